From an optimization exercise on the open Yosys and OpenROAD flow, aimed at small area and a short achievable clock period; shortcuts taken in it are not production practice. RTL that was checked went through simulation tests only; none was proved equivalent to the original. Runs are listed by start time; runs that overlapped did not see each other's results, and the first one shown may already differ from the original design. Some runs may be left out. An edit can pass the tests and still lose a function that they never use. For runs 3 and 4, only the layout was checked, not whether the RTL still works. Power figures rest on the tool's default switching activity, not on a simulated workload.

[design/flow/design.v]
`timescale 1ns/1ps
package mips_pkg;
	typedef logic [31:0] word_t;
	typedef logic [4:0]  reg_addr_t;
	typedef logic [5:0]  opcode_t;
	typedef logic [5:0]  funct_t;
	typedef logic [1:0]  alu_op_t;
	typedef logic [3:0]  alu_ctrl_t;
	localparam opcode_t OP_RTYPE = 6'h00;
	localparam opcode_t OP_BEQ   = 6'h04;
	localparam opcode_t OP_ADDI  = 6'h08;
	localparam opcode_t OP_LW    = 6'h23;
	localparam opcode_t OP_SW    = 6'h2b;
	localparam funct_t FUNCT_SLL = 6'h00;
	localparam funct_t FUNCT_SRL = 6'h02;
	localparam funct_t FUNCT_ADD = 6'h20;
	localparam funct_t FUNCT_SUB = 6'h22;
	localparam funct_t FUNCT_AND = 6'h24;
	localparam funct_t FUNCT_OR  = 6'h25;
	localparam funct_t FUNCT_SLT = 6'h2a;
	localparam alu_op_t ALUOP_ADD   = 2'b00;
	localparam alu_op_t ALUOP_SUB   = 2'b01;
	localparam alu_op_t ALUOP_FUNCT = 2'b10;
	localparam alu_ctrl_t ALU_AND = 4'b0000;
	localparam alu_ctrl_t ALU_OR  = 4'b0001;
	localparam alu_ctrl_t ALU_ADD = 4'b0010;
	localparam alu_ctrl_t ALU_SUB = 4'b0110;
	localparam alu_ctrl_t ALU_SLT = 4'b0111;
	localparam alu_ctrl_t ALU_SLL = 4'b1000;
	localparam alu_ctrl_t ALU_SRL = 4'b1001;
endpackage
`timescale 1ns/1ps
import mips_pkg::*;
module decode_control (
	input  mips_pkg::opcode_t i_opcode,
	output logic              o_regdst,
	output logic              o_alusrc,
	output logic              o_branch,
	output logic              o_memread,
	output logic              o_memwrite,
	output logic              o_memtoreg,
	output logic              o_regwrite,
	output mips_pkg::alu_op_t o_aluop
);
	always_comb
	begin
		o_regdst   = 1'b0;
		o_alusrc   = 1'b0;
		o_branch   = 1'b0;
		o_memread  = 1'b0;
		o_memwrite = 1'b0;
		o_memtoreg = 1'b0;
		o_regwrite = 1'b0;
		o_aluop    = ALUOP_ADD;
		case (i_opcode)
			OP_RTYPE:
			begin
				o_regdst   = 1'b1;
				o_regwrite = 1'b1;
				o_aluop    = ALUOP_FUNCT;
			end
			OP_ADDI:
			begin
				o_alusrc   = 1'b1;
				o_regwrite = 1'b1;
			end
			OP_LW:
			begin
				o_alusrc   = 1'b1;
				o_memread  = 1'b1;
				o_memtoreg = 1'b1;
				o_regwrite = 1'b1;
			end
			OP_SW:
			begin
				o_alusrc   = 1'b1;
				o_memwrite = 1'b1;
			end
			OP_BEQ:
			begin
				o_branch = 1'b1;
				o_aluop  = ALUOP_SUB;
			end
			default:
			begin
				o_aluop = ALUOP_ADD;
			end
		endcase
	end
endmodule
`timescale 1ns/1ps
import mips_pkg::*;
module register_file #(
	parameter int P_RF_DEPTH = 32
) (
	input  logic                i_clk,
	input  logic                i_reset,
	input  mips_pkg::reg_addr_t i_rs_addr,
	input  mips_pkg::reg_addr_t i_rt_addr,
	input  logic                i_wb_en,
	input  mips_pkg::reg_addr_t i_wb_addr,
	input  mips_pkg::word_t     i_wb_data,
	output mips_pkg::word_t     o_rs_data,
	output mips_pkg::word_t     o_rt_data
);
	logic [31:0] regs [0:P_RF_DEPTH-1];
	logic  wr_ok;
	assign wr_ok = i_wb_en && (i_wb_addr != '0) && (int'(i_wb_addr) < P_RF_DEPTH);
	function automatic logic [31:0] read_port(input logic [4:0] addr);
		logic [31:0] data;
		data = '0;
		if ((addr != '0) && (int'(addr) < P_RF_DEPTH))
		begin
			if (wr_ok && (addr == i_wb_addr))
				data = i_wb_data;
			else
				data = regs[int'(addr)];
		end
		read_port = data;
	endfunction
	always_comb
	begin
		o_rs_data = read_port(i_rs_addr);
		o_rt_data = read_port(i_rt_addr);
	end
	always_ff @(posedge i_clk)
	begin
		if (i_reset)
		begin
			for (int i = 0; i < P_RF_DEPTH; i++)
				regs[i] <= '0;
		end
		else if (wr_ok)
		begin
			regs[int'(i_wb_addr)] <= i_wb_data;
		end
	end
endmodule
`timescale 1ns/1ps
import mips_pkg::*;
module decode_stage #(
	parameter int P_RF_DEPTH = 32
) (
	input  logic                i_clk,
	input  logic                i_reset,
	input  logic                i_instr_valid,
	input  mips_pkg::word_t     i_instr,
	input  mips_pkg::word_t     i_next_pc,
	input  logic                i_wb_en,
	input  mips_pkg::reg_addr_t i_wb_addr,
	input  mips_pkg::word_t     i_wb_data,
	output logic                o_id_ex_valid,
	output logic                o_id_ex_regdst,
	output logic                o_id_ex_alusrc,
	output mips_pkg::alu_op_t   o_id_ex_aluop,
	output logic                o_id_ex_branch,
	output logic                o_id_ex_memread,
	output logic                o_id_ex_memwrite,
	output logic                o_id_ex_memtoreg,
	output logic                o_id_ex_regwrite,
	output mips_pkg::word_t     o_id_ex_next_pc,
	output mips_pkg::word_t     o_id_ex_data_rs,
	output mips_pkg::word_t     o_id_ex_data_rt,
	output mips_pkg::word_t     o_id_ex_sign_ext,
	output mips_pkg::reg_addr_t o_id_ex_addr_rt,
	output mips_pkg::reg_addr_t o_id_ex_addr_rd
);
	mips_pkg::opcode_t   opcode;
	mips_pkg::reg_addr_t addr_rs;
	mips_pkg::reg_addr_t addr_rt;
	mips_pkg::reg_addr_t addr_rd;
	mips_pkg::word_t     sign_ext;
	mips_pkg::word_t     rs_data;
	mips_pkg::word_t     rt_data;
	logic    regdst;
	logic    alusrc;
	logic    branch;
	logic    memread;
	logic    memwrite;
	logic    memtoreg;
	logic    regwrite;
	mips_pkg::alu_op_t aluop;
	assign opcode   = i_instr[31:26];
	assign addr_rs  = i_instr[25:21];
	assign addr_rt  = i_instr[20:16];
	assign addr_rd  = i_instr[15:11];
	assign sign_ext = {{16{i_instr[15]}}, i_instr[15:0]};
	decode_control u_control (
		.i_opcode   (opcode),
		.o_regdst   (regdst),
		.o_alusrc   (alusrc),
		.o_branch   (branch),
		.o_memread  (memread),
		.o_memwrite (memwrite),
		.o_memtoreg (memtoreg),
		.o_regwrite (regwrite),
		.o_aluop    (aluop)
	);
	register_file #(
		.P_RF_DEPTH (P_RF_DEPTH)
	) u_regfile (
		.i_clk     (i_clk),
		.i_reset   (i_reset),
		.i_rs_addr (addr_rs),
		.i_rt_addr (addr_rt),
		.i_wb_en   (i_wb_en),
		.i_wb_addr (i_wb_addr),
		.i_wb_data (i_wb_data),
		.o_rs_data (rs_data),
		.o_rt_data (rt_data)
	);
	always_ff @(posedge i_clk)
	begin
		if (i_reset)
		begin
			o_id_ex_valid    <= 1'b0;
			o_id_ex_regdst   <= 1'b0;
			o_id_ex_alusrc   <= 1'b0;
			o_id_ex_aluop    <= ALUOP_ADD;
			o_id_ex_branch   <= 1'b0;
			o_id_ex_memread  <= 1'b0;
			o_id_ex_memwrite <= 1'b0;
			o_id_ex_memtoreg <= 1'b0;
			o_id_ex_regwrite <= 1'b0;
		end
		else
		begin
			o_id_ex_valid    <= i_instr_valid;
			o_id_ex_regdst   <= i_instr_valid & regdst;
			o_id_ex_alusrc   <= i_instr_valid & alusrc;
			o_id_ex_aluop    <= i_instr_valid ? aluop : ALUOP_ADD;
			o_id_ex_branch   <= i_instr_valid & branch;
			o_id_ex_memread  <= i_instr_valid & memread;
			o_id_ex_memwrite <= i_instr_valid & memwrite;
			o_id_ex_memtoreg <= i_instr_valid & memtoreg;
			o_id_ex_regwrite <= i_instr_valid & regwrite;
		end
	end
	always_ff @(posedge i_clk)
	begin
		o_id_ex_next_pc  <= i_next_pc;
		o_id_ex_data_rs  <= rs_data;
		o_id_ex_data_rt  <= rt_data;
		o_id_ex_sign_ext <= sign_ext;
		o_id_ex_addr_rt  <= addr_rt;
		o_id_ex_addr_rd  <= addr_rd;
	end
endmodule
`timescale 1ns/1ps
import mips_pkg::*;
module alu_control (
	input  mips_pkg::alu_op_t   i_aluop,
	input  mips_pkg::funct_t    i_funct,
	output mips_pkg::alu_ctrl_t o_alu_ctrl
);
	mips_pkg::alu_ctrl_t funct_ctrl;
	always_comb
	begin
		case (i_funct)
			FUNCT_ADD: funct_ctrl = ALU_ADD;
			FUNCT_SUB: funct_ctrl = ALU_SUB;
			FUNCT_AND: funct_ctrl = ALU_AND;
			FUNCT_OR:  funct_ctrl = ALU_OR;
			FUNCT_SLT: funct_ctrl = ALU_SLT;
			FUNCT_SLL: funct_ctrl = ALU_SLL;
			FUNCT_SRL: funct_ctrl = ALU_SRL;
			default:   funct_ctrl = ALU_ADD;
		endcase
	end
	always_comb
	begin
		case (i_aluop)
			ALUOP_ADD:   o_alu_ctrl = ALU_ADD;
			ALUOP_SUB:   o_alu_ctrl = ALU_SUB;
			ALUOP_FUNCT: o_alu_ctrl = funct_ctrl;
			default:     o_alu_ctrl = ALU_ADD;
		endcase
	end
endmodule
`timescale 1ns/1ps
import mips_pkg::*;
module alu (
	input  mips_pkg::word_t     i_a,
	input  mips_pkg::word_t     i_b,
	input  logic [4:0]          i_shamt,
	input  mips_pkg::alu_ctrl_t i_alu_ctrl,
	output mips_pkg::word_t     o_result,
	output logic                o_zero
);
	logic less;
	assign less = $signed(i_a) < $signed(i_b);
	always_comb
	begin
		case (i_alu_ctrl)
			ALU_AND:
				o_result = i_a & i_b;
			ALU_OR:
				o_result = i_a | i_b;
			ALU_ADD:
				o_result = i_a + i_b;
			ALU_SUB:
				o_result = i_a - i_b;
			ALU_SLT:
				o_result = {31'b0, less};
			ALU_SLL:
				o_result = i_b << i_shamt;
			ALU_SRL:
				o_result = i_b >> i_shamt;
			default:
				o_result = '0;
		endcase
	end
	assign o_zero = (o_result == '0);
endmodule
`timescale 1ns/1ps
import mips_pkg::*;
module execute_stage (
	input  logic                i_clk,
	input  logic                i_reset,
	input  logic                i_id_ex_valid,
	input  logic                i_id_ex_regdst,
	input  logic                i_id_ex_alusrc,
	input  mips_pkg::alu_op_t   i_id_ex_aluop,
	input  logic                i_id_ex_branch,
	input  logic                i_id_ex_memread,
	input  logic                i_id_ex_memwrite,
	input  logic                i_id_ex_memtoreg,
	input  logic                i_id_ex_regwrite,
	input  mips_pkg::word_t     i_id_ex_next_pc,
	input  mips_pkg::word_t     i_id_ex_data_rs,
	input  mips_pkg::word_t     i_id_ex_data_rt,
	input  mips_pkg::word_t     i_id_ex_sign_ext,
	input  mips_pkg::reg_addr_t i_id_ex_addr_rt,
	input  mips_pkg::reg_addr_t i_id_ex_addr_rd,
	output logic                o_ex_valid,
	output logic                o_branch,
	output logic                o_memread,
	output logic                o_memwrite,
	output logic                o_memtoreg,
	output logic                o_regwrite,
	output mips_pkg::word_t     o_branch_target,
	output logic                o_zero,
	output mips_pkg::word_t     o_alu_result,
	output mips_pkg::word_t     o_store_data,
	output mips_pkg::reg_addr_t o_dest_addr
);
	mips_pkg::word_t     branch_target;
	mips_pkg::word_t     alu_b;
	mips_pkg::word_t     alu_result;
	logic      alu_zero;
	mips_pkg::alu_ctrl_t alu_ctrl;
	mips_pkg::reg_addr_t dest_addr;
	assign branch_target = i_id_ex_next_pc + {i_id_ex_sign_ext[29:0], 2'b00};
	assign alu_b         = i_id_ex_alusrc ? i_id_ex_sign_ext : i_id_ex_data_rt;
	assign dest_addr     = i_id_ex_regdst ? i_id_ex_addr_rd : i_id_ex_addr_rt;
	alu_control u_alu_control (
		.i_aluop    (i_id_ex_aluop),
		.i_funct    (i_id_ex_sign_ext[5:0]),
		.o_alu_ctrl (alu_ctrl)
	);
	alu u_alu (
		.i_a        (i_id_ex_data_rs),
		.i_b        (alu_b),
		.i_shamt    (i_id_ex_sign_ext[10:6]),
		.i_alu_ctrl (alu_ctrl),
		.o_result   (alu_result),
		.o_zero     (alu_zero)
	);
	always_ff @(posedge i_clk)
	begin
		if (i_reset)
		begin
			o_ex_valid <= 1'b0;
			o_branch   <= 1'b0;
			o_memread  <= 1'b0;
			o_memwrite <= 1'b0;
			o_memtoreg <= 1'b0;
			o_regwrite <= 1'b0;
		end
		else
		begin
			o_ex_valid <= i_id_ex_valid;
			o_branch   <= i_id_ex_branch;
			o_memread  <= i_id_ex_memread;
			o_memwrite <= i_id_ex_memwrite;
			o_memtoreg <= i_id_ex_memtoreg;
			o_regwrite <= i_id_ex_regwrite;
		end
	end
	always_ff @(posedge i_clk)
	begin
		o_branch_target <= branch_target;
		o_zero          <= alu_zero;
		o_alu_result    <= alu_result;
		o_store_data    <= i_id_ex_data_rt;
		o_dest_addr     <= dest_addr;
	end
endmodule
`timescale 1ns/1ps
module mips_id_ex #(
	parameter int P_RF_DEPTH = 32
) (
	input  logic                i_clk,
	input  logic                i_reset,
	input  logic                i_instr_valid,
	input  mips_pkg::word_t     i_instr,
	input  mips_pkg::word_t     i_next_pc,
	input  logic                i_wb_en,
	input  mips_pkg::reg_addr_t i_wb_addr,
	input  mips_pkg::word_t     i_wb_data,
	output logic                o_ex_valid,
	output logic                o_branch,
	output logic                o_memread,
	output logic                o_memwrite,
	output logic                o_memtoreg,
	output logic                o_regwrite,
	output mips_pkg::word_t     o_branch_target,
	output logic                o_zero,
	output mips_pkg::word_t     o_alu_result,
	output mips_pkg::word_t     o_store_data,
	output mips_pkg::reg_addr_t o_dest_addr
);
	logic                id_ex_valid;
	logic                id_ex_regdst;
	logic                id_ex_alusrc;
	mips_pkg::alu_op_t   id_ex_aluop;
	logic                id_ex_branch;
	logic                id_ex_memread;
	logic                id_ex_memwrite;
	logic                id_ex_memtoreg;
	logic                id_ex_regwrite;
	mips_pkg::word_t     id_ex_next_pc;
	mips_pkg::word_t     id_ex_data_rs;
	mips_pkg::word_t     id_ex_data_rt;
	mips_pkg::word_t     id_ex_sign_ext;
	mips_pkg::reg_addr_t id_ex_addr_rt;
	mips_pkg::reg_addr_t id_ex_addr_rd;
	decode_stage #(
		.P_RF_DEPTH (P_RF_DEPTH)
	) u_decode (
		.i_clk         (i_clk),
		.i_reset       (i_reset),
		.i_instr_valid (i_instr_valid),
		.i_instr       (i_instr),
		.i_next_pc     (i_next_pc),
		.i_wb_en       (i_wb_en),
		.i_wb_addr     (i_wb_addr),
		.i_wb_data     (i_wb_data),
		.o_id_ex_valid    (id_ex_valid),
		.o_id_ex_regdst   (id_ex_regdst),
		.o_id_ex_alusrc   (id_ex_alusrc),
		.o_id_ex_aluop    (id_ex_aluop),
		.o_id_ex_branch   (id_ex_branch),
		.o_id_ex_memread  (id_ex_memread),
		.o_id_ex_memwrite (id_ex_memwrite),
		.o_id_ex_memtoreg (id_ex_memtoreg),
		.o_id_ex_regwrite (id_ex_regwrite),
		.o_id_ex_next_pc  (id_ex_next_pc),
		.o_id_ex_data_rs  (id_ex_data_rs),
		.o_id_ex_data_rt  (id_ex_data_rt),
		.o_id_ex_sign_ext (id_ex_sign_ext),
		.o_id_ex_addr_rt  (id_ex_addr_rt),
		.o_id_ex_addr_rd  (id_ex_addr_rd)
	);
	execute_stage u_execute (
		.i_clk           (i_clk),
		.i_reset         (i_reset),
		.i_id_ex_valid    (id_ex_valid),
		.i_id_ex_regdst   (id_ex_regdst),
		.i_id_ex_alusrc   (id_ex_alusrc),
		.i_id_ex_aluop    (id_ex_aluop),
		.i_id_ex_branch   (id_ex_branch),
		.i_id_ex_memread  (id_ex_memread),
		.i_id_ex_memwrite (id_ex_memwrite),
		.i_id_ex_memtoreg (id_ex_memtoreg),
		.i_id_ex_regwrite (id_ex_regwrite),
		.i_id_ex_next_pc  (id_ex_next_pc),
		.i_id_ex_data_rs  (id_ex_data_rs),
		.i_id_ex_data_rt  (id_ex_data_rt),
		.i_id_ex_sign_ext (id_ex_sign_ext),
		.i_id_ex_addr_rt  (id_ex_addr_rt),
		.i_id_ex_addr_rd  (id_ex_addr_rd),
		.o_ex_valid      (o_ex_valid),
		.o_branch        (o_branch),
		.o_memread       (o_memread),
		.o_memwrite      (o_memwrite),
		.o_memtoreg      (o_memtoreg),
		.o_regwrite      (o_regwrite),
		.o_branch_target (o_branch_target),
		.o_zero          (o_zero),
		.o_alu_result    (o_alu_result),
		.o_store_data    (o_store_data),
		.o_dest_addr     (o_dest_addr)
	);
endmodule
[design/flow/run.sh]
#!/bin/bash
# synth_recipe.tcl (not shown) runs the flow's synth.tcl, then flattens the netlist and writes it again
# the make line also repeats each setting of config.mk as NAME=value (left out here)
make -C /OpenROAD-flow-scripts/flow DESIGN_CONFIG=/design/flow/config.mk WORK_HOME=/design/flow/orfs CLKGATE_MAP_FILE= SYNTH_SCRIPT=/design/flow/synth_recipe.tcl finish
[design/flow/config.mk]
export PLATFORM = sky130hd
export DESIGN_NAME = mips_id_ex
export DESIGN_NICKNAME = mips_id_ex
export VERILOG_FILES = /design/flow/design.v
export SDC_FILE = /design/flow/constraint.sdc
export NUM_CORES = 4
export LEC_CHECK = 0
export CAP_MARGIN = 20
export CORE_MARGIN = 2
export CORE_UTILIZATION = 25
export PLACE_DENSITY = 0.45
export SLEW_MARGIN = 20
[design/flow/constraint.sdc]
create_clock -name core_clock -period 5.5 [get_ports {i_clk}]
set_input_delay 1.1000 -clock core_clock [delete_from_list [all_inputs] [get_ports {i_clk}]]
set_output_delay 1.1000 -clock core_clock [all_outputs]
set_load 0.01 [all_outputs]
==> run summary, run 1 <==
status=finished clean; clock latency reported for the late side of the worst-skew pair=870 ps; via count of the first global-routing pass=around 52000; period utilization=about 96%; CORE AREA=285000 sq um; number of antenna-violating nets in the routed design=0; maximum buffer depth of the clock tree=4; CP Data Arrival Time=6000 ps; largest driver fanout on the critical path=42; port bufs=212; largest net degree at the start of global routing=69; count of routing violations after the opening detailed-route iteration=slightly below 6000; mux contribution to synthesized area=between 20% and 30%; Req. time, crit path=6250 ps; Root Buffer=sky130_fd_sc_hd__clkbuf_16; number of warning messages in the yosys log=6; relative slew slack=23.9%; fraction of the mapped netlist area in adder cells=under 10%; placement-stage cell area=around 80000 sq um; Post-Synthesis Mean Instance Area=12.7 sq um; count of vias placed by the detailed router=just over 50000; per-cell via count in the routed design=5.31; # placed instances=around 9400; unrepaired setup endpoints after global routing=no; worst setup path category=flip-flop to flip-flop; initial antenna violation count=36; dominant synthesized flop cell=sky130_fd_sc_hd__edfxtp_1; main combinational cell family by area after synthesis=multiplexers; endpoint of the lowest-slack register-to-register path=u_execute.o_zero; Worst path slowest cell=sky130_fd_sc_hd__ha_2; power density over cell area=330 nW/um^2; post-layout min period=roughly 5300 ps; final core utilization=around 30%; number of nets in the layout=a little over 6000; Non-Filler Cell Area, Final=84400 sq um; leakage=about 30 nW; overflow left after global routing=0; worst hold path type=flip-flop to flip-flop; total number of H-tree levels=4; post-synthesis cell type count=91; sum of net half-perimeters after detailed placement=about 200000 um; critical path capture point type=flip-flop; Sum Neg Setup Slack=0 ps; leading cell type in the layout, fill and taps excluded=sky130_fd_sc_hd__edfxtp_1; count of boundary I/O pins=between 200 and 250; layout-stage area growth over the synthesis result=18.1%; compound-gate portion of the synthesized area=~9%; start point of the critical path=u_decode.o_id_ex_alusrc; final number of hold-violating endpoints=0; depth of the worst register-to-register path=16; CP peak stage delay=530 ps; share of synthesized area occupied by flip-flops and latches=between 40 and 50%; register cell area after layout=approximately 35000 sq um; area fraction in and, or, nand and nor cells after synthesis=between 10% and 20%; Worst Tran Pin Value=around 1100 ps; fraction of final layout cells sized beyond drive strength 1=between 20% and 30%; share of async-settable or async-resettable flops after synthesis=0%; Sink Count=approximately 1300; Worst R2R Start=u_decode.o_id_ex_alusrc; clock skew=between 50 and 60 ps; Max Fclk=190 MHz; xor and xnor area share after synthesis=0.613%; register-to-register setup slack=around 250 ps; FF+latch count, synth=between 1000 and 1500; global-route usage over all layers=approximately 20%; Core Rows=between 150 and 200; DRC violation count after routing=0; dominant cell type by count on the critical path=sky130_fd_sc_hd__a21oi_1; worst voltage drop across the vdd grid=0.222 mV; Initial Util=about a quarter; TritonCTS clock tree=built; last element of the critical path=u_execute.o_zero; post-route insts no fill=9700; Routed WL per cell=between 30 and 40 um; kind of start point of the critical path=flip-flop; gpl congestion=just over 0.9; wire length reported by the detailed router=306000 um; hold_buf cts=0; wire length of the first global-routing pass=around 420000 um; chain of cells forming the critical path=buf_12 > and2_1 > a21oi_1 > ha_2 > inv_1 > a211o_1 > or3_1 > o211ai_1 > o221ai_1 > a21oi_1 > o22ai_1 > mux2i_1 > a221o_1 > nor4_1 > nand4_1 > nor2_1; Horiz. Die Dim=538 um; CTS clock-pin slew for the worst setup and hold paths=about 60 ps; number of setup violations in the final report=0; clock buffers created by TritonCTS=around 160; fill cell total of the finished layout=~29000; Vert. Die Dim=approximately 540 um; Multi-input gate area=between 30000 and 40000 sq um; max-cap check violation count=0; floorplan die area=~290000 sq um; Final Slew Violations=0; Pre-Repair DR Iteration Count=6; gate count after technology mapping=between 5000 and 6000; total standard cell area after synthesis=71400 sq um; leading cell types in the layout, fill and taps excluded=sky130_fd_sc_hd__edfxtp_1, sky130_fd_sc_hd__and2_1, sky130_fd_sc_hd__mux4_2; number of synthesized flops with an enable pin=approximately 1000
kinds of logic (layout without fill, tap and decap cells):
group / after synthesis / after routing
other cells: 1 / 44
xor+xnor: 50 / 50
compound gates: 933 / 933
flops: 1257 / 1257
simple gates: 1717 / 1717
mux: 861 / 861
fa+ha+maj: 139 / 139
buf+inv: 665 / 937
state kept, by name, indices dropped and copies added (netlist names), 2 cells and up:
signal                     cells
u_decode.o_id_ex_next_pc      32
u_decode.o_id_ex_data_rs      32
u_decode.o_id_ex_aluop         2
u_execute.o_alu_result        32
u_decode.o_id_ex_sign_ext     16
u_decode.o_id_ex_data_rt      32
u_execute.o_store_data        32
u_decode.o_id_ex_addr_rt       5
u_execute.o_branch_target     32
u_decode.u_regfile.regs     1024
u_execute.o_dest_addr          5
through the flow:
step,power [mW],hold WS [ps],setup slack (ps)
after floorplan,14.9,310,2.96
after global placement,18.0,312,174
after detailed placement,18.0,320,251
after CTS,27.9,332,215
after global routing,28.8,344,62.9
final,27.8,332,247
routing by layer:
metal / wire length, um / track usage, %
met3: 21500 / 3.55
met1: 132000 / 28.0
met4: 11400 / 6.96
met2: 141000 / 33.0
met5: 104 / 0
final cells by class:
type	instances	share of cell area (%)
diodes	12	0.0356
clock buffers	208	5.02
clock inverters	63	0.576
inverters	134	0.596
multi-input cells	3732	40.1
flip-flops and latches	1257	42.0
well taps	3762	5.58
repair buffers	532	6.10
worst max-delay path: cells and delay by family (launching register included):
family / cells / cell delay, ps
AO/OA/AOI/OAI: 7 / 2300
adder cells (fa/ha/maj): 1 / 530
buffers and inverters: 2 / 360
flip-flops: 1 / 430
multiplexers: 1 / 150
AND/OR/NAND/NOR: 5 / 1360
synth_stat cells, types with 53 or more instances:
cell	instances	share of area, %
sky130_fd_sc_hd__edfxtp_1	1024	43
sky130_fd_sc_hd__nand2b_1	53	0.46
sky130_fd_sc_hd__a221oi_1	63	0.77
sky130_fd_sc_hd__buf_1	82	0.43
sky130_fd_sc_hd__ha_1	136	2.4
sky130_fd_sc_hd__mux2_2	88	1.4
sky130_fd_sc_hd__clkbuf_1	416	2.2
sky130_fd_sc_hd__mux4_2	508	16
sky130_fd_sc_hd__dfxtp_1	233	6.5
sky130_fd_sc_hd__a211oi_1	81	0.85
sky130_fd_sc_hd__o21ai_0	119	0.83
sky130_fd_sc_hd__mux2i_1	262	3.7
sky130_fd_sc_hd__nor2_1	253	1.3
sky130_fd_sc_hd__and2_1	1002	8.8
sky130_fd_sc_hd__inv_1	132	0.69
sky130_fd_sc_hd__nand2_1	154	0.81
sky130_fd_sc_hd__o211ai_1	60	0.63
sky130_fd_sc_hd__o22ai_1	94	0.82
sky130_fd_sc_hd__a21oi_1	224	1.6
worst min path at each step:
stage / start / end / depth (start not counted)
floorplan: u_decode.o_id_ex_next_pc[0] / u_execute.o_branch_target[0] / 0
global placement: u_decode.o_id_ex_next_pc[0] / u_execute.o_branch_target[0] / 0
detailed placement: u_decode.o_id_ex_next_pc[0] / u_execute.o_branch_target[0] / 0
CTS: u_decode.o_id_ex_next_pc[0] / u_execute.o_branch_target[0] / 0
global route: u_decode.o_id_ex_next_pc[0] / u_execute.o_branch_target[0] / 0
finish: u_decode.o_id_ex_next_pc[0] / u_execute.o_branch_target[0] / 0
report_power, final:
group / switching [mW] / internal (mW) / total [mW]
Combinational: 3.71 / 2.54 / 6.25
Sequential: 0.606 / 11.0 / 11.6
Clock: 4.30 / 5.64 / 9.94
Total: 8.62 / 19.2 / 27.8
timing repair:
item	4_1_cts	5_1_grt
setup buffers	0	2
gates resized for setup	0	2
setup endpoints to repair	0	1
==> run 2: changes to the inputs <==
==> design/flow/design.v (replaced) <==
`timescale 1ns/1ps
package mips_pkg;
	typedef logic [31:0] word_t;
	typedef logic [4:0]  reg_addr_t;
	typedef logic [5:0]  opcode_t;
	typedef logic [5:0]  funct_t;
	typedef logic [1:0]  alu_op_t;
	typedef logic [3:0]  alu_ctrl_t;
	localparam opcode_t OP_RTYPE = 6'h00;
	localparam opcode_t OP_BEQ   = 6'h04;
	localparam opcode_t OP_ADDI  = 6'h08;
	localparam opcode_t OP_LW    = 6'h23;
	localparam opcode_t OP_SW    = 6'h2b;
	localparam funct_t FUNCT_SLL = 6'h00;
	localparam funct_t FUNCT_SRL = 6'h02;
	localparam funct_t FUNCT_ADD = 6'h20;
	localparam funct_t FUNCT_SUB = 6'h22;
	localparam funct_t FUNCT_AND = 6'h24;
	localparam funct_t FUNCT_OR  = 6'h25;
	localparam funct_t FUNCT_SLT = 6'h2a;
	localparam alu_op_t ALUOP_ADD   = 2'b00;
	localparam alu_op_t ALUOP_SUB   = 2'b01;
	localparam alu_op_t ALUOP_FUNCT = 2'b10;
	localparam alu_ctrl_t ALU_AND = 4'b0000;
	localparam alu_ctrl_t ALU_OR  = 4'b0001;
	localparam alu_ctrl_t ALU_ADD = 4'b0010;
	localparam alu_ctrl_t ALU_SUB = 4'b0110;
	localparam alu_ctrl_t ALU_SLT = 4'b0111;
	localparam alu_ctrl_t ALU_SLL = 4'b1000;
	localparam alu_ctrl_t ALU_SRL = 4'b1001;
endpackage
`timescale 1ns/1ps
module mips_id_ex #(
	parameter int P_RF_DEPTH = 32
) (
	input  logic                i_clk,
	input  logic                i_reset,
	input  logic                i_instr_valid,
	input  mips_pkg::word_t     i_instr,
	input  mips_pkg::word_t     i_next_pc,
	input  logic                i_wb_en,
	input  mips_pkg::reg_addr_t i_wb_addr,
	input  mips_pkg::word_t     i_wb_data,
	output logic                o_ex_valid,
	output logic                o_branch,
	output logic                o_memread,
	output logic                o_memwrite,
	output logic                o_memtoreg,
	output logic                o_regwrite,
	output mips_pkg::word_t     o_branch_target,
	output logic                o_zero,
	output mips_pkg::word_t     o_alu_result,
	output mips_pkg::word_t     o_store_data,
	output mips_pkg::reg_addr_t o_dest_addr
);
	logic [31:1][31:0] regs;
	logic [31:1]       wsel;
	logic [31:0]       wdata;
	logic              wr_ok;
	assign wr_ok = i_wb_en && (i_wb_addr != 5'd0);
	assign wdata = i_reset ? 32'd0 : i_wb_data;
	always_comb
	begin
		for (int i = 1; i < 32; i++)
			wsel[i] = i_reset | (i_wb_en & (i_wb_addr == 5'(i)));
	end
	always_ff @(posedge i_clk)
	begin
		for (int i = 1; i < 32; i++)
			if (wsel[i])
				regs[i] <= wdata;
	end
	logic [5:0]  opcode;
	logic [5:0]  funct;
	logic [4:0]  addr_rs;
	logic [4:0]  addr_rt;
	logic [4:0]  addr_rd;
	logic        is_r, is_addi, is_lw, is_sw, is_beq;
	logic        f_sub, f_and, f_or, f_slt, f_sll, f_srl;
	logic        v;
	assign opcode  = i_instr[31:26];
	assign funct   = i_instr[5:0];
	assign addr_rs = i_instr[25:21];
	assign addr_rt = i_instr[20:16];
	assign addr_rd = i_instr[15:11];
	assign is_r    = (opcode == 6'h00);
	assign is_addi = (opcode == 6'h08);
	assign is_lw   = (opcode == 6'h23);
	assign is_sw   = (opcode == 6'h2b);
	assign is_beq  = (opcode == 6'h04);
	assign f_sub = (funct == 6'h22);
	assign f_and = (funct == 6'h24);
	assign f_or  = (funct == 6'h25);
	assign f_slt = (funct == 6'h2a);
	assign f_sll = (funct == 6'h00);
	assign f_srl = (funct == 6'h02);
	assign v = i_instr_valid & ~i_reset;
	logic [31:0] rs_raw, rt_raw, rs_data, rt_data;
	always_comb
	begin
		rs_raw = 32'd0;
		rt_raw = 32'd0;
		for (int i = 1; i < 32; i++)
		begin
			rs_raw = rs_raw | ({32{addr_rs == 5'(i)}} & regs[i]);
			rt_raw = rt_raw | ({32{addr_rt == 5'(i)}} & regs[i]);
		end
	end
	assign rs_data = (wr_ok && (i_wb_addr == addr_rs)) ? i_wb_data : rs_raw;
	assign rt_data = (wr_ok && (i_wb_addr == addr_rt)) ? i_wb_data : rt_raw;
	logic        id_valid, id_branch, id_memread, id_memwrite, id_regwrite;
	logic        id_alusrc, id_sub, id_and, id_or, id_slt, id_sll, id_srl;
	logic [31:0] id_rs, id_rt, id_target;
	logic [15:0] id_imm;
	logic [4:0]  id_dest;
	always_ff @(posedge i_clk)
	begin
		id_valid    <= v;
		id_branch   <= v & is_beq;
		id_memread  <= v & is_lw;
		id_memwrite <= v & is_sw;
		id_regwrite <= v & (is_r | is_addi | is_lw);
	end
	always_ff @(posedge i_clk)
	begin
		id_alusrc <= is_addi | is_lw | is_sw;
		id_sub    <= is_beq | (is_r & (f_sub | f_slt));
		id_and    <= is_r & f_and;
		id_or     <= is_r & f_or;
		id_slt    <= is_r & f_slt;
		id_sll    <= is_r & f_sll;
		id_srl    <= is_r & f_srl;
		id_rs     <= rs_data;
		id_rt     <= rt_data;
		id_imm    <= i_instr[15:0];
		id_target <= i_next_pc + {{14{i_instr[15]}}, i_instr[15:0], 2'b00};
		id_dest   <= is_r ? addr_rd : addr_rt;
	end
	logic [31:0] b, bx, sum, shl, shr, res;
	logic [32:0] sum33;
	logic        slt, z_sum, z_and, z_or, z_shl, z_shr, zero;
	logic [31:0] k;
	assign b     = id_alusrc ? {{16{id_imm[15]}}, id_imm} : id_rt;
	assign bx    = b ^ {32{id_sub}};
	assign sum33 = {id_rs, 1'b1} + {bx, id_sub};
	assign sum   = sum33[32:1];
	assign slt   = (id_rs[31] ^ id_rt[31]) ? id_rs[31] : sum[31];
	assign shl   = id_rt << id_imm[10:6];
	assign shr   = id_rt >> id_imm[10:6];
	always_comb
	begin
		if (id_and)
			res = id_rs & id_rt;
		else if (id_or)
			res = id_rs | id_rt;
		else if (id_slt)
			res = {31'd0, slt};
		else if (id_sll)
			res = shl;
		else if (id_srl)
			res = shr;
		else
			res = sum;
	end
	assign k     = {id_rs[30:0] | bx[30:0], id_sub};
	assign z_sum = ((id_rs ^ bx) == k);
	assign z_and = ((id_rs & id_rt) == 32'd0);
	assign z_or  = ((id_rs | id_rt) == 32'd0);
	assign z_shl = (shl == 32'd0);
	assign z_shr = (shr == 32'd0);
	always_comb
	begin
		if (id_and)
			zero = z_and;
		else if (id_or)
			zero = z_or;
		else if (id_slt)
			zero = ~slt;
		else if (id_sll)
			zero = z_shl;
		else if (id_srl)
			zero = z_shr;
		else
			zero = z_sum;
	end
	always_ff @(posedge i_clk)
	begin
		o_ex_valid <= id_valid & ~i_reset;
		o_branch   <= id_branch & ~i_reset;
		o_memread  <= id_memread & ~i_reset;
		o_memwrite <= id_memwrite & ~i_reset;
		o_memtoreg <= id_memread & ~i_reset;
		o_regwrite <= id_regwrite & ~i_reset;
	end
	always_ff @(posedge i_clk)
	begin
		o_branch_target <= id_target;
		o_zero          <= zero;
		o_alu_result    <= res;
		o_store_data    <= id_rt;
		o_dest_addr     <= id_dest;
	end
endmodule
==> run summary, run 2 <==
status=finished clean; Initial Util=25.2% (+0.13 points); port bufs=212 (unchanged); source of the worst hold timing path=id_target[14]; fraction of final layout cells sized beyond drive strength 1=14.4% (-6.8 points); count of routing violations after the opening detailed-route iteration=10707 (+80%); relative slew slack=12.6% (-11 points); Non-Filler Cell Area, Final=69100 sq um (-18%); register-to-register setup slack=1220 ps (+970 ps); leading cell types in the layout, fill and taps excluded=sky130_fd_sc_hd__edfxtp_1, sky130_fd_sc_hd__a22oi_1, sky130_fd_sc_hd__a221oi_1; Post-Synthesis Mean Instance Area=12.9 sq um (+1.5%); Final Slew Violations=0 (unchanged); FF+latch count, synth=1228 (-2.3%); layout-stage area growth over the synthesis result=21.6%; worst voltage drop across the vdd grid=0.250 mV (+13%); post-synthesis cell type count=95 (+4.4%); worst-case hold path end point=o_branch_target[14]; count of vias placed by the detailed router=49506 (-3.9%); leakage=23.3 nW (-22%); Worst Tran Pin Value=1310 ps (+170 ps); worst hold path type=flip-flop to flip-flop; floorplan die area=231000 sq um (-20%); gpl congestion=0.974 (+4.2%); maximum buffer depth of the clock tree=3 (-1); leading cell type in the layout, fill and taps excluded=sky130_fd_sc_hd__edfxtp_1; max-cap check violation count=0 (unchanged); Root Buffer=sky130_fd_sc_hd__clkbuf_16; Core Rows=174 (-11%); gate count after technology mapping=4405 (-22%); post-layout min period=4280 ps (-970 ps); cell type with the largest total area after synthesis=sky130_fd_sc_hd__edfxtp_1; total number of H-tree levels=4 (unchanged); placement-stage cell area=64500 sq um (-19%); Setup WS pre-CTS=613 ps (+362 ps); period utilization=77.9% (-18 points); Sink Count=1228 (-2.3%); total standard cell area after synthesis=56800 sq um (-20%); endpoint of the lowest-slack register-to-register path=o_zero; per-cell via count in the routed design=6.37 (+20%); share of async-settable or async-resettable flops after synthesis=0% (unchanged); number of warning messages in the yosys log=1 (-5); largest driver fanout on the critical path=17 (-60%); power after layout=27.0 mW (-3.1%); dominant synthesized flop cell=sky130_fd_sc_hd__edfxtp_1; critical path capture point type=flip-flop; unrepaired setup endpoints after global routing=no; Routed WL per cell=40.8 um (+29%); worst setup path category=flip-flop to flip-flop; most common cell in the synthesized netlist=sky130_fd_sc_hd__edfxtp_1; clock skew=58.4 ps (+6.21 ps); clock latency reported for the late side of the worst-skew pair=830 ps (-40 ps); sum of net half-perimeters after detailed placement=198000 um (-2.1%); number of antenna-violating nets in the routed design=0 (unchanged); final number of hold-violating endpoints=0 (unchanged); Vert. Die Dim=481 um (-11%); Max Fclk=233 MHz (+23%); global-route usage over all layers=26.4% (+5.9 points); number of nets in the layout=4855 (-20%); TritonCTS clock tree=built; minimum setup slack in the final design=1220 ps (+970 ps); wire length of the first global-routing pass=419000 um (-1.2%); Hold Slack=305 ps (-27.7 ps); count of boundary I/O pins=213 (unchanged); kind of start point of the critical path=flip-flop; CP Data Arrival Time=4980 ps (-1020 ps); number of setup violations in the final report=0 (unchanged); Post-CTS Resized=0 (unchanged); wire length reported by the detailed router=317000 um (+3.6%); share of synthesized area occupied by flip-flops and latches=60.8% (+11 points); largest net degree at the start of global routing=69 (unchanged); Horiz. Die Dim=481 um (-11%); DRC violation count after routing=0 (unchanged); power density over cell area=391 nW/um^2 (+18%); Sum Neg Setup Slack=0 ps (unchanged); initial antenna violation count=29 (-19%); overflow left after global routing=0 (unchanged); hold_buf cts=0 (unchanged); post-CTS repair timing setup buffer count=0 (unchanged); leading cell types by total area after synthesis=sky130_fd_sc_hd__edfxtp_1, sky130_fd_sc_hd__dfxtp_1, sky130_fd_sc_hd__a22oi_1; clock buffers created by TritonCTS=131 (-17%); instance count along the most critical hold path=0 (unchanged); Pre-Repair DR Iteration Count=13 (+7); CTS clock-pin slew for the worst setup and hold paths=90 ps (+30 ps); depth of the worst register-to-register path=14 (-2); number of synthesized flops with an enable pin=992 (-3.1%); flip-flop count of the largest register, all copies and words added=992 (-3.1%); via count of the first global-routing pass=46178 (-11%); Req. time, crit path=6200 ps (-50 ps); most frequent cells after synthesis=sky130_fd_sc_hd__edfxtp_1, sky130_fd_sc_hd__a22oi_1, sky130_fd_sc_hd__clkbuf_1; largest reg by FF count=regs; CORE AREA=225000 sq um (-21%); area share of the leading cell type in the synthesized netlist=52.5% (+9.4 points); Worst R2R Start=id_alusrc
run 2: changes by cell type after synthesis, sizes merged, moves of 65 or more:
cell,delta
a211oi,-65
nand2,-74
o22ai,-70
a222oi,+65
clkbuf,-135
a22oi,+407
and2,-998
mux4,-445
nand4,+154
mux2i,-197
a221oi,+192
a22o,+243
run 2: power breakdown:
group          switching, mW  internal (mW)
clock                   4.06           5.14
combinational           3.56           2.05
sequential             0.999           11.2
total                   8.62           18.4
run 2: worst max-delay path: stages (launching register included):
cell and delay (ps):
sky130_fd_sc_hd__dfxtp_1 390, sky130_fd_sc_hd__clkinv_1 500, sky130_fd_sc_hd__a21oi_1 350, sky130_fd_sc_hd__xnor2_1 170
sky130_fd_sc_hd__inv_1 70, sky130_fd_sc_hd__ha_1 460, sky130_fd_sc_hd__and3_1 290, sky130_fd_sc_hd__nand4_1 120
sky130_fd_sc_hd__a21o_1 210, sky130_fd_sc_hd__a311oi_2 370, sky130_fd_sc_hd__a21oi_4 140, sky130_fd_sc_hd__a2111oi_2 390
sky130_fd_sc_hd__o21ai_0 190, sky130_fd_sc_hd__a31o_1 310, sky130_fd_sc_hd__a31o_1 240
run 2: layout make-up:
cell class	instances	area, sq um
fillers	22498	156000
inverters	113	424
clock inverters	64	857
repair buffers	460	4670
well taps	2992	3740
diodes	15	37.5
flip-flops and latches	1228	34500
multi-input cells	2722	21200
clock buffers	177	3570
run 2: through the flow:
stage               utilization, %  instances
floorplan                        -       4405
global placement              28.6       7513
detailed placement            28.6       7513
CTS                           30.6       7754
global route                  30.6       7759
finish                        30.7       7771
run 2: cells by family (layout without fill, tap and decap cells):
logic type                 after synthesis  count (layout)  synth area share [%]
xor gates and xnor gates               114             114                  1.76
and+or+nand+nor                        878             878                  7.90
AOI/OAI and AO/OA                     1477            1477                  19.9
buffers and inverters                  455             814                  3.25
other                                    0              15                     0
DFF                                   1228            1228                  60.8
muxes                                  159             159                  4.33
adders and majority gates               94              94                  2.08
run 2: worst max path at each step:
stage	start	endpoint	slack (ps)	depth (start not counted)
3_5_place_dp	i_wb_addr[3]	id_rs[2]	610	9
4_1_cts	id_alusrc	o_zero	1280	14
5_1_grt	id_alusrc	o_zero	970	14
3_3_place_gp	i_wb_addr[3]	id_rs[16]	530	8
6_report	id_alusrc	o_zero	1220	14
2_1_floorplan	id_alusrc	o_zero	1710	16
run 2: metal layers:
layer / track usage (%) / part of all wire [%] / up-vias
met5: 0.0829 / 0.040 / -
met4: 14.6 / 6.7 / 16
met3: 8.83 / 13 / 1263
met2: 39.4 / 43 / 4848
met1: 33.5 / 37 / 24818
li1: - / - / 18561
==> run 3: changes to the inputs <==
--- a/design/flow/design.v
+++ b/design/flow/design.v
@@ -108,10 +108,16 @@
 	end
 	assign rs_data = (wr_ok && (i_wb_addr == addr_rs)) ? i_wb_data : rs_raw;
 	assign rt_data = (wr_ok && (i_wb_addr == addr_rt)) ? i_wb_data : rt_raw;
+	logic        alusrc, sub;
+	logic [31:0] sext, bx;
+	assign alusrc = is_addi | is_lw | is_sw;
+	assign sub    = is_beq | (is_r & (f_sub | f_slt));
+	assign sext   = {{16{i_instr[15]}}, i_instr[15:0]};
+	assign bx     = (alusrc ? sext : rt_data) ^ {32{sub}};
 	logic        id_valid, id_branch, id_memread, id_memwrite, id_regwrite;
-	logic        id_alusrc, id_sub, id_and, id_or, id_slt, id_sll, id_srl;
-	logic [31:0] id_rs, id_rt, id_target;
-	logic [15:0] id_imm;
+	logic        id_sub, id_sum, id_and, id_or, id_slt, id_sll, id_srl;
+	logic [31:0] id_rs, id_bx, id_rt, id_target;
+	logic [4:0]  id_shamt;
 	logic [4:0]  id_dest;
 	always_ff @(posedge i_clk)
 	begin
@@ -123,66 +129,43 @@
 	end
 	always_ff @(posedge i_clk)
 	begin
-		id_alusrc <= is_addi | is_lw | is_sw;
-		id_sub    <= is_beq | (is_r & (f_sub | f_slt));
+		id_sub    <= sub;
 		id_and    <= is_r & f_and;
 		id_or     <= is_r & f_or;
 		id_slt    <= is_r & f_slt;
 		id_sll    <= is_r & f_sll;
 		id_srl    <= is_r & f_srl;
+		id_sum    <= ~(is_r & (f_and | f_or | f_slt | f_sll | f_srl));
 		id_rs     <= rs_data;
+		id_bx     <= bx;
 		id_rt     <= rt_data;
-		id_imm    <= i_instr[15:0];
-		id_target <= i_next_pc + {{14{i_instr[15]}}, i_instr[15:0], 2'b00};
+		id_shamt  <= i_instr[10:6];
+		id_target <= i_next_pc + {sext[29:0], 2'b00};
 		id_dest   <= is_r ? addr_rd : addr_rt;
 	end
-	logic [31:0] b, bx, sum, shl, shr, res;
+	logic [31:0] sum, shl, shr, res;
 	logic [32:0] sum33;
 	logic        slt, z_sum, z_and, z_or, z_shl, z_shr, zero;
 	logic [31:0] k;
-	assign b     = id_alusrc ? {{16{id_imm[15]}}, id_imm} : id_rt;
-	assign bx    = b ^ {32{id_sub}};
-	assign sum33 = {id_rs, 1'b1} + {bx, id_sub};
+	assign sum33 = {id_rs, 1'b1} + {id_bx, id_sub};
 	assign sum   = sum33[32:1];
-	assign slt   = (id_rs[31] ^ id_rt[31]) ? id_rs[31] : sum[31];
-	assign shl   = id_rt << id_imm[10:6];
-	assign shr   = id_rt >> id_imm[10:6];
-	always_comb
-	begin
-		if (id_and)
-			res = id_rs & id_rt;
-		else if (id_or)
-			res = id_rs | id_rt;
-		else if (id_slt)
-			res = {31'd0, slt};
-		else if (id_sll)
-			res = shl;
-		else if (id_srl)
-			res = shr;
-		else
-			res = sum;
-	end
-	assign k     = {id_rs[30:0] | bx[30:0], id_sub};
-	assign z_sum = ((id_rs ^ bx) == k);
-	assign z_and = ((id_rs & id_rt) == 32'd0);
-	assign z_or  = ((id_rs | id_rt) == 32'd0);
+	assign slt   = (id_rs[31] == id_bx[31]) ? id_rs[31] : sum[31];
+	assign shl   = id_bx << id_shamt;
+	assign shr   = id_bx >> id_shamt;
+	assign res = ({32{id_sum}} & sum)
+	           | ({32{id_and}} & (id_rs & id_bx))
+	           | ({32{id_or}}  & (id_rs | id_bx))
+	           | ({32{id_slt}} & {31'd0, slt})
+	           | ({32{id_sll}} & shl)
+	           | ({32{id_srl}} & shr);
+	assign k     = {id_rs[30:0] | id_bx[30:0], id_sub};
+	assign z_sum = ((id_rs ^ id_bx) == k);
+	assign z_and = ((id_rs & id_bx) == 32'd0);
+	assign z_or  = ((id_rs | id_bx) == 32'd0);
 	assign z_shl = (shl == 32'd0);
 	assign z_shr = (shr == 32'd0);
-	always_comb
-	begin
-		if (id_and)
-			zero = z_and;
-		else if (id_or)
-			zero = z_or;
-		else if (id_slt)
-			zero = ~slt;
-		else if (id_sll)
-			zero = z_shl;
-		else if (id_srl)
-			zero = z_shr;
-		else
-			zero = z_sum;
-	end
+	assign zero = (id_sum & z_sum) | (id_and & z_and) | (id_or & z_or)
+	            | (id_slt & ~slt) | (id_sll & z_shl) | (id_srl & z_shr);
 	always_ff @(posedge i_clk)
 	begin
 		o_ex_valid <= id_valid & ~i_reset;
==> design/flow/flow/run.sh (new file) <==
#!/bin/bash
# Standard layout with two changes: a plain buffer cell on the ports in place of the tool's
# default pick, and no full/half-adder cell extraction in synthesis (plain gates for abc).
set -euo pipefail
export BUFFER_PORTS_ARGS="-buffer_cell sky130_fd_sc_hd__buf_4"
bash standard.sh ADDER_MAP_FILE= finish > standard_flow.log 2>&1
==> design/flow/standard.sh (new file) <==
#!/bin/bash
# synth_recipe.tcl (not shown) runs the flow's synth.tcl, then flattens the netlist and writes it again
# the make line also repeats each setting of config.mk as NAME=value (left out here)
make -C /OpenROAD-flow-scripts/flow DESIGN_CONFIG=/design/flow/config.mk WORK_HOME=/design/flow/orfs CLKGATE_MAP_FILE= SYNTH_SCRIPT=/design/flow/synth_recipe.tcl "${@:-finish}"
--- a/design/flow/config.mk
+++ b/design/flow/config.mk
@@ -7,6 +7,7 @@
 export LEC_CHECK = 0
 export CAP_MARGIN = 20
 export CORE_MARGIN = 2
-export CORE_UTILIZATION = 25
-export PLACE_DENSITY = 0.45
+export CORE_UTILIZATION = 40
+export PLACE_DENSITY = 0.55
+export SETUP_SLACK_MARGIN = 2.8
 export SLEW_MARGIN = 20
removed: design/flow/run.sh
==> run summary, run 3 <==
status=finished clean; largest net degree at the start of global routing=75 (+8.7%); register-to-register setup slack=2120 ps (+900 ps); per-cell via count in the routed design=7.38 (+16%); Multi-input gate area=22700 sq um (+6.9%); Req. time, crit path=6230 ps (+30 ps); count of vias placed by the detailed router=51315 (+3.7%); gpl congestion=1.04 (+6.6%); Sink Count=1249 (+1.7%); largest driver fanout on the critical path=19 (+2); register cell area after layout=35000 sq um (+1.4%); flip-flop count of the largest register, all copies and words added=992 (unchanged); worst hold path type=flip-flop to flip-flop; endpoint of the lowest-slack register-to-register path=o_zero; overflow left after global routing=0 (unchanged); depth of the worst register-to-register path=11 (-3); Core Rows=137 (-21%); fill cell total of the finished layout=11761 (-48%); power density over cell area=379 nW/um^2 (-3.0%); count of routing violations after the opening detailed-route iteration=11517 (+7.6%); most common cell in the synthesized netlist=sky130_fd_sc_hd__edfxtp_1; share of async-settable or async-resettable flops after synthesis=0% (unchanged); largest reg by FF count=regs; port bufs=212 (unchanged); relative slew slack=13.9% (+1.2 points); initial antenna violation count=18 (-38%); share of synthesized area occupied by flip-flops and latches=61.9% (+1.1 points); number of warning messages in the yosys log=1 (unchanged); number of antenna-violating nets in the routed design=0 (unchanged); number of synthesized flops with an enable pin=992 (unchanged); cell type with the largest total area after synthesis=sky130_fd_sc_hd__edfxtp_1; leading cell types in the layout, fill and taps excluded=sky130_fd_sc_hd__edfxtp_1, sky130_fd_sc_hd__buf_4, sky130_fd_sc_hd__a22oi_1; wire length of the first global-routing pass=406000 um (-3.1%); clock buffers created by TritonCTS=137 (+4.6%); CORE AREA=140000 sq um (-38%); most frequent cells after synthesis=sky130_fd_sc_hd__edfxtp_1, sky130_fd_sc_hd__a22oi_1, sky130_fd_sc_hd__clkbuf_1; Final Slew Violations=0 (unchanged); leading cell types by total area after synthesis=sky130_fd_sc_hd__edfxtp_1, sky130_fd_sc_hd__dfxtp_1, sky130_fd_sc_hd__a22oi_1; critical path capture point type=flip-flop; unrepaired setup endpoints after global routing=yes; Worst Tran Pin Value=1290 ps (-15.6 ps); fraction of final layout cells sized beyond drive strength 1=30.8% (+16 points); layout-stage area growth over the synthesis result=28.4%; CTS clock-pin slew for the worst setup and hold paths=60 ps (-30 ps); TritonCTS clock tree=built; number of nets in the layout=5063 (+4.3%); clock skew=26.8 ps (-31.6 ps); leakage=25.6 nW (+10%); total number of H-tree levels=4 (unchanged); worst-case hold path end point=o_store_data[23]; post-layout min period=3380 ps (-902 ps); instance count along the most critical hold path=0 (unchanged); kind of start point of the critical path=flip-flop; dominant synthesized flop cell=sky130_fd_sc_hd__edfxtp_1; post-route insts no fill=6957 (-10%); sum of net half-perimeters after detailed placement=189000 um (-4.8%); maximum buffer depth of the clock tree=3 (unchanged); global-route usage over all layers=41.0% (+15 points); FF+latch count, synth=1249 (+1.7%); clock latency reported for the late side of the worst-skew pair=820 ps (about the same); gate count after technology mapping=4405 (unchanged); CP Data Arrival Time=4110 ps (-870 ps); floorplan die area=144000 sq um (-38%); DRC violation count after routing=0 (unchanged); Sum Neg Setup Slack=0 ps (unchanged); Horiz. Die Dim=380 um (-21%); # placed instances=6375 (-15%); Worst R2R Start=id_shamt[0]; Pre-Repair DR Iteration Count=13 (unchanged); power after layout=27.5 mW (+1.8%); Max Fclk=296 MHz (+27%); Vert. Die Dim=380 um (-21%); Initial Util=40.4% (+15 points); worst voltage drop across the vdd grid=0.357 mV (+43%); wire length reported by the detailed router=310000 um (-2.2%); Routed WL per cell=44.6 um (+9.2%); start point of the critical path=id_shamt[0]; number of setup violations in the final report=0 (unchanged); area share of the leading cell type in the synthesized netlist=52.8% (+0.35 points); worst setup path category=flip-flop to flip-flop; final number of hold-violating endpoints=0 (unchanged); final core utilization=51.9% (+21 points); leading cell type in the layout, fill and taps excluded=sky130_fd_sc_hd__edfxtp_1; total standard cell area after synthesis=56400 sq um (-0.66%); max-cap check violation count=0 (unchanged); via count of the first global-routing pass=47417 (+2.7%); count of boundary I/O pins=213 (unchanged); Root Buffer=sky130_fd_sc_hd__clkbuf_16; period utilization=61.5% (-16 points); source of the worst hold timing path=id_rt[23]; post-synthesis cell type count=84 (-12%); Post-Synthesis Mean Instance Area=12.8 sq um (-0.66%); hold_buf cts=0 (unchanged)
run 3: layout make-up:
class,instances,share of cell area (%)
inverters,26,0.150
clock buffers,176,5.22
repair inverters,1,0.00691
diodes,16,0.0553
clock inverters,70,1.03
repair buffers,794,10.6
well taps,1876,3.24
flip-flops and latches,1249,48.3
multi-input cells,2749,31.3
run 3: critical path, stage by stage, from the launching register on:
cell,delay (ps)
sky130_fd_sc_hd__dfxtp_4,510
sky130_fd_sc_hd__buf_12,220
sky130_fd_sc_hd__mux4_2,520
sky130_fd_sc_hd__mux2i_1,180
sky130_fd_sc_hd__nand2_1,280
sky130_fd_sc_hd__a21oi_1,280
sky130_fd_sc_hd__a21oi_2,120
sky130_fd_sc_hd__nor4_1,340
sky130_fd_sc_hd__buf_4,210
sky130_fd_sc_hd__nand4_1,110
sky130_fd_sc_hd__nor4_2,270
sky130_fd_sc_hd__a2111o_1,230
run 3: per-layer routing:
metal	global-route usage (%)	share of wire, %	vias to the layer above
met5	0	0.043	-
met4	29.9	9.6	14
met3	17.7	16	1704
met2	60.4	42	5441
met1	47.6	33	24968
li1	-	-	19188
run 3: worst max-delay path by stage:
stage	end	slack, ps	cells after the start
after floorplan	id_target[27]	2110	11
after global placement	id_bx[22]	790	10
after detailed placement	id_bx[18]	1010	12
after CTS	o_zero	2080	11
after global routing	o_zero	2020	11
final	o_zero	2120	11
run 3: cells by family (layout without fill, tap and decap cells):
group	after synthesis	after routing	synth area share, %
xor+xnor	159	159	2.47
buf+inv	413	1067	2.91
compound gates	1487	1488	20.2
flops	1249	1249	61.9
fa+ha+maj	30	30	0.543
mux	152	152	3.93
other cells	0	16	0
simple gates	915	920	8.06
run 3: timing repair:
item,CTS,global route
cloned,5,8
gates resized for setup,204,273
setup buffers,193,113
endpoints found under the hold margin,0,0
pin swaps,99,153
endpoints found under the setup margin,299,167
run 3: power breakdown:
part           switching, mW  leakage (nW)  internal, mW
Combinational           3.41          11.7          2.12
Sequential              1.10          11.8          11.4
Clock                   4.03          2.19          5.41
Total                   8.55          25.6          18.9
run 3: through the flow:
step | area [sq um] | hold WS (ps) | setup WS, ps
2_1_floorplan | 58100 | 310 | 2110
3_3_place_gp | 62400 | 310 | 787
3_5_place_dp | 62500 | 312 | 1010
4_1_cts | 69900 | 317 | 2080
5_1_grt | 72400 | 328 | 2020
6_report | 72500 | 317 | 2120
==> run 4: changes to the inputs <==
==> design/flow/flow/run.sh (replaced) <==
#!/bin/bash
# Standard layout with three changes: a plain buffer cell on the ports in place of the tool's
# default pick, no full/half-adder cell extraction in synthesis (plain gates for abc), and a
# clock tree of smaller buffers without dummy loads.
set -euo pipefail
export BUFFER_PORTS_ARGS="-buffer_cell sky130_fd_sc_hd__buf_4"
export CTS_ARGS="-sink_clustering_enable -repair_clock_nets -dont_use_dummy_load -root_buf sky130_fd_sc_hd__clkbuf_16 -buf_list sky130_fd_sc_hd__clkbuf_8 -sink_clustering_size 20"
bash standard.sh ADDER_MAP_FILE= finish > standard_flow.log 2>&1
==> run summary, run 4 <==
status=finished clean; TritonCTS clock tree=built; area fraction in and, or, nand and nor cells after synthesis=8.06% (unchanged); max-cap check violation count=0 (unchanged); share of synthesized area occupied by flip-flops and latches=61.9% (unchanged); CP Data Arrival Time=3940 ps (-170 ps); FF+latch count, synth=1249 (unchanged); number of antenna-violating nets in the routed design=0 (unchanged); Vert. Die Dim=380 um (unchanged); final number of hold-violating endpoints=0 (unchanged); layout-stage area growth over the synthesis result=26.3%; kind of start point of the critical path=flip-flop; Post-Synthesis Mean Instance Area=12.8 sq um (unchanged); fraction of the mapped netlist area in adder cells=0.543% (unchanged); area share of the leading cell type in the synthesized netlist=52.8% (unchanged); floorplan die area=144000 sq um (unchanged); Final Slew Violations=0 (unchanged); main combinational cell family by area after synthesis=compound AO/OA/AOI/OAI gates; Core Rows=137 (unchanged); clock group share of total power=27.5% (-6.9 points); per-cell via count in the routed design=7.42 (+0.63%); Non-Filler Cell Area, Final=71300 sq um (-1.7%); worst hold path type=flip-flop to flip-flop; power after layout=24.9 mW (-9.2%); critical path capture point type=flip-flop; post-route insts no fill=6933 (-0.34%); largest driver fanout on the critical path=9 (-10); leading cell types in the layout, fill and taps excluded=sky130_fd_sc_hd__edfxtp_1, sky130_fd_sc_hd__buf_4, sky130_fd_sc_hd__a22oi_1; fraction of final layout cells sized beyond drive strength 1=31.8% (+1.0 points); compound-gate portion of the synthesized area=20.2% (unchanged); number of warning messages in the yosys log=1 (unchanged); wire length reported by the detailed router=312000 um (+0.59%); share of async-settable or async-resettable flops after synthesis=0% (unchanged); wire length of the first global-routing pass=408000 um (+0.33%); number of synthesized flops with an enable pin=992 (unchanged); unrepaired setup endpoints after global routing=yes; count of vias placed by the detailed router=51459 (+0.28%); maximum buffer depth of the clock tree=3 (unchanged); via count of the first global-routing pass=47925 (+1.1%); fraction of power consumed by sequential logic=50.0% (+4.5 points); placement-stage cell area=62500 sq um (unchanged); register-to-register setup slack=2160 ps (+50 ps); relative slew slack=14.5% (+0.57 points); Setup WS pre-CTS=1010 ps (unchanged); total number of H-tree levels=4 (unchanged); cell type with the largest total area after synthesis=sky130_fd_sc_hd__edfxtp_1; post-layout min period=3340 ps (-45.6 ps); Horiz. Die Dim=380 um (unchanged); largest reg by FF count=regs; chain of cells forming the critical path=a31oi_4 > nor3_2 > a221o_1 > a221o_1 > a31oi_4 > o221ai_4 > maj3_2 > o2bb2ai_4 > maj3_2 > o21ai_0; hold_buf cts=0 (unchanged); Root Buffer=sky130_fd_sc_hd__clkbuf_16; flip-flop count of the largest register, all copies and words added=992 (unchanged); count of boundary I/O pins=213 (unchanged); switching share of total power=32.3% (+1.2 points); port bufs=212 (unchanged); dominant synthesized flop cell=sky130_fd_sc_hd__edfxtp_1; Pre-Repair DR Iteration Count=12 (-1); CORE AREA=140000 sq um (unchanged); number of nets in the layout=5147 (+1.7%); Worst path slowest cell=sky130_fd_sc_hd__o21ai_0; gpl congestion=1.04 (unchanged); global-route usage over all layers=41.2% (+0.18 points); Switching Power=8.06 mW (-5.7%); depth of the worst register-to-register path=10 (-1); clock skew=95.2 ps (+68.4 ps); clock latency reported for the late side of the worst-skew pair=810 ps (about the same); count of routing violations after the opening detailed-route iteration=11743 (+2.0%); total standard cell area after synthesis=56400 sq um (unchanged); Sink Count=1249 (unchanged); mux contribution to synthesized area=3.93% (unchanged); CP peak stage delay=450 ps (-70 ps); Int Pwr=16.9 mW (-11%); post-synthesis cell type count=84 (unchanged); most common cell in the synthesized netlist=sky130_fd_sc_hd__edfxtp_1; clock buffers created by TritonCTS=209 (+53%); leakage=25.1 nW (-2.1%); leading cell type in the layout, fill and taps excluded=sky130_fd_sc_hd__edfxtp_1; Max Fclk=300 MHz (+1.4%); worst setup path category=flip-flop to flip-flop; minimum setup slack in the final design=2160 ps (+45.6 ps); Req. time, crit path=6110 ps (-120 ps); logic gate share of total power=22.5% (+2.4 points); Initial Util=40.4% (unchanged); number of setup violations in the final report=0 (unchanged); largest net degree at the start of global routing=75 (unchanged); final core utilization=51.0% (-0.87 points); Sum Neg Setup Slack=0 ps (unchanged); power density over cell area=350 nW/um^2 (-7.7%); Worst Tran Pin Value=1280 ps (-8.57 ps); DRC violation count after routing=0 (unchanged); xor and xnor area share after synthesis=2.47% (unchanged); most frequent cells after synthesis=sky130_fd_sc_hd__edfxtp_1, sky130_fd_sc_hd__a22oi_1, sky130_fd_sc_hd__clkbuf_1; CTS clock-pin slew for the worst setup and hold paths=60 ps (about the same); Hold Slack=283 ps (-34.0 ps); # placed instances=6375 (unchanged); period utilization=60.7% (-0.83 points); leading cell types by total area after synthesis=sky130_fd_sc_hd__edfxtp_1, sky130_fd_sc_hd__dfxtp_1, sky130_fd_sc_hd__a22oi_1; instance count along the most critical hold path=0 (unchanged); overflow left after global routing=0 (unchanged); Routed WL per cell=45.0 um (+0.94%); worst voltage drop across the vdd grid=0.270 mV (-24%); initial antenna violation count=25 (+7); gate count after technology mapping=4405 (unchanged); sum of net half-perimeters after detailed placement=189000 um (unchanged)
## run 4: critical path: cells and delay by family, from the launching register on
kind,cells,cell delay (ps)
simple gates,1,60
flops,1,410
compound gates,7,1980
fa+ha+maj,2,720
## run 4: kinds of logic after synthesis
kind of cell | Yosys count
muxes | 152
AOI/OAI and AO/OA | 1487
buffers and inverters | 413
adders and majority gates | 30
DFF | 1249
xor gates and xnor gates | 159
and+or+nand+nor | 915
## run 4: power by group through the flow
stage	clock [mW]	combinational, mW	sequential (mW)
5_1_grt	7.23	5.71	12.5
2_1_floorplan	0	2.60	12.0
3_5_place_dp	0	4.60	12.6
3_3_place_gp	0	4.60	12.6
6_report	6.85	5.60	12.5
4_1_cts	6.88	4.96	12.4
## run 4: area by class of cell
class	count	area (sq um)
Inverter	26	109
Sequential cell	1249	35000
Timing Repair Buffer	807	7920
Timing Repair inverter	1	5.00
Fill cell	11926	68400
Antenna cell	17	42.5
Clock buffer	209	2890
Tap cell	1876	2350
Multi-Input combinational cell	2748	22900
## run 4: path summary, 6_finish.rpt
path              startpoint               end
setup / recovery   id_rs[10]   o_alu_result[0]
hold / removal     id_rt[20]  o_store_data[20]
setup reg to reg   id_rs[10]   o_alu_result[0]
hold reg to reg    id_rt[20]  o_store_data[20]
## run 4: layer usage
layer	routed length [um]	global-route usage, %	vias to the layer above
met3	49500	18.3	1794
li1	-	-	19209
met5	143	0.165	-
met2	130000	60.0	5570
met1	101000	47.5	24864
met4	31400	31.5	22
## run 4: what timing repair did
| action | CTS | global route |
|---|---|---|
| gates resized for setup | 221 | 296 |
| setup buffers | 202 | 115 |
| pin swaps | 99 | 167 |
| cloned | 7 | 8 |
| endpoints found under the setup margin | 317 | 177 |
==> run 5: changes to the inputs <==
--- a/design/flow/design.v
+++ b/design/flow/design.v
@@ -95,29 +95,45 @@
 	assign f_sll = (funct == 6'h00);
 	assign f_srl = (funct == 6'h02);
 	assign v = i_instr_valid & ~i_reset;
-	logic [31:0] rs_raw, rt_raw, rs_data, rt_data;
+	logic [31:1] dec_rs, dec_rt, wr_dec;
+	logic        byp_rs, byp_rt;
+	logic [31:0] rs_data, rt_data;
 	always_comb
 	begin
-		rs_raw = 32'd0;
-		rt_raw = 32'd0;
 		for (int i = 1; i < 32; i++)
 		begin
-			rs_raw = rs_raw | ({32{addr_rs == 5'(i)}} & regs[i]);
-			rt_raw = rt_raw | ({32{addr_rt == 5'(i)}} & regs[i]);
+			wr_dec[i] = i_wb_en & (i_wb_addr == 5'(i));
+			dec_rs[i] = (addr_rs == 5'(i)) & ~wr_dec[i];
+			dec_rt[i] = (addr_rt == 5'(i)) & ~wr_dec[i];
 		end
 	end
-	assign rs_data = (wr_ok && (i_wb_addr == addr_rs)) ? i_wb_data : rs_raw;
-	assign rt_data = (wr_ok && (i_wb_addr == addr_rt)) ? i_wb_data : rt_raw;
+	assign byp_rs = wr_ok & (i_wb_addr == addr_rs);
+	assign byp_rt = wr_ok & (i_wb_addr == addr_rt);
+	always_comb
+	begin
+		rs_data = {32{byp_rs}} & i_wb_data;
+		rt_data = {32{byp_rt}} & i_wb_data;
+		for (int i = 1; i < 32; i++)
+		begin
+			rs_data = rs_data | ({32{dec_rs[i]}} & regs[i]);
+			rt_data = rt_data | ({32{dec_rt[i]}} & regs[i]);
+		end
+	end
 	logic        alusrc, sub;
-	logic [31:0] sext, bx;
+	logic [31:0] sext, bx, pp, gg;
 	assign alusrc = is_addi | is_lw | is_sw;
 	assign sub    = is_beq | (is_r & (f_sub | f_slt));
 	assign sext   = {{16{i_instr[15]}}, i_instr[15:0]};
-	assign bx     = (alusrc ? sext : rt_data) ^ {32{sub}};
+	assign bx     = alusrc ? sext : (rt_data ^ {32{sub}});
+	assign pp     = rs_data ^ bx;
+	assign gg     = rs_data & bx;
+	logic [4:0] shamt, rot;
+	assign shamt = i_instr[10:6];
+	assign rot   = f_srl ? shamt : (5'd0 - shamt);
 	logic        id_valid, id_branch, id_memread, id_memwrite, id_regwrite;
-	logic        id_sub, id_sum, id_and, id_or, id_slt, id_sll, id_srl;
-	logic [31:0] id_rs, id_bx, id_rt, id_target;
-	logic [4:0]  id_shamt;
+	logic        id_sub, id_sum, id_slt, id_and, id_or, id_sh, id_srl;
+	logic [31:0] id_p, id_g, id_rt, id_target;
+	logic [4:0]  id_shamt, id_rot;
 	logic [4:0]  id_dest;
 	always_ff @(posedge i_clk)
 	begin
@@ -130,42 +146,53 @@
 	always_ff @(posedge i_clk)
 	begin
 		id_sub    <= sub;
+		id_sum    <= ~(is_r & (f_and | f_or | f_slt | f_sll | f_srl));
+		id_slt    <= is_r & f_slt;
 		id_and    <= is_r & f_and;
 		id_or     <= is_r & f_or;
-		id_slt    <= is_r & f_slt;
-		id_sll    <= is_r & f_sll;
-		id_srl    <= is_r & f_srl;
-		id_sum    <= ~(is_r & (f_and | f_or | f_slt | f_sll | f_srl));
-		id_rs     <= rs_data;
-		id_bx     <= bx;
+		id_sh     <= is_r & (f_sll | f_srl);
+		id_srl    <= f_srl;
+		id_p      <= pp;
+		id_g      <= gg;
 		id_rt     <= rt_data;
-		id_shamt  <= i_instr[10:6];
+		id_shamt  <= shamt;
+		id_rot    <= rot;
 		id_target <= i_next_pc + {sext[29:0], 2'b00};
 		id_dest   <= is_r ? addr_rd : addr_rt;
 	end
-	logic [31:0] sum, shl, shr, res;
-	logic [32:0] sum33;
-	logic        slt, z_sum, z_and, z_or, z_shl, z_shr, zero;
+	logic [31:0] gk0, gk1, gk2, gk3, gk4, gk5;
+	logic [31:0] pk0, pk1, pk2, pk3, pk4;
+	logic [32:0] carry;
+	logic [31:0] sum, keep, shin, shout, logic_res, res;
+	logic        slt, z_sum, z_logic, zero;
 	logic [31:0] k;
-	assign sum33 = {id_rs, 1'b1} + {id_bx, id_sub};
-	assign sum   = sum33[32:1];
-	assign slt   = (id_rs[31] == id_bx[31]) ? id_rs[31] : sum[31];
-	assign shl   = id_bx << id_shamt;
-	assign shr   = id_bx >> id_shamt;
-	assign res = ({32{id_sum}} & sum)
-	           | ({32{id_and}} & (id_rs & id_bx))
-	           | ({32{id_or}}  & (id_rs | id_bx))
-	           | ({32{id_slt}} & {31'd0, slt})
-	           | ({32{id_sll}} & shl)
-	           | ({32{id_srl}} & shr);
-	assign k     = {id_rs[30:0] | id_bx[30:0], id_sub};
-	assign z_sum = ((id_rs ^ id_bx) == k);
-	assign z_and = ((id_rs & id_bx) == 32'd0);
-	assign z_or  = ((id_rs | id_bx) == 32'd0);
-	assign z_shl = (shl == 32'd0);
-	assign z_shr = (shr == 32'd0);
-	assign zero = (id_sum & z_sum) | (id_and & z_and) | (id_or & z_or)
-	            | (id_slt & ~slt) | (id_sll & z_shl) | (id_srl & z_shr);
+	assign gk0 = {id_g[31:1], id_g[0] | (id_p[0] & id_sub)};
+	assign pk0 = id_p;
+	assign gk1 = gk0 | (pk0 & {gk0[30:0], 1'b0});
+	assign pk1 = pk0 & {pk0[30:0], 1'b1};
+	assign gk2 = gk1 | (pk1 & {gk1[29:0], 2'b0});
+	assign pk2 = pk1 & {pk1[29:0], 2'b11};
+	assign gk3 = gk2 | (pk2 & {gk2[27:0], 4'b0});
+	assign pk3 = pk2 & {pk2[27:0], 4'hf};
+	assign gk4 = gk3 | (pk3 & {gk3[23:0], 8'b0});
+	assign pk4 = pk3 & {pk3[23:0], 8'hff};
+	assign gk5 = gk4 | (pk4 & {gk4[15:0], 16'b0});
+	assign carry = {gk5, id_sub};
+	assign sum   = id_p ^ carry[31:0];
+	assign slt   = id_p[31] ? ~carry[31] : id_g[31];
+	assign keep = id_srl ? (32'hffff_ffff << id_shamt) : (32'hffff_ffff >> id_shamt);
+	assign shin  = id_rt & keep;
+	assign shout = {shin, shin} >> id_rot;
+	assign logic_res = ({32{id_and}} & id_g)
+	                 | ({32{id_or}}  & (id_g | id_p))
+	                 | ({32{id_sh}}  & shout);
+	assign res = ({32{id_sum}} & sum) | ({32{id_slt}} & {31'd0, slt}) | logic_res;
+	assign k       = {id_g[30:0] | id_p[30:0], id_sub};
+	assign z_sum   = (id_p == k);
+	assign z_logic = ((({32{id_and}} & id_g)
+	                 | ({32{id_or}}  & (id_g | id_p))
+	                 | ({32{id_sh}}  & shin)) == 32'd0);
+	assign zero = id_sum ? z_sum : (id_slt ? ~slt : z_logic);
 	always_ff @(posedge i_clk)
 	begin
 		o_ex_valid <= id_valid & ~i_reset;
==> design/flow/flow/run.sh (replaced) <==
#!/bin/bash
# Standard layout with three changes: a plain buffer cell on the ports in place of the tool's
# default pick, no full/half-adder cell extraction in synthesis (plain gates for abc), and a
# clock tree of smaller buffers without dummy loads.
set -euo pipefail
export BUFFER_PORTS_ARGS="-buffer_cell sky130_fd_sc_hd__buf_2"
export CTS_ARGS="-sink_clustering_enable -repair_clock_nets -dont_use_dummy_load -root_buf sky130_fd_sc_hd__clkbuf_16 -buf_list sky130_fd_sc_hd__clkbuf_8 -sink_clustering_size 20"
bash standard.sh ADDER_MAP_FILE= finish > standard_flow.log 2>&1
==> run summary, run 5 <==
gate count after technology mapping=4226 (-4.1%); depth of the worst register-to-register path=12 (+2); FF+latch count, synth=1253 (+0.32%); Worst R2R Start=id_shamt[3]; CORE AREA=136000 sq um (-2.8%); worst hold path type=flip-flop to flip-flop; Initial Util=40.4% (about the same); port bufs=212 (unchanged); layout-stage area growth over the synthesis result=26.9%; Req. time, crit path=6220 ps (+110 ps); CP peak stage delay=470 ps (+20 ps); largest reg by FF count=regs; maximum buffer depth of the clock tree=3 (unchanged); number of antenna-violating nets in the routed design=0 (unchanged); Root Buffer=sky130_fd_sc_hd__clkbuf_16; wire length reported by the detailed router=301000 um (-3.5%); # placed instances=6111 (-4.1%); most common cell in the synthesized netlist=sky130_fd_sc_hd__edfxtp_1; leakage=23.9 nW (-4.7%); flip-flop count of the largest register, all copies and words added=992 (unchanged); area share of the leading cell type in the synthesized netlist=54.3% (+1.5 points); Worst Tran Pin Value=1220 ps (-62.8 ps); largest net degree at the start of global routing=50 (-33%); initial antenna violation count=18 (-28%); clock skew=95.5 ps (+0.313 ps); dominant synthesized flop cell=sky130_fd_sc_hd__edfxtp_1; Sink Count=1253 (+0.32%); status=finished clean; DRC violation count after routing=0 (unchanged); count of boundary I/O pins=213 (unchanged); number of setup violations in the final report=0 (unchanged); number of nets in the layout=5023 (-2.4%); CTS clock-pin slew for the worst setup and hold paths=50 ps (about the same); post-route insts no fill=6719 (-3.1%); count of vias placed by the detailed router=51195 (-0.51%); start point of the critical path=i_wb_addr[0]; chain of cells forming the critical path=buf_8 > or2_4 > buf_4 > nor2_2 > nor3_4 > buf_12 > a22o_1 > a221oi_1 > nand3_1 > nor4_4 > buf_4 > xnor2_1; cell type with the largest total area after synthesis=sky130_fd_sc_hd__edfxtp_1; TritonCTS clock tree=built; post-synthesis cell type count=92 (+9.5%); unrepaired setup endpoints after global routing=yes; Pre-Repair DR Iteration Count=12 (unchanged); Post-Synthesis Mean Instance Area=13.0 sq um (+1.4%); leading cell types in the layout, fill and taps excluded=sky130_fd_sc_hd__edfxtp_1, sky130_fd_sc_hd__a22oi_1, sky130_fd_sc_hd__buf_4; post-layout min period=3210 ps (-130 ps); clock buffers created by TritonCTS=205 (-1.9%); Vert. Die Dim=374 um (-1.4%); floorplan die area=140000 sq um (-2.7%); Final Slew Violations=0 (unchanged); count of routing violations after the opening detailed-route iteration=12219 (+4.1%); critical path capture point type=flip-flop; power after layout=23.8 mW (-4.4%); Sum Neg Setup Slack=0 ps (unchanged); fraction of final layout cells sized beyond drive strength 1=31.3% (-0.56 points); Routed WL per cell=44.8 um (-0.40%); relative slew slack=16.5% (+2.1 points); share of synthesized area occupied by flip-flops and latches=63.8% (+1.9 points); leading cell type in the layout, fill and taps excluded=sky130_fd_sc_hd__edfxtp_1; Worst path slowest cell=sky130_fd_sc_hd__nor4_4; period utilization=58.3% (-2.4 points); number of warning messages in the yosys log=1 (unchanged); power density over cell area=342 nW/um^2 (-2.2%); global-route usage over all layers=41.2% (about the same); worst voltage drop across the vdd grid=0.224 mV (-17%); CP Data Arrival Time=3930 ps (about the same); leading cell types by total area after synthesis=sky130_fd_sc_hd__edfxtp_1, sky130_fd_sc_hd__a22oi_1, sky130_fd_sc_hd__dfxtp_1; total number of H-tree levels=4 (unchanged); kind of start point of the critical path=primary input; sum of net half-perimeters after detailed placement=163000 um (-14%); Horiz. Die Dim=374 um (-1.4%); number of synthesized flops with an enable pin=992 (unchanged); most frequent cells after synthesis=sky130_fd_sc_hd__edfxtp_1, sky130_fd_sc_hd__a22oi_1, sky130_fd_sc_hd__dfxtp_1; share of async-settable or async-resettable flops after synthesis=0% (unchanged); worst setup path category=primary input to flip-flop; final number of hold-violating endpoints=0 (unchanged); via count of the first global-routing pass=47179 (-1.6%); max-cap check violation count=0 (unchanged); total standard cell area after synthesis=54900 sq um (-2.7%); dominant cell type by count on the critical path=sky130_fd_sc_hd__buf_4; gpl congestion=0.962 (-7.4%); Core Rows=135 (-1.5%); overflow left after global routing=0 (unchanged); per-cell via count in the routed design=7.62 (+2.7%); source of the worst hold timing path=id_target[12]; hold_buf cts=0 (unchanged); wire length of the first global-routing pass=396000 um (-2.8%); Max Fclk=312 MHz (+4.1%); clock latency reported for the late side of the worst-skew pair=820 ps (about the same); instance count along the most critical hold path=0 (unchanged); largest driver fanout on the critical path=32 (+23)
run 5: cell types whose count changed in the layout (fill, tap and decap cells not counted), sizes merged, moves of 31 or more:
| cell | change |
|---|---|
| a211oi | +35 |
| a21oi | -81 |
| a221oi | -217 |
| a22o | -222 |
| a22oi | +439 |
| mux2i | -34 |
| mux4 | -31 |
| nand2 | +34 |
| nand4 | +88 |
| nor2 | -121 |
| nor3 | -42 |
| or4 | +35 |
run 5: worst paths after layout:
kind / to / slack [ps]
worst min register to register: o_branch_target[12] / 270
worst min-delay path: o_branch_target[12] / 270
worst max register to register: o_alu_result[9] / 2520
worst max-delay path: id_p[12] / 2290
run 5: final cells by class:
| cell class | instances | area [sq um] |
|---|---|---|
| repair buffers | 810 | 8110 |
| well taps | 1781 | 2230 |
| repair inverters | 1 | 5.00 |
| clock buffers | 205 | 2830 |
| fillers | 11555 | 66200 |
| multi-input cells | 2616 | 21200 |
| flip-flops and latches | 1253 | 35100 |
| diodes | 22 | 55.1 |
| inverters | 31 | 133 |
run 5: cells by family (layout without fill, tap and decap cells):
group                      Yosys count  count (layout)  share of synthesized area [%]
xor gates and xnor gates           155             155                           2.47
other                                0              22                              0
muxes                               87              87                           2.13
adders and majority gates            7               7                          0.128
and+or+nand+nor                    965             965                           9.66
DFF                               1253            1253                           63.8
buffers and inverters              357            1047                           2.70
AOI/OAI and AO/OA                 1402            1402                           19.1
run 5: per-layer routing:
layer / part of all wire (%) / global-route usage [%]
met5: 0.12 / 1.54
met4: 11 / 31.7
met2: 40 / 58.5
met3: 17 / 19.5
met1: 32 / 47.7
run 5: what timing repair did:
action                     in CTS  in global routing
resized for setup             406                228
gates cloned                   27                  6
pin swaps                     158                159
setup endpoints to repair     307                132
setup buffers                 273                 75
run 5: where the power goes:
| part | internal, mW | leakage [nW] | switching (mW) |
|---|---|---|---|
| Clock | 3.27 | 1.48 | 3.46 |
| Combinational | 1.73 | 10.6 | 2.70 |
| Sequential | 11.4 | 11.8 | 1.21 |
| Total | 16.4 | 23.9 | 7.37 |
run 5: critical path, delay by kind of cell:
kind	cells	cell delay (ps)
AND/OR/NAND/NOR	5	1220
buffers and inverters	4	710
AO/OA/AOI/OAI	2	620
XOR/XNOR	1	120
run 5: per-stage QoR:
stage | instance area (sq um) | util [%] | worst slack, ps | hold slack (ps)
after floorplan | 55700 | - | 2240 | 310
after global placement | 59800 | 44.1 | 1010 | 311
after detailed placement | 59900 | 44.1 | 1010 | 312
after CTS | 67700 | 49.9 | 2540 | 251
after global routing | 69600 | 51.2 | 2350 | 264
final | 69600 | 51.3 | 2290 | 275
==> run 6: changes to the inputs <==
--- a/design/flow/config.mk
+++ b/design/flow/config.mk
@@ -9,5 +9,6 @@
 export CORE_MARGIN = 2
 export CORE_UTILIZATION = 40
 export PLACE_DENSITY = 0.55
-export SETUP_SLACK_MARGIN = 2.8
+export SETUP_SLACK_MARGIN = 2.55
 export SLEW_MARGIN = 20
+export TNS_END_PERCENT = 20
==> run summary, run 6 <==
worst hold path type=flip-flop to flip-flop; CORE AREA=136000 sq um (unchanged); top routing layer used=met5; Setup WS pre-CTS=969 ps (-38.5 ps); unrepaired setup endpoints after global routing=yes; dominant synthesized flop cell=sky130_fd_sc_hd__edfxtp_1; minimum setup slack in the final design=2250 ps (-46.6 ps); final number of hold-violating endpoints=0 (unchanged); Initial Util=40.4% (unchanged); number of antenna-violating nets in the routed design=0 (unchanged); detailed route wirelength on metal3=47300 um (-6.8%); Req. time, crit path=6110 ps (-110 ps); met2 routed WL=118000 um (-3.2%); number of warning messages in the yosys log=1 (unchanged); cell type with the largest total area after synthesis=sky130_fd_sc_hd__edfxtp_1; global-route usage over all layers=39.2% (-2.0 points); gate count after technology mapping=4226 (unchanged); leakage=22.2 nW (-7.2%); leading cell types by total area after synthesis=sky130_fd_sc_hd__edfxtp_1, sky130_fd_sc_hd__a22oi_1, sky130_fd_sc_hd__dfxtp_1; wire length reported by the detailed router=284000 um (-5.5%); share of async-settable or async-resettable flops after synthesis=0% (unchanged); layout-stage area growth over the synthesis result=19.2%; power density over cell area=355 nW/um^2 (+3.8%); leading cell types in the layout, fill and taps excluded=sky130_fd_sc_hd__edfxtp_1, sky130_fd_sc_hd__a22oi_1, sky130_fd_sc_hd__dfxtp_1; maximum buffer depth of the clock tree=3 (unchanged); Pre-Repair DR Iteration Count=12 (unchanged); depth of the worst register-to-register path=9 (-3); most frequent cells after synthesis=sky130_fd_sc_hd__edfxtp_1, sky130_fd_sc_hd__a22oi_1, sky130_fd_sc_hd__dfxtp_1; count of boundary I/O pins=213 (unchanged); share of synthesized area occupied by flip-flops and latches=63.8% (unchanged); source of the worst hold timing path=id_dest[0]; number of synthesized flops with an enable pin=992 (unchanged); CP Data Arrival Time=3860 ps (-70 ps); largest reg by FF count=regs; FF+latch count, synth=1253 (unchanged); leading cell type in the layout, fill and taps excluded=sky130_fd_sc_hd__edfxtp_1; flip-flop count of the largest register, all copies and words added=992 (unchanged); TritonCTS clock tree=built; Sink Count=1253 (unchanged); Sum Neg Setup Slack=0 ps (unchanged); power after layout=23.2 mW (-2.5%); overflow left after global routing=0 (unchanged); port bufs=212 (unchanged); post-route insts no fill=6495 (-3.3%); start point of the critical path=i_wb_addr[2]; Routed WL per cell=43.8 um (-2.3%); floorplan die area=140000 sq um (unchanged); clock latency reported for the late side of the worst-skew pair=850 ps (+30 ps); WL met1=93200 um (-3.3%); initial antenna violation count=13 (-5); Root Buffer=sky130_fd_sc_hd__clkbuf_16; kind of start point of the critical path=primary input; most common cell in the synthesized netlist=sky130_fd_sc_hd__edfxtp_1; status=finished clean; count of routing violations after the opening detailed-route iteration=11629 (-4.8%); register-to-register setup slack=2420 ps (-100 ps); total standard cell area after synthesis=54900 sq um (unchanged); clock skew=131 ps (+35.6 ps); area share of the leading cell type in the synthesized netlist=54.3% (unchanged); CTS clock-pin slew for the worst setup and hold paths=50 ps (about the same); post-layout min period=3250 ps (+46.6 ps); Horiz. Die Dim=374 um (unchanged); fill cell total of the finished layout=11898 (+3.0%); gpl congestion=0.996 (+3.5%); worst-case hold path end point=o_dest_addr[0]; instance count along the most critical hold path=0 (unchanged); Final Slew Violations=0 (unchanged); Vert. Die Dim=374 um (unchanged); relative slew slack=13.1% (-3.5 points); period utilization=59.1% (+0.85 points); number of setup violations in the final report=0 (unchanged); Worst R2R Start=id_shamt[2]; total number of H-tree levels=4 (unchanged); Worst Tran Pin Value=1300 ps (+83.7 ps); Max Fclk=307 MHz (-1.4%); hold_buf cts=0 (unchanged); fraction of final layout cells sized beyond drive strength 1=23.4% (-7.9 points); # placed instances=6112 (+0.016%); post-synthesis cell type count=92 (unchanged); endpoint of the lowest-slack register-to-register path=o_zero; number of nets in the layout=4805 (-4.3%); via count of the first global-routing pass=45758 (-3.0%); wire length of the first global-routing pass=378000 um (-4.5%); critical path capture point type=flip-flop; worst voltage drop across the vdd grid=0.176 mV (-22%); worst setup path category=primary input to flip-flop; sum of net half-perimeters after detailed placement=159000 um (-2.3%); clock buffers created by TritonCTS=204 (-0.49%); per-cell via count in the routed design=7.51 (-1.4%); Core Rows=135 (unchanged); count of vias placed by the detailed router=48784 (-4.7%); largest net degree at the start of global routing=56 (+12%); Post-Synthesis Mean Instance Area=13.0 sq um (unchanged); max-cap check violation count=0 (unchanged); largest driver fanout on the critical path=32 (unchanged); DRC violation count after routing=0 (unchanged)
[run 6: worst max-delay path by stage]
stage / endpoint / slack [ps] / depth (start not counted)
floorplan: id_target[28] / 2200 / 9
CTS: id_p[3] / 2500 / 12
global placement: id_p[6] / 960 / 10
global route: id_p[10] / 2360 / 14
detailed placement: id_p[6] / 970 / 10
finish: id_p[23] / 2250 / 12
[run 6: cell type report]
class | instances | area [sq um] | share of cell area [%]
Antenna cell | 16 | 40.0 | 0.0612
Clock buffer | 204 | 2820 | 4.31
Inverter | 31 | 126 | 0.193
Multi-Input combinational cell | 2616 | 19700 | 30.1
Sequential cell | 1253 | 35000 | 53.6
Tap cell | 1781 | 2230 | 3.41
Timing Repair Buffer | 593 | 5480 | 8.37
Timing Repair inverter | 1 | 5.00 | 0.00765
[run 6: report_power, final]
part           switching (mW)  internal [mW]  total [mW]
combinational            2.48           1.46        3.94
clock                    3.44           3.25        6.69
sequential               1.18           11.4        12.6
[run 6: worst max-delay path: stages]
cell	delay, ps
sky130_fd_sc_hd__buf_6	140
sky130_fd_sc_hd__and4bb_4	340
sky130_fd_sc_hd__buf_12	130
sky130_fd_sc_hd__buf_4	120
sky130_fd_sc_hd__buf_12	100
sky130_fd_sc_hd__a211oi_4	50
sky130_fd_sc_hd__buf_4	410
sky130_fd_sc_hd__a22oi_1	350
sky130_fd_sc_hd__nand4_1	190
sky130_fd_sc_hd__nor4_4	540
sky130_fd_sc_hd__buf_4	220
sky130_fd_sc_hd__xnor2_1	70
[run 6: repair_timing]
action / in CTS / in global routing
setup buffers: 114 / 33
pin swaps: 60 / 37
gates resized for setup: 180 / 53
endpoints found under the setup margin: 165 / 95
gates cloned: 13 / 3
[run 6: through the flow]
| step | hold WS, ps | area, sq um | utilization, % |
|---|---|---|---|
| 6_report | 301 | 65400 | 48.2 |
| 5_1_grt | 271 | 65400 | 48.1 |
| 4_1_cts | 275 | 64800 | 47.7 |
| 3_5_place_dp | 312 | 59700 | 43.9 |
| 3_3_place_gp | 311 | 59700 | 43.9 |
| 2_1_floorplan | 310 | 55200 | - |
[run 6: cell families (layout without fill, tap and decap cells)]
logic type,Yosys count,in the layout,share of synthesized area [%]
other cells,0,16,0
compound gates,1402,1402,19.1
fa+ha+maj,7,7,0.128
buf+inv,357,829,2.70
simple gates,965,965,9.66
mux,87,87,2.13
flops,1253,1253,63.8
xor+xnor,155,155,2.47
[run 6: per-layer routing]
metal,GRT usage (%),up-vias
met4,28.1,22
met1,45.3,23455
met5,0.446,-
li1,-,18161
met3,19.2,1723
met2,56.4,5423
==> run 7: changes to the inputs <==
--- a/design/flow/config.mk
+++ b/design/flow/config.mk
@@ -7,8 +7,8 @@
 export LEC_CHECK = 0
 export CAP_MARGIN = 20
 export CORE_MARGIN = 2
-export CORE_UTILIZATION = 40
-export PLACE_DENSITY = 0.55
+export CORE_UTILIZATION = 45
+export PLACE_DENSITY = 0.65
 export SETUP_SLACK_MARGIN = 2.55
 export SLEW_MARGIN = 20
 export TNS_END_PERCENT = 20
==> run summary, run 7 <==
placement-stage cell area=59600 sq um (about the same); clock latency reported for the late side of the worst-skew pair=820 ps (-30 ps); overflow left after global routing=0 (unchanged); leading cell types in the layout, fill and taps excluded=sky130_fd_sc_hd__edfxtp_1, sky130_fd_sc_hd__a22oi_1, sky130_fd_sc_hd__buf_4; count of routing violations after the opening detailed-route iteration=12593 (+8.3%); period utilization=59.9% (+0.75 points); leading cell type in the layout, fill and taps excluded=sky130_fd_sc_hd__edfxtp_1; source of the worst hold timing path=id_target[18]; number of setup violations in the final report=0 (unchanged); most frequent cells after synthesis=sky130_fd_sc_hd__edfxtp_1, sky130_fd_sc_hd__a22oi_1, sky130_fd_sc_hd__dfxtp_1; number of nets in the layout=4863 (+1.2%); hold_buf cts=0 (unchanged); area share of the leading cell type in the synthesized netlist=54.3% (unchanged); Initial Util=45.2% (+4.8 points); gate count after technology mapping=4226 (unchanged); critical path capture point type=flip-flop; Vert. Die Dim=353 um (-5.7%); status=finished clean; layout-stage area growth over the synthesis result=20.2%; Root Buffer=sky130_fd_sc_hd__clkbuf_16; Post-Synthesis Mean Instance Area=13.0 sq um (unchanged); kind of start point of the critical path=primary input; register-to-register setup slack=2470 ps (+50 ps); fraction of final layout cells sized beyond drive strength 1=25.0% (+1.6 points); minimum setup slack in the final design=2210 ps (-41.3 ps); floorplan die area=125000 sq um (-11%); power after layout=23.3 mW (+0.23%); clock buffers created by TritonCTS=203 (-0.49%); port bufs=212 (unchanged); flip-flop count of the largest register, all copies and words added=992 (unchanged); Sink Count=1253 (unchanged); final number of hold-violating endpoints=0 (unchanged); depth of the worst register-to-register path=8 (-1); largest net degree at the start of global routing=59 (+5.4%); Sum Neg Setup Slack=0 ps (unchanged); Req. time, crit path=6130 ps (+20 ps); max-cap check violation count=0 (unchanged); Final Slew Violations=0 (unchanged); worst-case hold path end point=o_branch_target[18]; initial antenna violation count=15 (+2); wire length reported by the detailed router=282000 um (-1.0%); via count of the first global-routing pass=46545 (+1.7%); CTS clock-pin slew for the worst setup and hold paths=60 ps (about the same); Non-Filler Cell Area, Final=66000 sq um (+0.85%); CORE AREA=121000 sq um (-11%); sum of net half-perimeters after detailed placement=161000 um (+0.82%); Worst R2R Start=id_rot[2]; Hold Slack=297 ps (-4.50 ps); number of antenna-violating nets in the routed design=0 (unchanged); leakage=22.6 nW (+1.7%); endpoint of the lowest-slack register-to-register path=o_alu_result[30]; share of synthesized area occupied by flip-flops and latches=63.8% (unchanged); Routed WL per cell=44.0 um (+0.59%); Pre-Repair DR Iteration Count=15 (+3); DRC violation count after routing=0 (unchanged); number of synthesized flops with an enable pin=992 (unchanged); post-layout min period=3290 ps (+41.3 ps); count of boundary I/O pins=213 (unchanged); wire length of the first global-routing pass=372000 um (-1.7%); largest driver fanout on the critical path=18 (-44%); Core Rows=128 (-5.2%); Max Fclk=304 MHz (-1.3%); worst hold path type=flip-flop to flip-flop; maximum buffer depth of the clock tree=3 (unchanged); share of async-settable or async-resettable flops after synthesis=0% (unchanged); post-synthesis cell type count=92 (unchanged); Horiz. Die Dim=353 um (-5.7%); total number of H-tree levels=4 (unchanged); relative slew slack=5.82% (-7.2 points); clock skew=120 ps (-11.5 ps); instance count along the most critical hold path=0 (unchanged); number of warning messages in the yosys log=1 (unchanged); Setup WS pre-CTS=864 ps (-105 ps); most common cell in the synthesized netlist=sky130_fd_sc_hd__edfxtp_1; final core utilization=54.3% (+6.2 points); dominant synthesized flop cell=sky130_fd_sc_hd__edfxtp_1; total standard cell area after synthesis=54900 sq um (unchanged); TritonCTS clock tree=built; # placed instances=5969 (-2.3%); worst setup path category=primary input to flip-flop; power density over cell area=353 nW/um^2 (-0.61%); leading cell types by total area after synthesis=sky130_fd_sc_hd__edfxtp_1, sky130_fd_sc_hd__a22oi_1, sky130_fd_sc_hd__dfxtp_1; count of vias placed by the detailed router=49940 (+2.4%); unrepaired setup endpoints after global routing=yes; cell type with the largest total area after synthesis=sky130_fd_sc_hd__edfxtp_1; CP Data Arrival Time=3930 ps (+70 ps); global-route usage over all layers=43.0% (+3.8 points); post-route insts no fill=6391 (-1.6%); largest reg by FF count=regs; worst voltage drop across the vdd grid=0.353 mV (+100%); FF+latch count, synth=1253 (unchanged); Worst Tran Pin Value=1410 ps (+109 ps); gpl congestion=1.02 (+2.0%); per-cell via count in the routed design=7.81 (+4.0%)
==> run 7: logic make-up after synthesis <==
group / after synthesis / share of synthesized area (%)
buffers and inverters: 357 / 2.70
AND/OR/NAND/NOR: 965 / 9.66
adder cells (fa/ha/maj): 7 / 0.128
flip-flops: 1253 / 63.8
AO/OA/AOI/OAI: 1402 / 19.1
multiplexers: 87 / 2.13
XOR/XNOR: 155 / 2.47
==> run 7: critical path: stages <==
cell	delay, ps
sky130_fd_sc_hd__clkbuf_4	220
sky130_fd_sc_hd__or3b_4	490
sky130_fd_sc_hd__a211oi_4	530
sky130_fd_sc_hd__buf_6	480
sky130_fd_sc_hd__a22oi_1	190
sky130_fd_sc_hd__and4_1	240
sky130_fd_sc_hd__nand2_1	70
sky130_fd_sc_hd__buf_4	170
sky130_fd_sc_hd__xnor2_1	120
sky130_fd_sc_hd__a21oi_1	110
sky130_fd_sc_hd__xnor2_1	170
==> run 7: how the worst max path moves through the flow <==
stage	startpoint	end	slack (ps)	cells past startpoint
2_1_floorplan	i_instr[7]	id_target[28]	2200	9
3_3_place_gp	i_instr[18]	id_g[21]	940	11
3_5_place_dp	i_wb_addr[0]	id_p[0]	860	12
4_1_cts	i_wb_addr[1]	id_g[16]	2420	14
5_1_grt	i_wb_addr[4]	id_p[30]	2320	13
6_report	i_instr[16]	id_p[21]	2210	11
==> run 7: area by class of cell <==
class                           count  area, sq um
Fill cell                       10145        55400
Sequential cell                  1253        35000
Multi-Input combinational cell   2618        19900
Timing Repair Buffer              650         6060
Clock buffer                      203         2810
Tap cell                         1625         2030
Inverter                           31          128
Antenna cell                       10         25.0
Timing Repair inverter              1         5.00
==> run 7: power breakdown <==
| part | total, mW | internal, mW | switching, mW |
|---|---|---|---|
| combinational | 4.03 | 1.49 | 2.54 |
| sequential | 12.6 | 11.4 | 1.14 |
| clock | 6.69 | 3.24 | 3.45 |
| total | 23.3 | 16.2 | 7.13 |
==> run 7: metal layers <==
layer  vias to the layer above  wire [um]  track usage (%)
met5                         -        790             2.98
met4                        29      30400             32.9
met3                      2039      50800             21.4
met2                      5935     112000             60.6
met1                     23671      87600             49.5
li1                      18266          -                -
==> run 7: timing repair <==
item / in CTS / in global routing
resized for setup: 184 / 117
cloned: 10 / 11
pin swaps: 99 / 58
setup endpoints to repair: 151 / 100
setup buffers: 135 / 53
==> run 8: changes to the inputs <==
==> design/flow/flow/run.sh (replaced) <==
#!/bin/bash
# Standard layout with three changes: a plain buffer cell on the ports in place of the tool's
# default pick, no full/half-adder cell extraction in synthesis (plain gates for abc), and a
# clock tree of smaller buffers without dummy loads.
set -euo pipefail
export BUFFER_PORTS_ARGS="-buffer_cell sky130_fd_sc_hd__buf_1"
export CTS_ARGS="-sink_clustering_enable -repair_clock_nets -dont_use_dummy_load -root_buf sky130_fd_sc_hd__clkbuf_16 -buf_list sky130_fd_sc_hd__clkbuf_8 -sink_clustering_size 20"
bash standard.sh ADDER_MAP_FILE= finish > standard_flow.log 2>&1
==> design/flow/config.mk (replaced) <==
export PLATFORM = sky130hd
export DESIGN_NAME = mips_id_ex
export DESIGN_NICKNAME = mips_id_ex
export VERILOG_FILES = /design/flow/design.v
export SDC_FILE = /design/flow/constraint.sdc
export NUM_CORES = 4
export LEC_CHECK = 0
export CAP_MARGIN = 10
export CORE_MARGIN = 2
export CORE_UTILIZATION = 40
export PLACE_DENSITY = 0.55
export SETUP_SLACK_MARGIN = 2.55
export SLEW_MARGIN = 10
export TNS_END_PERCENT = 20
==> run summary, run 8 <==
floorplan die area=140000 sq um (+12%); FF+latch count, synth=1253 (unchanged); number of nets in the layout=4841 (-0.45%); clock buffers created by TritonCTS=200 (-1.5%); CP peak stage delay=570 ps (+40 ps); global-route usage over all layers=39.4% (-3.5 points); CORE AREA=136000 sq um (+12%); overflow left after global routing=0 (unchanged); worst setup path category=primary input to flip-flop; gpl congestion=0.977 (-3.8%); Sum Neg Setup Slack=0 ps (unchanged); Pre-Repair DR Iteration Count=15 (unchanged); max-cap check violation count=0 (unchanged); Max Fclk=309 MHz (+1.9%); share of async-settable or async-resettable flops after synthesis=0% (unchanged); kind of start point of the critical path=primary input; CP Data Arrival Time=3840 ps (-90 ps); Post-Synthesis Mean Instance Area=13.0 sq um (unchanged); largest net degree at the start of global routing=47 (-20%); wire length of the first global-routing pass=379000 um (+1.9%); Req. time, crit path=6110 ps (-20 ps); clock skew=107 ps (-12.6 ps); leading cell types by total area after synthesis=sky130_fd_sc_hd__edfxtp_1, sky130_fd_sc_hd__a22oi_1, sky130_fd_sc_hd__dfxtp_1; Buffers & Inverters on Critical Path=3 (unchanged); relative slew slack=12.4% (+6.6 points); port bufs=212 (unchanged); Initial Util=40.4% (-4.8 points); power after layout=23.2 mW (-0.41%); number of warning messages in the yosys log=1 (unchanged); total standard cell area after synthesis=54900 sq um (unchanged); number of antenna-violating nets in the routed design=0 (unchanged); share of synthesized area occupied by flip-flops and latches=63.8% (unchanged); layout-stage area growth over the synthesis result=20.4%; area share of the leading cell type in the synthesized netlist=54.3% (unchanged); number of setup violations in the final report=0 (unchanged); sum of net half-perimeters after detailed placement=161000 um (+0.40%); gate count after technology mapping=4226 (unchanged); leading cell type in the layout, fill and taps excluded=sky130_fd_sc_hd__edfxtp_1; Worst path slowest cell=sky130_fd_sc_hd__or4_4; Worst Tran Pin Value=1280 ps (-132 ps); hold_buf cts=0 (unchanged); largest driver fanout on the critical path=11 (-7); initial antenna violation count=19 (+4); DRC violation count after routing=0 (unchanged); power density over cell area=351 nW/um^2 (-0.61%); most frequent cells after synthesis=sky130_fd_sc_hd__edfxtp_1, sky130_fd_sc_hd__a22oi_1, sky130_fd_sc_hd__dfxtp_1; worst voltage drop across the vdd grid=0.235 mV (-34%); count of boundary I/O pins=213 (unchanged); Horiz. Die Dim=374 um (+6.0%); category of cells accounting for the largest share of critical-path delay=simple AND/OR/NAND/NOR gates; number of synthesized flops with an enable pin=992 (unchanged); worst hold path type=flip-flop to flip-flop; fill cell total of the finished layout=11893 (+17%); Vert. Die Dim=374 um (+6.0%); maximum buffer depth of the clock tree=3 (unchanged); final number of hold-violating endpoints=0 (unchanged); critical path capture point type=flip-flop; status=finished clean; most common cell in the synthesized netlist=sky130_fd_sc_hd__edfxtp_1; TritonCTS clock tree=built; post-layout min period=3230 ps (-61.2 ps); leakage=22.0 nW (-2.3%); Final Slew Violations=0 (unchanged); cell type with the largest total area after synthesis=sky130_fd_sc_hd__edfxtp_1; per-cell via count in the routed design=7.61 (-2.6%); leading cell types in the layout, fill and taps excluded=sky130_fd_sc_hd__edfxtp_1, sky130_fd_sc_hd__a22oi_1, sky130_fd_sc_hd__buf_4; register cell area after layout=35000 sq um (about the same); post-route insts no fill=6534 (+2.2%); Sink Count=1253 (unchanged); flip-flop count of the largest register, all copies and words added=992 (unchanged); chain of cells forming the critical path=buf_6 > nor2b_4 > buf_12 > a211oi_4 > buf_6 > a22o_1 > a221oi_2 > nand3_1 > or4_4 > xor2_1 > mux2i_1 > xor2_1; Routed WL per cell=44.5 um (+1.1%); post-synthesis cell type count=92 (unchanged); count of routing violations after the opening detailed-route iteration=11331 (-10%); # placed instances=6119 (+2.5%); dominant synthesized flop cell=sky130_fd_sc_hd__edfxtp_1; period utilization=58.8% (-1.1 points); count of vias placed by the detailed router=49718 (-0.44%); via count of the first global-routing pass=45334 (-2.6%); clock latency reported for the late side of the worst-skew pair=810 ps (about the same); CTS clock-pin slew for the worst setup and hold paths=50 ps (about the same); Core Rows=135 (+5.5%); total number of H-tree levels=4 (unchanged); fraction of final layout cells sized beyond drive strength 1=20.4% (-4.6 points); wire length reported by the detailed router=291000 um (+3.3%); Multi-input gate area=19900 sq um (+0.26%); unrepaired setup endpoints after global routing=yes; largest reg by FF count=regs; Root Buffer=sky130_fd_sc_hd__clkbuf_16
==> run 8: changes by cell type in the layout (fill, tap and decap cells not counted), sizes merged <==
cell | before | now
bufbuf | 3 | 5
clkinvlp | 4 | 1
clkbuf | 214 | 212
diode | 10 | 19
clkinv | 2 | 1
and2 | 8 | 9
buf | 636 | 615
and4bb | 5 | 4
clkdlybuf4s15 | 0 | 1
nand2b | 14 | 13
inv | 26 | 29
==> run 8: cells by family (layout without fill, tap and decap cells) <==
kind of cell               count (synthesis)  count (layout)  share of synthesized area, %
AOI/OAI and AO/OA                       1402            1402                          19.1
xor gates and xnor gates                 155             155                          2.47
adders and majority gates                  7               7                         0.128
buffers and inverters                    357             864                          2.70
DFF                                     1253            1253                          63.8
muxes                                     87              87                          2.13
other                                      0              19                             0
and+or+nand+nor                          965             966                          9.66
==> run 8: path summary, 6_finish.rpt <==
check | end | slack [ps] | from | cells past startpoint
max | id_p[1] | 2270 | i_wb_addr[1] | 12
min | o_branch_target[9] | 310 | id_target[9] | 0
max reg2reg | o_alu_result[9] | 2380 | id_shamt[4] | 9
min reg2reg | o_branch_target[9] | 310 | id_target[9] | 0
==> run 8: where the power goes <==
group / switching (mW) / internal, mW
logic: 2.53 / 1.44
clock network: 3.42 / 3.20
registers: 1.17 / 11.4
==> run 8: final cells by class <==
| class | instances | area share (%) |
|---|---|---|
| Inverter | 31 | 0.182 |
| Antenna cell | 19 | 0.0719 |
| Multi-Input combinational cell | 2617 | 30.1 |
| Tap cell | 1781 | 3.37 |
| Clock buffer | 200 | 4.18 |
| Timing Repair Buffer | 633 | 9.03 |
| Sequential cell | 1253 | 53.0 |
==> run 8: repair_timing <==
action | CTS | global route
pin swaps | 87 | 53
resized for setup | 222 | 80
cloned | 15 | 8
setup endpoints to repair | 194 | 96
setup buffers | 147 | 26
==> run 8: through the flow <==
stage          setup slack (ps)  hold WS [ps]  util [%]  area, sq um
2_1_floorplan              2200           310         -        55200
3_3_place_gp                720           310      44.0        59700
3_5_place_dp                644           312      44.0        59700
4_1_cts                    2360           306      48.0        65200
5_1_grt                    2270           311      48.6        66000
6_report                   2270           314      48.7        66100
==> run 8: routing by layer <==
layer | track usage [%] | part of all wire (%) | wire [um]
met1 | 46.7 | 33 | 95200
met2 | 56.8 | 41 | 120000
met3 | 18.2 | 17 | 49200
met4 | 27.2 | 9.1 | 26300
met5 | 0.274 | 0.048 | 141

-- afterwards: timing with drivers on the ports --
The results above use ideal ports. As a check the final layouts listed here were re-extracted and re-timed, cells and wires unchanged. Step 1 assumes that a clkbuf_16 drives the clock port and a buf_2 every other input. Step 2 adds t to the input delays and takes it off the output delays; t is the mean of the earliest and latest rising clock arrival at the registers after step 1. Input paths then give back, and output paths get back, about the clock's delay inside the block. a / b / c = ideal / step 1 / step 2; a / b = the first two.
run | t, ns | slack for setup (ns) | hold WS [ns] | worst setup path at the end | cell pins on the clock port's net
run 1 | 0.931 | 0.247 / 0.247 / 0.247 | 0.332 / 0.332 / 0.332 | register to register | 1
run 2 | 0.891 | 1.217 / 1.217 / 0.482 | 0.305 / 0.305 / 0.305 | input to register | 1
run 3 | 0.889 | 2.118 / 2.118 / 1.768 | 0.317 / 0.317 / 0.317 | input to register | 1
run 4 | 0.844 | 2.164 / 2.164 / 1.708 | 0.283 / 0.283 / 0.283 | input to register | 1
run 5 | 0.855 | 2.294 / 2.261 / 1.407 | 0.275 / 0.275 / 0.275 | input to register | 1
run 6 | 0.861 | 2.248 / 2.274 / 1.413 | 0.301 / 0.301 / 0.301 | input to register | 1
run 7 | 0.847 | 2.206 / 2.240 / 1.393 | 0.297 / 0.297 / 0.297 | input to register | 1
run 8 | 0.844 | 2.267 / 2.308 / 1.464 | 0.314 / 0.314 / 0.314 | input to register | 1
After both steps setup and hold are still met in every run listed. The setup slack of run 5, which loses most, moves by -0.033 ns with the drivers and by -0.887 ns with both steps.
